This is an optimization exercise on Yosys and OpenROAD, whose aim is small area, a short achievable clock period and few clock cycles, not a production implementation. At most, simulation tests tie the RTL to the original design; equivalence was not proved. The runs stand in the order in which they began. Some may have run side by side, so a run need not build on the results above it, and the first need not be the original design. Not every run is shown, and edits may drop behaviour that the tests do not exercise. The RTL of run 2 was laid out without a check of its function.

<file path="design/flow/design.v">
package dec_round_key_gen_pkg;
    localparam int NW_MAX_DEF = 60;
    localparam int KEY_W_DEF  = 256;
    typedef enum logic [1:0] {
        KEY_128     = 2'b00,
        KEY_192     = 2'b01,
        KEY_256     = 2'b10,
        KEY_256_ALT = 2'b11
    } key_mode_e;
    typedef enum logic [1:0] {
        ST_IDLE   = 2'b00,
        ST_EXPAND = 2'b01,
        ST_DRAIN  = 2'b10
    } state_e;
    localparam logic [3:0] NK_128 = 4'd4;
    localparam logic [3:0] NK_192 = 4'd6;
    localparam logic [3:0] NK_256 = 4'd8;
    localparam logic [3:0] NR_128 = 4'd10;
    localparam logic [3:0] NR_192 = 4'd12;
    localparam logic [3:0] NR_256 = 4'd14;
    function automatic logic [3:0] nk_of(input logic [1:0] mode);
        case (mode)
            2'b00: nk_of = NK_128;
            2'b01: nk_of = NK_192;
            default: nk_of = NK_256;
        endcase
    endfunction
    function automatic logic [3:0] nr_of(input logic [1:0] mode);
        case (mode)
            2'b00: nr_of = NR_128;
            2'b01: nr_of = NR_192;
            default: nr_of = NR_256;
        endcase
    endfunction
    function automatic logic [7:0] xtime(input logic [7:0] b);
        xtime = {b[6:0], 1'b0} ^ (b[7] ? 8'h1b : 8'h00);
    endfunction
    function automatic logic [7:0] gf_mul(input logic [7:0] a, input logic [7:0] b);
        logic [7:0] p;
        logic [7:0] x;
        p = 8'h00;
        x = a;
        for (int k = 0; k < 8; k++) begin
            if (b[k]) p = p ^ x;
            x = {x[6:0], 1'b0} ^ (x[7] ? 8'h1b : 8'h00);
        end
        gf_mul = p;
    endfunction
endpackage
import dec_round_key_gen_pkg::*;
module dec_key_word_step
(
    input  logic [31:0] i_Prev,
    input  logic [31:0] i_Back,
    input  logic [2:0]  i_ModCnt,
    input  logic        i_Nk8,
    input  logic [7:0]  i_Rcon,
    output logic [31:0] o_Word
);
    function automatic logic [7:0] gf_mul_l(input logic [7:0] a, input logic [7:0] b);
        logic [7:0] p;
        logic [7:0] x;
        p = 8'h00;
        x = a;
        for (int k = 0; k < 8; k++) begin
            if (b[k]) p = p ^ x;
            x = {x[6:0], 1'b0} ^ (x[7] ? 8'h1b : 8'h00);
        end
        gf_mul_l = p;
    endfunction
    function automatic logic [7:0] sbox(input logic [7:0] b);
        logic [7:0] inv;
        inv = 8'h01;
        for (int k = 7; k >= 0; k--) begin
            inv = gf_mul_l(inv, inv);
            if (k != 0) inv = gf_mul_l(inv, b);
        end
        sbox = inv ^ {inv[6:0], inv[7]} ^ {inv[5:0], inv[7:6]} ^
               {inv[4:0], inv[7:5]} ^ {inv[3:0], inv[7:4]} ^ 8'h63;
    endfunction
    logic [31:0] w_Rot;
    logic [31:0] w_SubIn;
    logic [31:0] w_SubOut;
    logic [31:0] w_Temp;
    assign w_Rot   = {i_Prev[23:0], i_Prev[31:24]};
    assign w_SubIn = (i_ModCnt == 3'd0) ? w_Rot : i_Prev;
    for (genvar g = 0; g < 4; g++) begin : g_sbox
        assign w_SubOut[8*g +: 8] = sbox(w_SubIn[8*g +: 8]);
    end
    always_comb begin
        w_Temp = i_Prev;
        if (i_ModCnt == 3'd0)
            w_Temp = w_SubOut ^ {i_Rcon, 24'h000000};
        else if (i_Nk8 && (i_ModCnt == 3'd4))
            w_Temp = w_SubOut;
    end
    assign o_Word = i_Back ^ w_Temp;
endmodule
import dec_round_key_gen_pkg::*;
module dec_round_key_gen
#(
    parameter int NW_MAX = NW_MAX_DEF,
    parameter int KEY_W  = KEY_W_DEF
) (
    input  logic             i_Clk,
    input  logic             i_Rst,
    input  logic             i_Start,
    input  logic [KEY_W-1:0] i_Key,
    input  logic [1:0]       i_Key_Mode,
    input  logic             i_Round_Ready,
    output logic [127:0]     o_Round_Key,
    output logic             o_Round_Valid,
    output logic [3:0]       o_Round_Idx,
    output logic             o_Last,
    output logic             o_Busy
);
    logic [1:0]  r_State;
    logic [3:0]  r_Nk;
    logic [3:0]  r_Nr;
    logic [5:0]  r_I;
    logic [5:0]  r_LastIdx;
    logic [2:0]  r_ModCnt;
    logic [7:0]  r_Rcon;
    logic [31:0] r_Buf [NW_MAX];
    logic             w_Accept;
    logic [3:0]       w_StartNk;
    logic [3:0]       w_StartNr;
    logic [KEY_W-1:0] w_KeyAligned;
    logic [31:0]      w_NewWord;
    logic [3:0]       w_NextRound;
    logic [5:0]       w_NextBase;
    logic [127:0]     w_NextRaw;
    logic [127:0]     w_NextKey;
    logic [127:0]     w_FirstKey;
    assign w_Accept     = i_Start && (r_State == ST_IDLE);
    assign w_StartNk    = (i_Key_Mode == KEY_128) ? NK_128 : (i_Key_Mode == KEY_192) ? NK_192 : NK_256;
    assign w_StartNr    = (i_Key_Mode == KEY_128) ? NR_128 : (i_Key_Mode == KEY_192) ? NR_192 : NR_256;
    assign w_KeyAligned = i_Key << (32 * (8 - int'(w_StartNk)));
    dec_key_word_step u_step (
        .i_Prev   (r_Buf[r_I - 6'd1]),
        .i_Back   (r_Buf[r_I - {2'b00, r_Nk}]),
        .i_ModCnt (r_ModCnt),
        .i_Nk8    (r_Nk == NK_256),
        .i_Rcon   (r_Rcon),
        .o_Word   (w_NewWord)
    );
    assign w_FirstKey  = {r_Buf[r_I - 6'd3], r_Buf[r_I - 6'd2], r_Buf[r_I - 6'd1], w_NewWord};
    assign w_NextRound = o_Round_Idx - 4'd1;
    assign w_NextBase  = {w_NextRound, 2'b00};
    assign w_NextRaw   = {r_Buf[w_NextBase], r_Buf[w_NextBase + 6'd1],
                          r_Buf[w_NextBase + 6'd2], r_Buf[w_NextBase + 6'd3]};
    assign w_NextKey = w_NextRaw;
    always_ff @(posedge i_Clk) begin
        if (w_Accept) begin
            for (int j = 0; j < 8; j++) begin
                if (4'(j) < w_StartNk)
                    r_Buf[6'(j)] <= w_KeyAligned[KEY_W-1-32*j -: 32];
            end
        end else if (r_State == ST_EXPAND) begin
            r_Buf[r_I] <= w_NewWord;
        end
    end
    always_ff @(posedge i_Clk or posedge i_Rst) begin
        if (i_Rst) begin
            r_State       <= ST_IDLE;
            r_Nk          <= 4'd0;
            r_Nr          <= 4'd0;
            r_I           <= 6'd0;
            r_LastIdx     <= 6'd0;
            r_ModCnt      <= 3'd0;
            r_Rcon        <= 8'h00;
            o_Round_Key   <= 128'd0;
            o_Round_Valid <= 1'b0;
            o_Round_Idx   <= 4'd0;
            o_Last        <= 1'b0;
            o_Busy        <= 1'b0;
        end else begin
            case (r_State)
                ST_IDLE: begin
                    if (i_Start) begin
                        r_Nk      <= w_StartNk;
                        r_Nr      <= w_StartNr;
                        r_LastIdx <= {w_StartNr, 2'b11};
                        r_I       <= {2'b00, w_StartNk};
                        r_ModCnt  <= 3'd0;
                        r_Rcon    <= 8'h01;
                        o_Busy    <= 1'b1;
                        r_State   <= ST_EXPAND;
                    end
                end
                ST_EXPAND: begin
                    r_I <= r_I + 6'd1;
                    if (r_ModCnt == 3'd0) r_Rcon <= {r_Rcon[6:0], 1'b0} ^ (r_Rcon[7] ? 8'h1b : 8'h00);
                    r_ModCnt <= (r_ModCnt == r_Nk[2:0] - 3'd1) ? 3'd0 : r_ModCnt + 3'd1;
                    if (r_I == r_LastIdx) begin
                        o_Round_Key   <= w_FirstKey;
                        o_Round_Idx   <= r_Nr;
                        o_Round_Valid <= 1'b1;
                        o_Last        <= 1'b0;
                        r_State       <= ST_DRAIN;
                    end
                end
                ST_DRAIN: begin
                    if (o_Round_Valid && i_Round_Ready) begin
                        if (o_Round_Idx == 4'd0) begin
                            o_Round_Key   <= 128'd0;
                            o_Round_Valid <= 1'b0;
                            o_Last        <= 1'b0;
                            o_Busy        <= 1'b0;
                            r_State       <= ST_IDLE;
                        end else begin
                            o_Round_Key <= w_NextKey;
                            o_Round_Idx <= w_NextRound;
                            o_Last      <= (w_NextRound == 4'd0);
                        end
                    end
                end
                default: r_State <= ST_IDLE;
            endcase
        end
    end
endmodule
</file>
<file path="design/flow/run.sh">
#!/bin/bash
# synth_recipe.tcl (not shown) runs the flow's synth.tcl, then flattens the netlist and writes it again
# the make line also repeats each setting of config.mk as NAME=value (left out here)
make -C /OpenROAD-flow-scripts/flow DESIGN_CONFIG=/design/flow/config.mk WORK_HOME=/design/flow/orfs CLKGATE_MAP_FILE= SYNTH_SCRIPT=/design/flow/synth_recipe.tcl finish
</file>
<file path="design/flow/config.mk">
export PLATFORM = sky130hd
export DESIGN_NAME = dec_round_key_gen
export DESIGN_NICKNAME = dec_round_key_gen
export VERILOG_FILES = /design/flow/design.v
export SDC_FILE = /design/flow/constraint.sdc
export NUM_CORES = 8
export LEC_CHECK = 0
export CAP_MARGIN = 20
export CORE_MARGIN = 2
export CORE_UTILIZATION = 40
export SETUP_SLACK_MARGIN = 2.0
export SLEW_MARGIN = 20
</file>
<file path="design/flow/constraint.sdc">
create_clock -name core_clock -period 32.0 [get_ports {i_Clk}]
set_input_delay 6.4000 -clock core_clock [delete_from_list [all_inputs] [get_ports {i_Clk}]]
set_output_delay 6.4000 -clock core_clock [all_outputs]
set_load 0.01 [all_outputs]
</file>
==> summary.txt, run 1 <==
* Mapped Area at about 220000 um2
* Hold Path Class: flip-flop to flip-flop
* Minimum clock period after layout at 29.25 ns
* Post-synthesis mux area share at 0.343
* DRC violations left at 0
* Final wirelength at 1040000 um
* Status: timing/DRC/antenna clean
* Top_reg_cell synth: edfxtp_1
* Worst Tran Pin Value at 1.40 ns
* CTS tree: done
* Final Non-Filler Cells at 25000
* Clock Skew at between 0.1 and 0.15 ns
* Vias in the first global route at around 170k
* Top Family by Delay on Critical Path: XOR/XNOR gates
* Clock Latency Late Sink at between 1 and 1.5 ns
* Seq/Total Area, Yosys at 0.297
* Worst Path Arrival at between 30 and 40 ns
* Buf/Inv on CP at 10
* Worst-path clk slew at 0.07 ns
* Distinct cells, synth at 194
* Rel. slew slack at 0.0641
* H-tree levels at 4
* Initial Util at 0.402
* Std cell rows at 272
* Area growth from synthesis to layout at 9.54%
* Core Region at 549000 um2
* Setup_tns at 0 ns
* Die Width at approximately 750 um
* Post-placement cell count at 24400
* Reg area at 65500 um2
* GRT Residual Overflow at 0
* Synth area leaders: edfxtp_1 (28%), mux4_2 (27%), xnor2_1 (5.2%), mux2i_1 (4.8%), xnor3_1 (3.2%)
* Clk buf depth at 4
* Vias per Instance at between 7 and 8
* Share of the synthesized area in the top cell type at 0.279
* Setup violators final at 0
* Number of nets with antenna violations after routing at 0
* Slew Limit Fails at 0
* Routability cong. at between 1 and 1.5
* Worst r2r path cells at 91
* Simple-gate share of the synthesized area at 0.0924
* Multi-input logic area at roughly 150000 um2
* CP Max Fanout at 65
* CP startpoint kind: flip-flop
* CP required at roughly 33 ns
* Max frequency at 0.0342 GHz
* Synth Net Count at around 18000
* Filler instances at 49500
* Layout cell share with drive strength beyond 1 at 0.278
* Unrepaired setup endpoints after global routing: yes
* Die H at 747 um
* Reg-to-Reg End: r_Buf[2][20]$_DFFE_PP_
* Yosys top cell by area: edfxtp_1
* Die ar. at 558000 um2
* Initial DRC Count at 33900
* Ys async rst share at 0.0725
* CTS root buffer: clkbuf_16
* PortBufs at 396
* Synth warn at 2
* Critical path capture point type: flip-flop
* Largest net degree at the start of global routing at 169
* TritonCTS Buffers at 239
* Max_cap viols at 0
* CP max stage delay at 0.80 ns
* Hold Path Sink: o_Round_Key[3]$_DFFE_PP0P_
* HPWL Detailed at 704000 um
* Top cells by count, synth: mux4_2 (2656), edfxtp_1 (2048), nand2_1 (1575)
* R2R Path Start: r_I[0]$_DFFE_PP0P_
* Final hold violations at 0
* R2R setup slack at 2.75 ns
* Drt pass-1 iters at 10
* Overall routing resource usage at 0.360
* Final critical-path share of the clock period at 0.914
* Drt wl/cell at 41.6 um
* Compound-Gate Fraction of Synth Area at 0.0827
* Largest family of logic cells by synthesized area: multiplexers
* Slowest cell on crit path: a2111oi_1
* Most used cell, CP: xnor2_1
* #FFs+latches synth at 2208
* Syn_area_per_cell at 12.6 um2
* Initial antenna violation count at 97
* Clk sink count at 2208
* Post-synthesis adder-cell area fraction at 0.00270
* HP Start: o_Round_Key[3]$_DFFE_PP0P_
* Critical path class: flip-flop to flip-flop
* First-pass GRT wire length at between 1000000 and 1500000 um
* WHS Path Cells at 2
* I/O pin count at around 400
* Syn Inst Count at 17600
* DR vias at 183000
* Number of synthesized flops with an enable pin at 2048
* NumNets Final at between 15000 and 20000
* Crit path launch: r_I[0]$_DFFE_PP0P_
* XOR/XNOR share of the synthesized area at 0.134
* Most common cell in the netlist: mux4_2
worst reg2reg max path: cells and delay by family, from the launching register on:
kind / cells / cell delay, ns
AOI/OAI and AO/OA: 17 / 5.52
xor gates and xnor gates: 46 / 16.13
adders and majority gates: 6 / 2.21
buffers and inverters: 10 / 2.39
DFF: 1 / 0.60
and+or+nand+nor: 12 / 2.29
flip-flops by register name (all words and copies together), names as in the netlist:
signal / count
o_Round_Valid: 1
r_LastIdx: 1
r_ModCnt: 3
r_I: 6
r_Nr: 2
o_Busy: 1
r_State: 2
o_Last: 1
o_Round_Idx: 4
r_Nk: 3
r_Buf: 2048
o_Round_Key: 128
r_Rcon: 8
how the worst max path moves through the flow:
| stage | to | slack, ns | cells after the start |
|---|---|---|---|
| after floorplan | r_Buf[10][5]$_DFFE_PP_ | 2.18 | 121 |
| after global placement | r_Buf[6][16]$_DFFE_PP_ | 0.1 | 94 |
| after detailed placement | o_Round_Key[24]$_DFFE_PP0P_ | 0.71 | 94 |
| after CTS | o_Round_Key[24]$_DFFE_PP0P_ | 1.93 | 96 |
| after global routing | r_Buf[37][3]$_DFFE_PP_ | 1.75 | 93 |
| final | r_Buf[2][20]$_DFFE_PP_ | 2.75 | 91 |
cell families after synthesis:
kind of cell | Yosys count
and+or+nand+nor | 4488
muxes | 4008
AOI/OAI and AO/OA | 2671
xor gates and xnor gates | 2428
DFF | 2208
buffers and inverters | 1727
adders and majority gates | 47
placed cells by master, fill, tap and decap left out, drive strengths merged, types with 151 or more instances in the layout:
cell	netlist	routed
o211ai	151	151
nor2	1360	1360
a211oi	164	164
nor3	239	239
o22ai	192	192
xnor2	1472	1474
mux4	2778	2780
clkbuf	910	291
nand3	597	597
a21oi	525	525
nand2	1590	1590
mux2i	1066	1066
o21ai	683	683
buf	659	830
edfxtp	2048	2048
xor2	517	520
xnor3	385	385
dfrtp	160	160
clkdlybuf4s50	7	394
mux2	164	164
stage by stage:
step	util	hold slack (ns)	instance area, um2	worst slack, ns
after floorplan	-	0.482	221000	2.18
after global placement	0.421	0.468	231000	0.0966
after detailed placement	0.421	0.475	231000	0.708
after CTS	0.436	0.491	240000	1.93
after global routing	0.440	0.509	242000	1.75
final	0.440	0.484	242000	2.75
area by class of cell:
cell class | count | share of cell area
Multi-Input combinational cell | 13600 | 0.608
Sequential cell | 2208 | 0.271
Timing Repair Buffer | 1228 | 0.0461
Tap cell | 7261 | 0.0376
Clock buffer | 287 | 0.0262
Clock inverter | 149 | 0.00729
Inverter | 139 | 0.00252
Antenna cell | 95 | 0.000984
Timing Repair inverter | 3 | 0.0000932
metal layers:
layer | up-vias | global-route usage | part of all wire | wire (um)
met5 | - | 0.00909 | 0.00070 | 725
li1 | 69700 | - | - | -
met1 | 91900 | 0.431 | 0.33 | 345000
met3 | 4118 | 0.163 | 0.16 | 165000
met4 | 63 | 0.266 | 0.095 | 98500
met2 | 17500 | 0.509 | 0.42 | 432000
what timing repair did:
item,4_1_cts,5_1_grt
gates resized for setup,41,154
setup buffers,8,74
endpoints found under the hold margin,0,0
endpoints found under the setup margin,1745,2080
hold buffers,0,0
pin swaps,3,26
gates cloned,4,7
Testbench counts, summed over its fixed seeds: cycles 11,848.
Power of run 1 is not shown: default switching activity piles up to over one toggle a cycle in this logic, so the estimate is an artifact.
==> inputs of run 2 (changes only) <==
==> design/flow/design.v (replaced) <==
package dec_round_key_gen_pkg;
    localparam int NW_MAX_DEF = 60;
    localparam int KEY_W_DEF  = 256;
    typedef enum logic [1:0] {
        KEY_128     = 2'b00,
        KEY_192     = 2'b01,
        KEY_256     = 2'b10,
        KEY_256_ALT = 2'b11
    } key_mode_e;
    localparam logic [3:0] NR_128 = 4'd10;
    localparam logic [3:0] NR_192 = 4'd12;
    localparam logic [3:0] NR_256 = 4'd14;
endpackage
module dec_sbox
(
    input  logic [7:0] i_X,
    output logic [7:0] o_Y
);
    logic U0, U1, U2, U3, U4, U5, U6, U7;
    assign {U0, U1, U2, U3, U4, U5, U6, U7} = i_X;
    logic T1, T2, T3, T4, T5, T6, T7, T8, T9, T10, T11, T12, T13, T14;
    logic T15, T16, T17, T18, T19, T20, T21, T22, T23, T24, T25, T26, T27;
    assign T1  = U0 ^ U3;   assign T2  = U0 ^ U5;   assign T3  = U0 ^ U6;
    assign T4  = U3 ^ U5;   assign T5  = U4 ^ U6;   assign T6  = T1 ^ T5;
    assign T7  = U1 ^ U2;   assign T8  = U7 ^ T6;   assign T9  = U7 ^ T7;
    assign T10 = T6 ^ T7;   assign T11 = U1 ^ U5;   assign T12 = U2 ^ U5;
    assign T13 = T3 ^ T4;   assign T14 = T6 ^ T11;  assign T15 = T5 ^ T11;
    assign T16 = T5 ^ T12;  assign T17 = T9 ^ T16;  assign T18 = U3 ^ U7;
    assign T19 = T7 ^ T18;  assign T20 = T1 ^ T19;  assign T21 = U6 ^ U7;
    assign T22 = T7 ^ T21;  assign T23 = T2 ^ T22;  assign T24 = T2 ^ T10;
    assign T25 = T20 ^ T17; assign T26 = T3 ^ T16;  assign T27 = T1 ^ T12;
    logic M1, M2, M3, M4, M5, M6, M7, M8, M9, M10, M11, M12, M13, M14, M15, M16;
    logic M17, M18, M19, M20, M21, M22, M23, M24, M25, M26, M27, M28, M29, M30, M31, M32;
    logic M33, M34, M35, M36, M37, M38, M39, M40, M41, M42, M43, M44, M45, M46, M47, M48;
    logic M49, M50, M51, M52, M53, M54, M55, M56, M57, M58, M59, M60, M61, M62, M63;
    assign M1  = T13 & T6;  assign M2  = T23 & T8;  assign M3  = T14 ^ M1;
    assign M4  = T19 & U7;  assign M5  = M4 ^ M1;   assign M6  = T3 & T16;
    assign M7  = T22 & T9;  assign M8  = T26 ^ M6;  assign M9  = T20 & T17;
    assign M10 = M9 ^ M6;   assign M11 = T1 & T15;  assign M12 = T4 & T27;
    assign M13 = M12 ^ M11; assign M14 = T2 & T10;  assign M15 = M14 ^ M11;
    assign M16 = M3 ^ M2;   assign M17 = M5 ^ T24;  assign M18 = M8 ^ M7;
    assign M19 = M10 ^ M15; assign M20 = M16 ^ M13; assign M21 = M17 ^ M15;
    assign M22 = M18 ^ M13; assign M23 = M19 ^ T25; assign M24 = M22 ^ M23;
    assign M25 = M22 & M20; assign M26 = M21 ^ M25; assign M27 = M20 ^ M21;
    assign M28 = M23 ^ M25; assign M29 = M28 & M27; assign M30 = M26 & M24;
    assign M31 = M20 & M23; assign M32 = M27 & M31; assign M33 = M27 ^ M25;
    assign M34 = M21 & M22; assign M35 = M24 & M34; assign M36 = M24 ^ M25;
    assign M37 = M21 ^ M29; assign M38 = M32 ^ M33; assign M39 = M23 ^ M30;
    assign M40 = M35 ^ M36; assign M41 = M38 ^ M40; assign M42 = M37 ^ M39;
    assign M43 = M37 ^ M38; assign M44 = M39 ^ M40; assign M45 = M42 ^ M41;
    assign M46 = M44 & T6;  assign M47 = M40 & T8;  assign M48 = M39 & U7;
    assign M49 = M43 & T16; assign M50 = M38 & T9;  assign M51 = M37 & T17;
    assign M52 = M42 & T15; assign M53 = M45 & T27; assign M54 = M41 & T10;
    assign M55 = M44 & T13; assign M56 = M40 & T23; assign M57 = M39 & T19;
    assign M58 = M43 & T3;  assign M59 = M38 & T22; assign M60 = M37 & T20;
    assign M61 = M42 & T1;  assign M62 = M45 & T4;  assign M63 = M41 & T2;
    logic L0, L1, L2, L3, L4, L5, L6, L7, L8, L9, L10, L11, L12, L13, L14;
    logic L15, L16, L17, L18, L19, L20, L21, L22, L23, L24, L25, L26, L27, L28, L29;
    assign L0  = M61 ^ M62; assign L1  = M50 ^ M56; assign L2  = M46 ^ M48;
    assign L3  = M47 ^ M55; assign L4  = M54 ^ M58; assign L5  = M49 ^ M61;
    assign L6  = M62 ^ L5;  assign L7  = M46 ^ L3;  assign L8  = M51 ^ M59;
    assign L9  = M52 ^ M53; assign L10 = M53 ^ L4;  assign L11 = M60 ^ L2;
    assign L12 = M48 ^ M51; assign L13 = M50 ^ L0;  assign L14 = M52 ^ M61;
    assign L15 = M55 ^ L1;  assign L16 = M56 ^ L0;  assign L17 = M57 ^ L1;
    assign L18 = M58 ^ L8;  assign L19 = M63 ^ L4;  assign L20 = L0 ^ L1;
    assign L21 = L1 ^ L7;   assign L22 = L3 ^ L12;  assign L23 = L18 ^ L2;
    assign L24 = L15 ^ L9;  assign L25 = L6 ^ L10;  assign L26 = L7 ^ L9;
    assign L27 = L8 ^ L10;  assign L28 = L11 ^ L14; assign L29 = L11 ^ L17;
    assign o_Y = {L6 ^ L24, ~(L16 ^ L26), ~(L19 ^ L28), L6 ^ L21,
                  L20 ^ L22, L25 ^ L29, ~(L13 ^ L27), ~(L6 ^ L23)};
endmodule
module dec_key_word_step
(
    input  logic [31:0] i_Word,
    output logic [31:0] o_Word
);
    for (genvar g = 0; g < 4; g++) begin : g_sbox
        dec_sbox u_sbox (.i_X(i_Word[8*g +: 8]), .o_Y(o_Word[8*g +: 8]));
    end
endmodule
import dec_round_key_gen_pkg::*;
module dec_round_key_gen
#(
    parameter int NW_MAX = NW_MAX_DEF,
    parameter int KEY_W  = KEY_W_DEF
) (
    input  logic             i_Clk,
    input  logic             i_Rst,
    input  logic             i_Start,
    input  logic [KEY_W-1:0] i_Key,
    input  logic [1:0]       i_Key_Mode,
    input  logic             i_Round_Ready,
    output logic [127:0]     o_Round_Key,
    output logic             o_Round_Valid,
    output logic             o_Last,
    output logic [3:0]       o_Round_Idx,
    output logic             o_Busy
);
    logic [31:0] r_W [8];
    logic        r_Nk6;          
    logic        r_Nk8;          
    logic [3:0]  r_Rnd;          
    logic        w_Fwd;          
    logic        w_Bwd;          
    logic        w_Sh2;          
    logic        w_J0;           
    logic        w_J2;           
    logic        w_Rot;          
    logic [3:0]  w_RcIdx;
    logic [7:0]  w_Rc;
    logic [3:0]  w_EndRnd;
    logic [31:0] w_SubIn;
    logic [31:0] w_SubOut;
    logic [31:0] w_T;
    logic [31:0] w_Back [4];
    logic [31:0] w_N [4];        
    logic [31:0] w_B [4];        
    assign w_Fwd = o_Busy && !o_Round_Valid;
    assign w_Bwd = o_Round_Valid && i_Round_Ready;
    assign w_Sh2 = r_Nk6 && (r_Rnd == 4'd0);
    function automatic logic [7:0] rcon(input logic [3:0] idx);
        case (idx)
            4'd1:    rcon = 8'h01;
            4'd2:    rcon = 8'h02;
            4'd3:    rcon = 8'h04;
            4'd4:    rcon = 8'h08;
            4'd5:    rcon = 8'h10;
            4'd6:    rcon = 8'h20;
            4'd7:    rcon = 8'h40;
            4'd8:    rcon = 8'h80;
            4'd9:    rcon = 8'h1b;
            4'd10:   rcon = 8'h36;
            default: rcon = 8'h00;
        endcase
    endfunction
    always_comb begin
        w_J0    = 1'b0;
        w_J2    = 1'b0;
        w_Rot   = 1'b1;
        w_RcIdx = 4'd0;
        if (!o_Round_Valid) begin
            if (r_Nk8) begin
                w_J0    = 1'b1;
                w_Rot   = r_Rnd[0];
                w_RcIdx = (r_Rnd + 4'd1) >> 1;
            end else if (r_Nk6) begin
                case (r_Rnd)
                    4'd0:  begin w_J0 = 1'b1; w_RcIdx = 4'd1; end
                    4'd2:  begin w_J0 = 1'b1; w_RcIdx = 4'd2; end
                    4'd3:  begin w_J2 = 1'b1; w_RcIdx = 4'd3; end
                    4'd5:  begin w_J0 = 1'b1; w_RcIdx = 4'd4; end
                    4'd6:  begin w_J2 = 1'b1; w_RcIdx = 4'd5; end
                    4'd8:  begin w_J0 = 1'b1; w_RcIdx = 4'd6; end
                    4'd9:  begin w_J2 = 1'b1; w_RcIdx = 4'd7; end
                    4'd11: begin w_J0 = 1'b1; w_RcIdx = 4'd8; end
                    default: ;
                endcase
            end else begin
                w_J0    = 1'b1;
                w_RcIdx = r_Rnd + 4'd1;
            end
        end else begin
            if (r_Nk8) begin
                w_J0    = 1'b1;
                w_Rot   = !r_Rnd[0];
                w_RcIdx = r_Rnd >> 1;
            end else if (r_Nk6) begin
                case (r_Rnd)
                    4'd2:  begin w_J0 = 1'b1; w_RcIdx = 4'd1; end
                    4'd3:  begin w_J2 = 1'b1; w_RcIdx = 4'd2; end
                    4'd5:  begin w_J0 = 1'b1; w_RcIdx = 4'd3; end
                    4'd6:  begin w_J2 = 1'b1; w_RcIdx = 4'd4; end
                    4'd8:  begin w_J0 = 1'b1; w_RcIdx = 4'd5; end
                    4'd9:  begin w_J2 = 1'b1; w_RcIdx = 4'd6; end
                    4'd11: begin w_J0 = 1'b1; w_RcIdx = 4'd7; end
                    4'd12: begin w_J2 = 1'b1; w_RcIdx = 4'd8; end
                    default: ;
                endcase
            end else begin
                w_J0    = 1'b1;
                w_RcIdx = r_Rnd - 4'd1;
            end
        end
    end
    assign w_Rc = rcon(w_RcIdx);
    always_comb begin
        if (!o_Round_Valid)
            w_SubIn = w_J2 ? (r_W[3] ^ r_W[2] ^ r_W[7]) : r_W[7];
        else if (r_Nk8)
            w_SubIn = r_W[3];
        else if (r_Nk6)
            w_SubIn = w_J2 ? r_W[3] : r_W[1];
        else
            w_SubIn = r_W[3] ^ r_W[2];
    end
    dec_key_word_step u_sub (.i_Word(w_SubIn), .o_Word(w_SubOut));
    assign w_T = w_Rot ? ({w_SubOut[23:0], w_SubOut[31:24]} ^ {w_Rc, 24'h000000}) : w_SubOut;
    always_comb begin
        for (int j = 0; j < 4; j++)
            w_Back[j] = r_Nk8 ? r_W[j] : r_Nk6 ? r_W[j+2] : r_W[j+4];
        w_N[0] = w_Back[0] ^ (w_J0 ? w_T : r_W[7]);
        w_N[1] = w_Back[1] ^ w_N[0];
        w_N[2] = w_Back[2] ^ (w_J2 ? w_T : w_N[1]);
        w_N[3] = w_Back[3] ^ w_N[2];
    end
    always_comb begin
        if (r_Nk8) begin
            w_B[0] = r_W[4] ^ w_T;
            w_B[1] = r_W[5] ^ r_W[4];
            w_B[2] = r_W[6] ^ r_W[5];
            w_B[3] = r_W[7] ^ r_W[6];
        end else if (r_Nk6) begin
            w_B[0] = r_W[2] ^ (w_J0 ? w_T : r_W[1]);
            w_B[1] = r_W[3] ^ r_W[2];
            w_B[2] = r_W[4] ^ (w_J2 ? w_T : r_W[3]);
            w_B[3] = r_W[5] ^ r_W[4];
        end else begin
            w_B[0] = r_W[0] ^ w_T;
            w_B[1] = r_W[1] ^ r_W[0];
            w_B[2] = r_W[2] ^ r_W[1];
            w_B[3] = r_W[3] ^ r_W[2];
        end
    end
    always_ff @(posedge i_Clk) begin
        if (!o_Busy) begin
            for (int k = 0; k < 8; k++)
                r_W[k] <= i_Key[KEY_W-1-32*k -: 32];
        end else if (w_Fwd) begin
            if (w_Sh2) begin
                for (int k = 0; k < 6; k++)
                    r_W[k] <= r_W[k+2];
                r_W[6] <= w_N[0];
                r_W[7] <= w_N[1];
            end else begin
                for (int k = 0; k < 4; k++) begin
                    r_W[k]   <= r_W[k+4];
                    r_W[k+4] <= w_N[k];
                end
            end
        end else if (w_Bwd) begin
            for (int k = 0; k < 4; k++) begin
                r_W[k]   <= w_B[k];
                r_W[k+4] <= r_W[k];
            end
        end
    end
    assign w_EndRnd = r_Nk8 ? NR_256 : r_Nk6 ? NR_192 : NR_128;
    always_ff @(posedge i_Clk) begin
        if (!o_Busy) begin
            r_Nk6 <= (i_Key_Mode == KEY_192);
            r_Nk8 <= i_Key_Mode[1];
            r_Rnd <= {3'b000, i_Key_Mode[1]};
        end else if (w_Fwd) begin
            r_Rnd <= r_Rnd + 4'd1;
        end else if (w_Bwd) begin
            r_Rnd <= r_Rnd - 4'd1;
        end
    end
    always_ff @(posedge i_Clk or posedge i_Rst) begin
        if (i_Rst) begin
            o_Busy        <= 1'b0;
            o_Round_Valid <= 1'b0;
            o_Last        <= 1'b0;
        end else if (!o_Busy) begin
            o_Busy <= i_Start;
        end else if (w_Fwd) begin
            if (r_Rnd == w_EndRnd - 4'd1)
                o_Round_Valid <= 1'b1;
        end else if (w_Bwd) begin
            o_Last <= (r_Rnd == 4'd1);
            if (o_Last) begin
                o_Busy        <= 1'b0;
                o_Round_Valid <= 1'b0;
            end
        end
    end
    assign o_Round_Key = {r_W[4], r_W[5], r_W[6], r_W[7]};
    assign o_Round_Idx = r_Rnd;
endmodule
==> run 2 against run 1 <==
Net effect: core utilization rose by 2.2 points; sequential share of layout area fell by 9.1 points; synthesized cell count fell by 71%; cell area fell by 82%; hold slack improved by 0.052 ns; fmax rose to 2.8 times the previous value; critical endpoint is now r_W[6][2]$_DFFE_PP_; clock skew fell by 0.097 ns.
==> summary.txt, run 2 <==
* Seq/Total Area, Yosys at 0.206 (-0.0911)
* Vias per Instance at 6.44 (-12%)
* Largest register FFs at 256 (-88%)
* Synth area leaders: edfxtp_1 (20%), xnor2_1 (11%), a21oi_1 (7.4%), mux2i_1 (6.3%), nand2_1 (6.2%)
* GRT Residual Overflow at 0 (unchanged)
* Most used cell, CP: xnor2_1
* CTS tree: done
* Die Width at 314 um (-58%)
* Distinct cells, synth at 128 (-34%)
* Setup violators final at 0 (unchanged)
* Mapped Area at 38400 um2 (-83%)
* Max frequency at 0.0944 GHz (+180%)
* Unrepaired setup endpoints after global routing: no
* Critical path class: flip-flop to flip-flop
* Minimum clock period after layout at 10.59 ns (-18.66 ns)
* First-pass GRT wire length at 252000 um (-82%)
* CP max stage delay at 1.17 ns (+0.37 ns)
* Hold buffers post-CTS at 0 (unchanged)
* Die H at 314 um (-58%)
* #FFs+latches synth at 265 (-88%)
* Overall routing resource usage at 0.332 (-0.0286)
* Max_cap viols at 0 (unchanged)
* CP Max Fanout at 114 (+75%)
* Die ar. at 98600 um2 (-82%)
* Worst-path clk slew at 0.06 ns (about the same)
* Largest Register: r_W
* Clock Skew at 0.0321 ns (-0.0970 ns)
* Largest net degree at the start of global routing at 166 (-1.8%)
* Most frequent cells in the layout: nand2_1 (635), a21oi_1 (567), nor2_1 (494)
* Clk sink count at 265 (-88%)
* Top Family by Delay on Critical Path: XOR/XNOR gates
* CP startpoint kind: flip-flop
* Post-placement cell count at 6298 (-74%)
* Ys async rst share at 0.0113 (-0.0611)
* HPWL Detailed at 116000 um (-84%)
* NumNets Final at 5358 (-70%)
* Area growth from synthesis to layout at 14.4%
* Hold Path Class: flip-flop to flip-flop
* Top flop regs: r_W: 256 flops, r_Rnd: 4 flops
* Buf/Inv on CP at 5 (-5)
* DR vias at 41000 (-78%)
* I/O pin count at 397 (unchanged)
* Clock Latency Late Sink at 0.60 ns (-0.42 ns)
* HP Start: o_Last$_DFFE_PP0P_
* Filler instances at 9456 (-81%)
* Final Non-Filler Cells at 6373 (-75%)
* Initial antenna violation count at 8 (-92%)
* PortBufs at 396 (unchanged)
* H-tree levels at 2 (-2)
* Initial DRC Count at 5336 (-84%)
* Final wirelength at 171000 um (-84%)
* Synth Net Count at 5375 (-70%)
* Vias in the first global route at 37100 (-78%)
* Commonest non-fill, non-tap cell in the layout: nand2_1
* Crit path launch: r_Nk6$_DFFE_PN_
* Most common cell in the netlist: nand2_1
* Drt pass-1 iters at 7 (-3)
* Slowest cell on crit path: xnor3_1
* Final hold violations at 0 (unchanged)
* Initial Util at 0.404 (+0.00213)
* Top_reg_cell synth: edfxtp_1
* Setup_tns at 0 ns (unchanged)
* Number of synthesized flops with an enable pin at 259 (-87%)
* Final critical-path share of the clock period at 0.331 (-0.583)
* Share of the synthesized area in the top cell type at 0.202 (-0.0764)
* CTS root buffer: clkbuf_16
* R2R Path Start: r_Nk6$_DFFE_PN_
* Std cell rows at 113 (-58%)
* Clk buf depth at 3 (-1)
* Layout cell share with drive strength beyond 1 at 0.0644 (-0.214)
* Rel. slew slack at 0.144 (+0.0803)
* Status: timing/DRC/antenna clean
* TritonCTS Buffers at 40 (-83%)
* Syn_area_per_cell at 7.55 um2 (-40%)
* Drt wl/cell at 26.9 um (-35%)
* Routability cong. at 0.985 (-2.9%)
* Worst Path Arrival at 10.93 ns (-19.12 ns)
* Yosys top cell by area: edfxtp_1
* Synth warn at 5 (+3)
* Syn Inst Count at 5093 (-71%)
* Core Region at 95200 um2 (-83%)
* Number of nets with antenna violations after routing at 0 (unchanged)
* Top cells by count, synth: nand2_1 (640), a21oi_1 (567), nor2_1 (500)
* # resized after CTS at 0 (-100%)
* Slew Limit Fails at 0 (unchanged)
* Worst Tran Pin Value at 1.28 ns (-0.118 ns)
* DRC violations left at 0 (unchanged)
* Critical path capture point type: flip-flop
* Setup bufs post-CTS at 0 (-8)
* CP required at 32.34 ns (-0.46 ns)
[run 2: cell types whose count changed after synthesis, moves of 157 or more]
cell | previous run | this run
buf_1 | 241 | 65
clkbuf_1 | 749 | 417
dfrtp_1 | 160 | 3
edfxtp_1 | 2048 | 259
mux2i_1 | 1058 | 242
mux4_2 | 2656 | 1
nand2_1 | 1575 | 640
nand3_1 | 590 | 73
nor2_1 | 1336 | 500
nor3_1 | 226 | 62
o21ai_0 | 534 | 337
xnor2_1 | 1319 | 463
xnor3_1 | 313 | 36
xor2_1 | 449 | 225
[run 2: path summary, 6_finish.rpt]
kind	endpoint	slack (ns)	cells after the start
worst min register to register	o_Busy$_DFF_PP0_	0.54	1
min in group asynchronous	o_Round_Valid$_DFFE_PP0P_	6.00	2
worst max register to register	r_W[6][2]$_DFFE_PP_	21.41	29
max in group asynchronous	o_Busy$_DFF_PP0_	25.85	2
worst min-delay path	o_Busy$_DFF_PP0_	0.54	1
worst max-delay path	r_W[6][2]$_DFFE_PP_	21.41	29
[run 2: layer usage]
layer	vias up	GRT usage	routed length, um
met5	-	0	25
met4	4	0.119	6460
met3	310	0.0666	18700
met2	2472	0.497	73900
met1	19900	0.470	72300
li1	18400	-	-
[run 2: metrics by stage]
| stage | utilization | hold WS (ns) | area (um2) | setup WS, ns |
|---|---|---|---|---|
| 4_1_cts | 0.462 | 0.527 | 44000 | 21.49 |
| 2_1_floorplan | - | 0.524 | 38400 | 21.99 |
| 3_5_place_dp | 0.448 | 0.517 | 42700 | 21.51 |
| 3_3_place_gp | 0.448 | 0.503 | 42700 | 21.60 |
| 5_1_grt | 0.462 | 0.566 | 44000 | 20.65 |
| 6_report | 0.462 | 0.536 | 44000 | 21.41 |
[run 2: worst reg2reg max path, delay by kind of cell, from the launching register on]
family                     cells  cell delay [ns]
xor gates and xnor gates       8             3.56
AOI/OAI and AO/OA             10             2.59
adders and majority gates      1             0.32
buffers and inverters          5             2.40
and+or+nand+nor                4             0.67
DFF                            1             0.56
muxes                          1             0.27
[run 2: cell families (layout without fill, tap and decap cells)]
family          count (synthesis)  in the layout  synth area share
compound gates               1646           1646             0.282
simple gates                 1524           1524             0.174
xor+xnor                      758            758             0.194
buf+inv                       598            611            0.0621
mux                           281            281            0.0760
flops                         265            265             0.206
fa+ha+maj                      21             21           0.00677
other cells                     0              2                 0
[run 2: layout make-up]
cell class | count | area, um2 | share of cell area
sequential | 265 | 7920 | 0.180
clock inverter | 20 | 209 | 0.00475
tap | 1265 | 1580 | 0.0360
inverter | 53 | 206 | 0.00469
multi-input combinational | 4230 | 28300 | 0.644
clock buffer | 52 | 1090 | 0.0247
timing repair buffer | 486 | 4660 | 0.106
antenna | 2 | 5.00 | 0.000114
Power of run 2 is left out for the same reason.
==> inputs of run 3 (changes only) <==
--- a/design/flow/design.v
+++ b/design/flow/design.v
@@ -92,32 +92,20 @@
     input  logic             i_Round_Ready,
     output logic [127:0]     o_Round_Key,
     output logic             o_Round_Valid,
+    output logic [3:0]       o_Round_Idx,
     output logic             o_Last,
-    output logic [3:0]       o_Round_Idx,
     output logic             o_Busy
 );
-    logic [31:0] r_W [8];
-    logic        r_Nk6;          
-    logic        r_Nk8;          
-    logic [3:0]  r_Rnd;          
-    logic        w_Fwd;          
-    logic        w_Bwd;          
-    logic        w_Sh2;          
-    logic        w_J0;           
-    logic        w_J2;           
-    logic        w_Rot;          
-    logic [3:0]  w_RcIdx;
-    logic [7:0]  w_Rc;
-    logic [3:0]  w_EndRnd;
-    logic [31:0] w_SubIn;
-    logic [31:0] w_SubOut;
-    logic [31:0] w_T;
-    logic [31:0] w_Back [4];
-    logic [31:0] w_N [4];        
-    logic [31:0] w_B [4];        
-    assign w_Fwd = o_Busy && !o_Round_Valid;
-    assign w_Bwd = o_Round_Valid && i_Round_Ready;
-    assign w_Sh2 = r_Nk6 && (r_Rnd == 4'd0);
+    typedef struct packed {
+        logic       sh2;     
+        logic [2:0] off;     
+        logic       j0;      
+        logic       j2;      
+        logic [3:0] g;       
+        logic       rot;     
+        logic [7:0] rc;      
+        logic [3:0] sin;     
+    } ctrl_t;
     function automatic logic [7:0] rcon(input logic [3:0] idx);
         case (idx)
             4'd1:    rcon = 8'h01;
@@ -133,127 +121,154 @@
             default: rcon = 8'h00;
         endcase
     endfunction
-    always_comb begin
-        w_J0    = 1'b0;
-        w_J2    = 1'b0;
-        w_Rot   = 1'b1;
-        w_RcIdx = 4'd0;
-        if (!o_Round_Valid) begin
-            if (r_Nk8) begin
-                w_J0    = 1'b1;
-                w_Rot   = r_Rnd[0];
-                w_RcIdx = (r_Rnd + 4'd1) >> 1;
-            end else if (r_Nk6) begin
-                case (r_Rnd)
-                    4'd0:  begin w_J0 = 1'b1; w_RcIdx = 4'd1; end
-                    4'd2:  begin w_J0 = 1'b1; w_RcIdx = 4'd2; end
-                    4'd3:  begin w_J2 = 1'b1; w_RcIdx = 4'd3; end
-                    4'd5:  begin w_J0 = 1'b1; w_RcIdx = 4'd4; end
-                    4'd6:  begin w_J2 = 1'b1; w_RcIdx = 4'd5; end
-                    4'd8:  begin w_J0 = 1'b1; w_RcIdx = 4'd6; end
-                    4'd9:  begin w_J2 = 1'b1; w_RcIdx = 4'd7; end
-                    4'd11: begin w_J0 = 1'b1; w_RcIdx = 4'd8; end
+    function automatic ctrl_t step_ctrl(input logic nk6, input logic nk8, input logic [3:0] r,
+                                        input logic bwd);
+        ctrl_t      c;
+        logic [3:0] idx;
+        c     = '0;
+        idx   = 4'd0;
+        c.rot = 1'b1;
+        if (!bwd) begin
+            if (nk8) begin
+                c.j0  = 1'b1;
+                c.rot = r[0];
+                idx   = (r + 4'd1) >> 1;
+                c.off = 3'b001;
+            end else if (nk6) begin
+                c.off = 3'b010;
+                case (r)
+                    4'd0:  begin c.j2 = 1'b1; idx = 4'd1; c.sh2 = 1'b1; c.off = 3'b001; end
+                    4'd2:  begin c.j0 = 1'b1; idx = 4'd2; end
+                    4'd3:  begin c.j2 = 1'b1; idx = 4'd3; end
+                    4'd5:  begin c.j0 = 1'b1; idx = 4'd4; end
+                    4'd6:  begin c.j2 = 1'b1; idx = 4'd5; end
+                    4'd8:  begin c.j0 = 1'b1; idx = 4'd6; end
+                    4'd9:  begin c.j2 = 1'b1; idx = 4'd7; end
+                    4'd11: begin c.j0 = 1'b1; idx = 4'd8; end
                     default: ;
                 endcase
             end else begin
-                w_J0    = 1'b1;
-                w_RcIdx = r_Rnd + 4'd1;
-            end
+                c.j0  = 1'b1;
+                idx   = r + 4'd1;
+                c.off = 3'b100;
+            end
+            c.sin = (c.j2 && !c.sh2) ? 4'b1110 : 4'b1000;
+            c.g   = {c.j0 | c.j2, c.j0 | c.j2, c.j0, c.j0};
         end else begin
-            if (r_Nk8) begin
-                w_J0    = 1'b1;
-                w_Rot   = !r_Rnd[0];
-                w_RcIdx = r_Rnd >> 1;
-            end else if (r_Nk6) begin
-                case (r_Rnd)
-                    4'd2:  begin w_J0 = 1'b1; w_RcIdx = 4'd1; end
-                    4'd3:  begin w_J2 = 1'b1; w_RcIdx = 4'd2; end
-                    4'd5:  begin w_J0 = 1'b1; w_RcIdx = 4'd3; end
-                    4'd6:  begin w_J2 = 1'b1; w_RcIdx = 4'd4; end
-                    4'd8:  begin w_J0 = 1'b1; w_RcIdx = 4'd5; end
-                    4'd9:  begin w_J2 = 1'b1; w_RcIdx = 4'd6; end
-                    4'd11: begin w_J0 = 1'b1; w_RcIdx = 4'd7; end
-                    4'd12: begin w_J2 = 1'b1; w_RcIdx = 4'd8; end
+            if (nk8) begin
+                c.j0  = 1'b1;
+                c.rot = !r[0];
+                idx   = r >> 1;
+                c.off = 3'b100;
+                c.sin = 4'b0100;
+            end else if (nk6) begin
+                c.off = 3'b010;
+                case (r)
+                    4'd2:  begin c.j0 = 1'b1; idx = 4'd1; end
+                    4'd3:  begin c.j2 = 1'b1; idx = 4'd2; end
+                    4'd5:  begin c.j0 = 1'b1; idx = 4'd3; end
+                    4'd6:  begin c.j2 = 1'b1; idx = 4'd4; end
+                    4'd8:  begin c.j0 = 1'b1; idx = 4'd5; end
+                    4'd9:  begin c.j2 = 1'b1; idx = 4'd6; end
+                    4'd11: begin c.j0 = 1'b1; idx = 4'd7; end
+                    4'd12: begin c.j2 = 1'b1; idx = 4'd8; end
                     default: ;
                 endcase
+                c.sin = c.j2 ? 4'b0100 : 4'b0001;
             end else begin
-                w_J0    = 1'b1;
-                w_RcIdx = r_Rnd - 4'd1;
-            end
-        end
-    end
-    assign w_Rc = rcon(w_RcIdx);
-    always_comb begin
-        if (!o_Round_Valid)
-            w_SubIn = w_J2 ? (r_W[3] ^ r_W[2] ^ r_W[7]) : r_W[7];
-        else if (r_Nk8)
-            w_SubIn = r_W[3];
-        else if (r_Nk6)
-            w_SubIn = w_J2 ? r_W[3] : r_W[1];
-        else
-            w_SubIn = r_W[3] ^ r_W[2];
-    end
+                c.j0  = 1'b1;
+                idx   = r - 4'd1;
+                c.off = 3'b001;
+                c.sin = 4'b0110;
+            end
+            c.g = {1'b0, c.j2, 1'b0, c.j0};
+        end
+        c.rc = c.rot ? rcon(idx) : 8'h00;
+        step_ctrl = c;
+    endfunction
+    logic [31:0] r_W [8];
+    logic        r_Nk6;          
+    logic        r_Nk8;          
+    logic [3:0]  r_Rnd;          
+    ctrl_t       r_C;            
+    logic        w_Fwd;
+    logic        w_Adv;          
+    logic [3:0]  w_EndRnd;
+    logic        w_FwdLast;
+    logic [3:0]  w_RndNext;
+    logic        w_BwdNext;
+    ctrl_t       w_CFirst;
+    ctrl_t       w_CNext;
+    logic [31:0] w_SubIn;
+    logic [31:0] w_SubOut;
+    logic [31:0] w_T;
+    logic [31:0] w_P [4];
+    logic [31:0] w_A [4];
+    logic [31:0] w_Y [4];
+    logic [31:0] w_Rc0;
+    logic [31:0] w_Rc2;
+    assign w_Fwd     = o_Busy && !o_Round_Valid;
+    assign w_Adv     = !o_Round_Valid || i_Round_Ready;
+    assign w_EndRnd  = r_Nk8 ? NR_256 : r_Nk6 ? NR_192 : NR_128;
+    assign w_FwdLast = (r_Rnd == w_EndRnd - 4'd1);
+    assign w_SubIn = ({32{r_C.sin[3]}} & r_W[7]) ^ ({32{r_C.sin[2]}} & r_W[3]) ^
+                     ({32{r_C.sin[1]}} & r_W[2]) ^ ({32{r_C.sin[0]}} & r_W[1]);
     dec_key_word_step u_sub (.i_Word(w_SubIn), .o_Word(w_SubOut));
-    assign w_T = w_Rot ? ({w_SubOut[23:0], w_SubOut[31:24]} ^ {w_Rc, 24'h000000}) : w_SubOut;
+    assign w_T = r_C.rot ? {w_SubOut[23:0], w_SubOut[31:24]} : w_SubOut;
+    assign w_Rc0 = {r_C.j0 ? r_C.rc : 8'h00, 24'h000000};
+    assign w_Rc2 = {r_C.j2 ? r_C.rc : 8'h00, 24'h000000};
     always_comb begin
         for (int j = 0; j < 4; j++)
-            w_Back[j] = r_Nk8 ? r_W[j] : r_Nk6 ? r_W[j+2] : r_W[j+4];
-        w_N[0] = w_Back[0] ^ (w_J0 ? w_T : r_W[7]);
-        w_N[1] = w_Back[1] ^ w_N[0];
-        w_N[2] = w_Back[2] ^ (w_J2 ? w_T : w_N[1]);
-        w_N[3] = w_Back[3] ^ w_N[2];
-    end
-    always_comb begin
-        if (r_Nk8) begin
-            w_B[0] = r_W[4] ^ w_T;
-            w_B[1] = r_W[5] ^ r_W[4];
-            w_B[2] = r_W[6] ^ r_W[5];
-            w_B[3] = r_W[7] ^ r_W[6];
-        end else if (r_Nk6) begin
-            w_B[0] = r_W[2] ^ (w_J0 ? w_T : r_W[1]);
-            w_B[1] = r_W[3] ^ r_W[2];
-            w_B[2] = r_W[4] ^ (w_J2 ? w_T : r_W[3]);
-            w_B[3] = r_W[5] ^ r_W[4];
-        end else begin
-            w_B[0] = r_W[0] ^ w_T;
-            w_B[1] = r_W[1] ^ r_W[0];
-            w_B[2] = r_W[2] ^ r_W[1];
-            w_B[3] = r_W[3] ^ r_W[2];
-        end
+            w_P[j] = ({32{r_C.off[0]}} & r_W[j]) | ({32{r_C.off[1]}} & r_W[j+2]) |
+                     ({32{r_C.off[2]}} & r_W[j+4]);
+        w_A[0] = w_P[0] ^ w_Rc0 ^ (r_C.j0 ? 32'h0 : (o_Round_Valid ? r_W[1] : r_W[7]));
+        w_A[1] = w_P[1] ^ (o_Round_Valid ? w_P[0] : w_A[0]);
+        w_A[2] = w_P[2] ^ w_Rc2 ^ (r_C.j2 ? 32'h0 : (o_Round_Valid ? w_P[1] : w_A[1]));
+        w_A[3] = w_P[3] ^ (o_Round_Valid ? w_P[2] : w_A[2]);
+        for (int j = 0; j < 4; j++)
+            w_Y[j] = w_A[j] ^ ({32{r_C.g[j]}} & w_T);
     end
     always_ff @(posedge i_Clk) begin
         if (!o_Busy) begin
             for (int k = 0; k < 8; k++)
                 r_W[k] <= i_Key[KEY_W-1-32*k -: 32];
         end else if (w_Fwd) begin
-            if (w_Sh2) begin
-                for (int k = 0; k < 6; k++)
+            for (int k = 0; k < 4; k++) begin
+                r_W[k]   <= r_W[k+4];
+                r_W[k+4] <= w_Y[k];
+            end
+            if (r_C.sh2) begin
+                for (int k = 2; k < 6; k++)
                     r_W[k] <= r_W[k+2];
-                r_W[6] <= w_N[0];
-                r_W[7] <= w_N[1];
-            end else begin
-                for (int k = 0; k < 4; k++) begin
-                    r_W[k]   <= r_W[k+4];
-                    r_W[k+4] <= w_N[k];
-                end
-            end
-        end else if (w_Bwd) begin
+            end
+        end else if (i_Round_Ready) begin
             for (int k = 0; k < 4; k++) begin
-                r_W[k]   <= w_B[k];
+                r_W[k]   <= w_Y[k];
                 r_W[k+4] <= r_W[k];
             end
         end
     end
-    assign w_EndRnd = r_Nk8 ? NR_256 : r_Nk6 ? NR_192 : NR_128;
+    assign w_CFirst = step_ctrl(i_Key_Mode == KEY_192, i_Key_Mode[1], {3'b000, i_Key_Mode[1]}, 1'b0);
+    always_comb begin
+        w_RndNext = r_Rnd;
+        w_BwdNext = o_Round_Valid;
+        if (w_Fwd) begin
+            w_RndNext = r_Rnd + 4'd1;
+            w_BwdNext = w_FwdLast;
+        end else begin
+            w_RndNext = r_Rnd - 4'd1;
+        end
+    end
+    assign w_CNext = step_ctrl(r_Nk6, r_Nk8, w_RndNext, w_BwdNext);
     always_ff @(posedge i_Clk) begin
         if (!o_Busy) begin
             r_Nk6 <= (i_Key_Mode == KEY_192);
             r_Nk8 <= i_Key_Mode[1];
             r_Rnd <= {3'b000, i_Key_Mode[1]};
-        end else if (w_Fwd) begin
-            r_Rnd <= r_Rnd + 4'd1;
-        end else if (w_Bwd) begin
-            r_Rnd <= r_Rnd - 4'd1;
+            r_C   <= w_CFirst;
+        end else if (w_Adv) begin
+            r_Rnd <= w_RndNext;
+            r_C   <= w_CNext;
         end
     end
     always_ff @(posedge i_Clk or posedge i_Rst) begin
@@ -264,9 +279,9 @@
         end else if (!o_Busy) begin
             o_Busy <= i_Start;
         end else if (w_Fwd) begin
-            if (r_Rnd == w_EndRnd - 4'd1)
+            if (w_FwdLast)
                 o_Round_Valid <= 1'b1;
-        end else if (w_Bwd) begin
+        end else if (i_Round_Ready) begin
             o_Last <= (r_Rnd == 4'd1);
             if (o_Last) begin
                 o_Busy        <= 1'b0;
==> design/flow/flow/run.sh (new file) <==
#!/bin/bash
# Layout flow: the standard ORFS flow (standard.sh) with two changes.
#  1. Synthesis maps the logic with an area-oriented ABC script (flow/area.abc) in place of
#     ORFS's speed script. Registers are mapped before ABC runs, so they are exactly the
#     standard synthesis's registers, with the same names and cells.
#  2. ORFS's timing repair aims for the setup slack in flow/margin.txt (ns) at the design's
#     clock period, instead of the small default margin.
# Every tool's output goes to ORFS's per-step logs under orfs/logs, and make's to flow.log.
set -uo pipefail
W=$PWD
MARGIN=$(cat flow/margin.txt)
{
  echo "proc abc {args} { set i [lsearch \$args -script]; if {\$i >= 0} { set args [lreplace \$args \$i [expr {\$i+1}] -script $W/flow/area.abc] }; yosys abc {*}\$args }"
  cat synth_recipe.tcl
} > my_synth.tcl
sed -e "s#SYNTH_SCRIPT=[^ ]*#SYNTH_SCRIPT=$W/my_synth.tcl#" \
    -e "s#SETUP_SLACK_MARGIN=[^ ]*#SETUP_SLACK_MARGIN=$MARGIN#" standard.sh > my_standard.sh
bash my_standard.sh > flow.log 2>&1
==> design/flow/flow/area.abc (new file) <==
strash
&get -n
&dch -f
&nf -R 1000
&put
==> design/flow/flow/margin.txt (new file) <==
24
==> design/flow/standard.sh (new file) <==
#!/bin/bash
# synth_recipe.tcl (not shown) runs the flow's synth.tcl, then flattens the netlist and writes it again
# the make line also repeats each setting of config.mk as NAME=value (left out here)
make -C /OpenROAD-flow-scripts/flow DESIGN_CONFIG=/design/flow/config.mk WORK_HOME=/design/flow/orfs CLKGATE_MAP_FILE= SYNTH_SCRIPT=/design/flow/synth_recipe.tcl "${@:-finish}"
removed: design/flow/run.sh
==> run 3 against run 2 <==
Net effect: still clean on timing, DRC and antenna; global-route usage is 3.7 points lower; register-to-register slack improved by 3.1 ns; critical endpoint is now o_Round_Key[108]; cell area fell by 24%.
==> summary.txt, run 3 <==
* Overall routing resource usage at 0.295 (-0.0371)
* Top Family by Delay on Critical Path: buffers and inverters
* Filler instances at 6007 (-36%)
* Commonest non-fill, non-tap cell in the layout: nand2_1
* NumNets Final at 3845 (-28%)
* Seq/Total Area, Yosys at 0.330 (+0.124)
* Core Region at 64100 um2 (-33%)
* DRC violations left at 0 (unchanged)
* CP startpoint kind: flip-flop
* Number of synthesized flops with an enable pin at 276 (+6.6%)
* Worst Tran Pin Value at 1.09 ns (-0.187 ns)
* Yosys top cell by area: edfxtp_1
* CP max stage delay at 0.58 ns (-0.59 ns)
* R2R setup slack at 24.51 ns (+3.10 ns)
* Max frequency at 0.125 GHz (+33%)
* Clock Skew at 0.0181 ns (-0.0140 ns)
* Ys async rst share at 0.0105 (-0.000868)
* Die ar. at 66600 um2 (-32%)
* Status: timing/DRC/antenna clean
* Final hold violations at 0 (unchanged)
* Drt wl/cell at 23.1 um (-14%)
* Slew Limit Fails at 0 (unchanged)
* Worst-path clk slew at 0.06 ns (about the same)
* CTS tree: done
* Hold buffers post-CTS at 0 (unchanged)
* Initial Util at 0.403 (-0.00153)
* Synth Net Count at 3281 (-39%)
* Synth warn at 5 (unchanged)
* Largest Register: r_W
* Fin util at 0.521 (+0.0583)
* Share of the synthesized area in the top cell type at 0.321 (+0.119)
* Hold Path Class: flip-flop to flip-flop
* Slowest cell on crit path: clkdlybuf4s50_1
* First-pass GRT wire length at 154000 um (-39%)
* Setup violators final at 0 (unchanged)
* Critical path class: flip-flop to output pin
* Drt pass-1 iters at 12 (+5)
* Mapped Area at 25800 um2 (-33%)
* Clk sink count at 287 (+8.3%)
* CP Max Fanout at 5 (-96%)
* Most frequent cells in the layout: nand2_1 (483), xnor2_1 (396), clkdlybuf4s50_1 (361)
* Max_cap viols at 0 (unchanged)
* Buf/Inv on CP at 1 (-4)
* TritonCTS Buffers at 40 (unchanged)
* HPWL Detailed at 65200 um (-44%)
* Final wirelength at 103000 um (-40%)
* Number of nets with antenna violations after routing at 0 (unchanged)
* Distinct cells, synth at 38 (-70%)
* H-tree levels at 2 (unchanged)
* Unrepaired setup endpoints after global routing: no
* Initial DRC Count at 3901 (-27%)
* #FFs+latches synth at 287 (+8.3%)
* Largest register FFs at 256 (unchanged)
* Top cells by count, synth: nand2_1 (484), xnor2_1 (410), nor2_1 (307)
* Setup_tns at 0 ns (unchanged)
* Worst Path Arrival at 1.57 ns (-9.36 ns)
* Most common cell in the netlist: nand2_1
* I/O pin count at 397 (unchanged)
* Number of diodes at 0 (-2)
* Vias in the first global route at 25900 (-30%)
* Die H at 258 um (-18%)
* DR vias at 26800 (-35%)
* Area growth from synthesis to layout at 29.3%
* Critical path capture point type: output pin
* Minimum clock period after layout at 7.97 ns (-2.62 ns)
* Crit-path cells: clkdlybuf4s50_1
* CTS root buffer: clkbuf_16
* Die Width at 258 um (-18%)
* Layout cell share with drive strength beyond 1 at 0.0627 (-0.00169)
* Final critical-path share of the clock period at 0.249 (-0.0819)
* Clk buf depth at 3 (unchanged)
* Synth area leaders: edfxtp_1 (32%), xnor2_1 (14%), xor2_1 (8.8%), nand2_1 (7.0%), o21ai_0 (5.1%)
* Initial antenna violation count at 0 (-8)
* Vias per Instance at 6.03 (-6.4%)
* Clock Latency Late Sink at 0.57 ns (-0.03 ns)
* PortBufs at 396 (unchanged)
* Routability cong. at 0.912 (-7.5%)
* Syn_area_per_cell at 8.61 um2 (+14%)
* Top_reg_cell synth: edfxtp_1
* Syn Inst Count at 2996 (-41%)
* Largest net degree at the start of global routing at 172 (+3.6%)
* CP required at 25.60 ns (-6.74 ns)
* Top flop regs: r_W: 256 flops, r_C: 22 flops, r_Rnd: 4 flops
* Rel. slew slack at 0.271 (+0.126)
* GRT Residual Overflow at 0 (unchanged)
* Std cell rows at 93 (-18%)
run 3: through the flow:
step | instances | area, um2 | hold slack (ns) | worst slack (ns)
2_1_floorplan | 2996 | 25900 | 0.523 | 21.67
3_3_place_gp | 4287 | 31300 | 0.592 | 22.86
3_5_place_dp | 4287 | 31300 | 0.591 | 22.83
4_1_cts | 4411 | 33000 | 0.535 | 24.00
5_1_grt | 4441 | 33400 | 0.567 | 24.00
6_report | 4441 | 33400 | 0.533 | 24.03
run 3: final cells by class:
| cell class | instances | area, um2 | share of cell area |
|---|---|---|---|
| tap | 855 | 1070 | 0.0321 |
| timing repair buffer | 522 | 4990 | 0.149 |
| clock buffer | 55 | 1170 | 0.0352 |
| inverter | 118 | 479 | 0.0144 |
| multi-input combinational | 2590 | 17000 | 0.511 |
| sequential | 287 | 8550 | 0.256 |
| clock inverter | 13 | 58.8 | 0.00176 |
| timing repair inverter | 1 | 11.3 | 0.000337 |
run 3: worst paths after layout:
path / from / cells after the start / to
worst max-delay path: r_W[4][12]$_DFFE_PP_ / 1 / o_Round_Key[108]
worst min-delay path: r_Rnd[3]$_SDFFE_PN0N_ / 2 / r_Rnd[3]$_SDFFE_PN0N_
worst max register to register: r_C[3]$_SDFFE_PN1N_ / 24 / r_W[6][0]$_DFFE_PP_
worst min register to register: r_Rnd[3]$_SDFFE_PN0N_ / 2 / r_Rnd[3]$_SDFFE_PN0N_
max in group asynchronous: i_Rst / 2 / o_Busy$_DFF_PP0_
min in group asynchronous: i_Rst / 2 / o_Last$_DFFE_PP0P_
run 3: cells by family (layout without fill, tap and decap cells):
kind of cell / Yosys count / count (layout) / share of synthesized area
xor gates and xnor gates: 669 / 669 / 0.227
muxes: 101 / 101 / 0.0395
DFF: 287 / 287 / 0.330
adders and majority gates: 23 / 23 / 0.0112
buffers and inverters: 119 / 709 / 0.0173
AOI/OAI and AO/OA: 846 / 846 / 0.221
and+or+nand+nor: 951 / 951 / 0.153
run 3: layer usage:
metal	up-vias	part of all wire	GRT usage
met1	12900	0.41	0.402
li1	12100	-	-
met2	1535	0.46	0.478
met5	-	0	0
met3	217	0.098	0.0455
met4	0	0.033	0.0963
run 3: worst register-to-register path: cells and delay by family (launching register included):
kind / cells / cell delay, ns
AO/OA/AOI/OAI: 3 / 1.37
adder cells (fa/ha/maj): 1 / 0.31
XOR/XNOR: 14 / 3.89
flip-flops: 1 / 0.66
buffers and inverters: 2 / 0.48
AND/OR/NAND/NOR: 4 / 0.53
run 3: repair_timing:
| item | in CTS | in global routing |
|---|---|---|
| gates resized for setup | 34 | 40 |
| cloned | 0 | 1 |
| endpoints found under the setup margin | 230 | 330 |
| endpoints found under the hold margin | 0 | 0 |
| setup buffers | 56 | 29 |
Testbench counts for the RTL of run 3, summed over its fixed seeds: cycles 5,064.
Power of run 3 is left out for the same reason.
==> inputs of run 4 (changes only) <==
==> design/flow/flow/run.sh (replaced) <==
#!/bin/bash
# Layout flow: the standard ORFS flow (standard.sh) with these changes, set in flow/params.sh:
#  1. Synthesis maps the logic with an area-oriented ABC script (flow/area.abc) in place of
#     ORFS's speed script. Registers are mapped before ABC runs, so they are exactly the
#     standard synthesis's registers, with the same names and cells.
#  2. ORFS's timing repair aims for MARGIN ns of setup slack at the design's clock period,
#     instead of the small default margin.
#  3. Ports are buffered with BUF_CELL (every input and output still gets its own buffer).
# Every tool's output goes to ORFS's per-step logs under orfs/logs, and make's to flow.log.
set -uo pipefail
W=$PWD
source flow/params.sh
{
  echo "proc abc {args} { set i [lsearch \$args -script]; if {\$i >= 0} { set args [lreplace \$args \$i [expr {\$i+1}] -script $W/flow/area.abc] }; yosys abc {*}\$args }"
  cat synth_recipe.tcl
} > my_synth.tcl
sed -e "s#SYNTH_SCRIPT=[^ ]*#SYNTH_SCRIPT=$W/my_synth.tcl#" \
    -e "s#SETUP_SLACK_MARGIN=[^ ]*#SETUP_SLACK_MARGIN=$MARGIN#" standard.sh > my_standard.sh
export BUFFER_PORTS_ARGS="-buffer_cell $BUF_CELL"
bash my_standard.sh > flow.log 2>&1
==> design/flow/flow/params.sh (new file) <==
MARGIN=25
BUF_CELL=sky130_fd_sc_hd__buf_1
removed: design/flow/flow/margin.txt
==> run 4 against run 3 <==
Net effect: still clean on timing, DRC and antenna; register-to-register slack better by 0.86 ns; clock skew increased by 0.00099 ns; routed wire length is 4.4% higher; fmax increased by 4.0%; die area did not move; sequential share of layout area is 0.88 points lower; core utilization rose by 1.9 points; global-route usage rose by 0.47 points; clock-buffer cell count fell by 3; highest routed layer unchanged.
==> summary.txt, run 4 <==
* Simple-gate share of the synthesized area at 0.153 (unchanged)
* TritonCTS Buffers at 38 (-5.0%)
* #FFs+latches synth at 287 (unchanged)
* Overall routing resource usage at 0.299 (+0.00473)
* Top Family by Delay on Critical Path: flip-flops
* Status: timing/DRC/antenna clean
* I/O pin count at 397 (unchanged)
* CTS tree: done
* Filler instances at 5980 (-0.45%)
* First-pass GRT wire length at 154000 um (+0.32%)
* NumNets Final at 4066 (+5.7%)
* Initial Util at 0.403 (unchanged)
* Clock Skew at 0.0191 ns (+0.000988 ns)
* Crit-path cells: buf_6
* Setup violators final at 0 (unchanged)
* Met3 Use GR at 0.0418 (-0.00373)
* Layout cell share with drive strength beyond 1 at 0.169 (+0.107)
* Final critical-path share of the clock period at 0.240 (-0.00950)
* Initial antenna violation count at 0 (unchanged)
* GRT busiest layer: met2
* Top cells by count, synth: nand2_1 (484), xnor2_1 (410), nor2_1 (307)
* Most frequent cells in the layout: nand2_1 (482), xnor2_1 (362), nor2_1 (303)
* Slew Limit Fails at 0 (unchanged)
* Critical path class: flip-flop to output pin
* Drt wl/cell at 23.0 um (-0.55%)
* Worst-path clk slew at 0.06 ns (about the same)
* Synth Net Count at 3281 (unchanged)
* Largest register FFs at 256 (unchanged)
* Worst r2r path cells at 26 (+8.3%)
* Compound-Gate Fraction of Synth Area at 0.221 (unchanged)
* Mapped Area at 25800 um2 (unchanged)
* Syn_area_per_cell at 8.61 um2 (unchanged)
* Std cell rows at 93 (unchanged)
* Clock Latency Late Sink at 0.57 ns (about the same)
* R2R setup slack at 25.37 ns (+0.86 ns)
* Drt pass-1 iters at 10 (-2)
* Top_reg_cell synth: edfxtp_1
* DR vias at 27200 (+1.7%)
* XOR/XNOR share of the synthesized area at 0.227 (unchanged)
* CP Max Fanout at 2 (-3)
* Largest net degree at the start of global routing at 176 (+2.3%)
* Clk buf depth at 3 (unchanged)
* Synth warn at 5 (unchanged)
* Post-synthesis mux area share at 0.0395 (unchanged)
* Rel. slew slack at 0.240 (-0.0313)
* H-tree levels at 2 (unchanged)
* Most common cell in the netlist: nand2_1
* Largest family of logic cells by synthesized area: XOR/XNOR gates
* Slowest cell on crit path: dfrtp_4
* GRT Residual Overflow at 0 (unchanged)
* Final hold violations at 0 (unchanged)
* Critical path capture point type: output pin
* Buf/Inv on CP at 1 (unchanged)
* Routability cong. at 0.920 (+0.87%)
* Top flop regs: r_W: 256 flops, r_C: 22 flops, r_Rnd: 4 flops
* Syn Inst Count at 2996 (unchanged)
* Number of diodes at 0 (unchanged)
* Hold Path Sink: r_C[12]$_SDFFE_PN1N_
* Max frequency at 0.130 GHz (+4.0%)
* Clk sink count at 287 (unchanged)
* Number of synthesized flops with an enable pin at 276 (unchanged)
* CP required at 25.60 ns (about the same)
* Vias per Instance at 5.84 (-3.1%)
* M2 GR Usage at 0.486 (+0.00836)
* CTS root buffer: clkbuf_16
* Vias in the first global route at 25400 (-2.0%)
* Max_cap viols at 0 (unchanged)
* Finished Cell Area at 34600 um2 (+3.7%)
* Setup_tns at 0 ns (unchanged)
* Final wirelength at 107000 um (+4.4%)
* Reg-to-Reg End: r_W[4][26]$_DFFE_PP_
* Unrepaired setup endpoints after global routing: yes
* Die H at 258 um (unchanged)
* Ys async rst share at 0.0105 (unchanged)
* R2R Path Start: r_C[2]$_SDFFE_PN0N_
* HP Start: r_C[12]$_SDFFE_PN1N_
* WHS Path Cells at 2 (unchanged)
* Initial DRC Count at 3849 (-1.3%)
* Placed instance area at 28800 um2 (-7.8%)
* Minimum clock period after layout at 7.67 ns (-0.304 ns)
* Worst Tran Pin Value at 1.14 ns (+0.0469 ns)
* Number of nets with antenna violations after routing at 0 (unchanged)
* Seq/Total Area, Yosys at 0.330 (unchanged)
* Yosys top cell by area: edfxtp_1
* Post-synthesis adder-cell area fraction at 0.0112 (unchanged)
* Synth area leaders: edfxtp_1 (32%), xnor2_1 (14%), xor2_1 (8.8%), nand2_1 (7.0%), o21ai_0 (5.1%)
* CP max stage delay at 0.55 ns (-0.03 ns)
* Die Width at 258 um (unchanged)
* Largest Register: r_W
* Share of the synthesized area in the top cell type at 0.321 (unchanged)
* DRC violations left at 0 (unchanged)
* Area growth from synthesis to layout at 34.1%
* Commonest non-fill, non-tap cell in the layout: nand2_1
* CP startpoint kind: flip-flop
* PortBufs at 396 (unchanged)
* Hold Path Class: flip-flop to flip-flop
* Distinct cells, synth at 38 (unchanged)
* Worst Path Arrival at 1.27 ns (-0.30 ns)
* HPWL Detailed at 63600 um (-2.5%)
* Core Region at 64100 um2 (unchanged)
* Met1 Resource Use GR at 0.407 (+0.00534)
* Die ar. at 66600 um2 (unchanged)
run 4: stage by stage:
step	std cells	hold slack, ns	setup slack, ns	util
after detailed placement	4292	0.524	22.41	0.450
after global routing	4663	0.592	24.32	0.540
final	4663	0.582	24.33	0.540
after CTS	4557	0.571	24.33	0.513
after global placement	4291	0.520	22.43	0.449
after floorplan	2996	0.528	21.67	-
run 4: worst max-delay path by stage:
| stage | start | end | slack [ns] | cells after the start |
|---|---|---|---|---|
| 2_1_floorplan | o_Busy$_DFF_PP0_ | r_C[8]$_SDFFCE_PN0P_ | 21.67 | 12 |
| 3_3_place_gp | i_Round_Ready | r_W[3][3]$_DFFE_PP_ | 22.43 | 6 |
| 3_5_place_dp | i_Round_Ready | r_W[4][3]$_DFFE_PP_ | 22.41 | 6 |
| 4_1_cts | o_Round_Valid$_DFFE_PP0P_ | o_Round_Valid | 24.33 | 1 |
| 5_1_grt | o_Round_Valid$_DFFE_PP0P_ | o_Round_Valid | 24.32 | 1 |
| 6_report | o_Round_Valid$_DFFE_PP0P_ | o_Round_Valid | 24.33 | 1 |
run 4: layer usage:
| metal | wire length [um] | vias up |
|---|---|---|
| met3 | 9460 | 199 |
| met2 | 49800 | 1465 |
| li1 | - | 12600 |
| met5 | 0 | - |
| met4 | 3500 | 0 |
| met1 | 44300 | 13000 |
run 4: what timing repair did:
action	4_1_cts	5_1_grt
hold buffers	0	0
pin swaps	1	19
endpoints found under the setup margin	683	674
gates resized for setup	219	204
setup buffers	170	87
cloned	28	19
run 4: cell families after synthesis:
family / Yosys count
adder cells (fa/ha/maj): 23
AO/OA/AOI/OAI: 846
flip-flops: 287
multiplexers: 101
buffers and inverters: 119
XOR/XNOR: 669
AND/OR/NAND/NOR: 951
run 4: layout make-up:
type / count / area [um2] / area share
sequential: 287 / 8560 / 0.247
tap: 855 / 1070 / 0.0309
clock inverter: 15 / 115 / 0.00333
timing repair inverter: 24 / 423 / 0.0122
inverter: 118 / 494 / 0.0143
timing repair buffer: 722 / 5260 / 0.152
multi-input combinational: 2590 / 17600 / 0.509
clock buffer: 52 / 1080 / 0.0311
Power of run 4 is left out for the same reason.
==> inputs of run 5 (changes only) <==
==> design/flow/flow/params.sh (replaced) <==
MARGIN=24.5
BUF_CELL=sky130_fd_sc_hd__buf_1
==> run 5 against run 4 <==
Net effect: routed wire length decreased by 6.7%; cell area decreased by 7.5%; largest cell class unchanged; fmax decreased by 0.14%; flip-flop and latch count unchanged; critical endpoint is now o_Busy; still clean on timing, DRC and antenna; sequential share of layout area increased by 2.0 points.
==> summary.txt, run 5 <==
* Post-synthesis mux area share at 0.0395 (unchanged)
* Synth Net Count at 3281 (unchanged)
* Overall routing resource usage at 0.286 (-0.0135)
* Initial Util at 0.403 (unchanged)
* Std cell rows at 93 (unchanged)
* Distinct cells, synth at 38 (unchanged)
* R2R Path Start: r_W[7][17]$_DFFE_PP_
* Worst Path Arrival at 1.28 ns (about the same)
* NumNets Final at 3952 (-2.8%)
* Setup_tns at 0 ns (unchanged)
* Drt pass-1 iters at 10 (unchanged)
* Core Region at 64100 um2 (unchanged)
* Die Width at 258 um (unchanged)
* Commonest non-fill, non-tap cell in the layout: nand2_1
* Yosys top cell by area: edfxtp_1
* #FFs+latches synth at 287 (unchanged)
* Hold Path Sink: r_C[12]$_SDFFE_PN1N_
* Critical path class: flip-flop to output pin
* Setup violators final at 0 (unchanged)
* Top flop regs: r_W: 256 flops, r_C: 22 flops, r_Rnd: 4 flops
* GRT Residual Overflow at 0 (unchanged)
* Largest net degree at the start of global routing at 133 (-24%)
* Clk sink count at 287 (unchanged)
* Clock Latency Late Sink at 0.56 ns (about the same)
* Die H at 258 um (unchanged)
* Die ar. at 66600 um2 (unchanged)
* Initial antenna violation count at 2 (+2)
* Initial DRC Count at 3434 (-11%)
* Vias per Instance at 5.85 (+0.17%)
* H-tree levels at 2 (unchanged)
* Largest family of logic cells by synthesized area: XOR/XNOR gates
* Largest Register: r_W
* Minimum clock period after layout at 7.68 ns (+0.0110 ns)
* XOR/XNOR share of the synthesized area at 0.227 (unchanged)
* Final hold violations at 0 (unchanged)
* Largest register FFs at 256 (unchanged)
* Routability cong. at 0.918 (-0.14%)
* TritonCTS Buffers at 37 (-2.6%)
* Seq/Total Area, Yosys at 0.330 (unchanged)
* Area growth from synthesis to layout at 24.1%
* Synth warn at 5 (unchanged)
* Critical path capture point type: output pin
* HPWL Detailed at 63500 um (about the same)
* CP max stage delay at 0.56 ns (about the same)
* Final wirelength at 99800 um (-6.7%)
* CP Max Fanout at 2 (unchanged)
* Layout cell share with drive strength beyond 1 at 0.123 (-0.0459)
* Number of nets with antenna violations after routing at 0 (unchanged)
* Simple-gate share of the synthesized area at 0.153 (unchanged)
* Unrepaired setup endpoints after global routing: yes
* Reg-to-Reg End: r_W[6][24]$_DFFE_PP_
* Slew Limit Fails at 0 (unchanged)
* CTS root buffer: clkbuf_16
* Status: timing/DRC/antenna clean
* Hold Path Class: flip-flop to flip-flop
* R2R setup slack at 24.93 ns (-0.44 ns)
* PortBufs at 396 (unchanged)
* Most frequent cells in the layout: nand2_1 (483), xnor2_1 (387), nor2_1 (305)
* Placed instance area at 28800 um2 (about the same)
* Clk buf depth at 3 (unchanged)
* Worst Tran Pin Value at 1.22 ns (+0.0832 ns)
* Crit-path cells: buf_6
* Synth area leaders: edfxtp_1 (32%), xnor2_1 (14%), xor2_1 (8.8%), nand2_1 (7.0%), o21ai_0 (5.1%)
* Final critical-path share of the clock period at 0.240 (+0.000344)
* Ys async rst share at 0.0105 (unchanged)
* Vias in the first global route at 24800 (-2.3%)
* HP Start: r_C[12]$_SDFFE_PN1N_
* I/O pin count at 397 (unchanged)
* First-pass GRT wire length at 149000 um (-3.6%)
* Worst-path clk slew at 0.06 ns (about the same)
* DR vias at 26600 (-2.4%)
* Slowest cell on crit path: dfrtp_4
* Hold buffers post-CTS at 0 (unchanged)
* Worst r2r path cells at 26 (unchanged)
* Fin util at 0.500 (-0.0403)
* Post-synthesis adder-cell area fraction at 0.0112 (unchanged)
* Compound-Gate Fraction of Synth Area at 0.221 (unchanged)
* CTS tree: done
* Number of synthesized flops with an enable pin at 276 (unchanged)
* Max_cap viols at 0 (unchanged)
* DRC violations left at 0 (unchanged)
* Max frequency at 0.130 GHz (-0.14%)
* Worst slack, placed at 22.47 ns (+0.0649 ns)
* CP required at 25.60 ns (about the same)
* Syn_area_per_cell at 8.61 um2 (unchanged)
* Drt wl/cell at 22.0 um (-4.3%)
* Buf/Inv on CP at 1 (unchanged)
* Top_reg_cell synth: edfxtp_1
* Setup slack after layout at 24.32 ns (-0.0110 ns)
* WHS Path Cells at 2 (unchanged)
* Mapped Area at 25800 um2 (unchanged)
* CP startpoint kind: flip-flop
* Top Family by Delay on Critical Path: flip-flops
* Rel. slew slack at 0.184 (-0.0555)
* Share of the synthesized area in the top cell type at 0.321 (unchanged)
* Most common cell in the netlist: nand2_1
* Top cells by count, synth: nand2_1 (484), xnor2_1 (410), nor2_1 (307)
* Syn Inst Count at 2996 (unchanged)
* Clock Skew at 0.0157 ns (-0.00346 ns)
* Finished Cell Area at 32000 um2 (-7.5%)
[run 5: cell types whose count changed in the layout (fill, tap and decap cells not counted), moves of 10 or more]
cell	previous run	this run
inv_8	10	0
buf_12	24	1
buf_6	34	24
buf_16	29	2
xnor2_2	44	23
o21ai_0	237	249
xnor2_1	362	387
buf_4	254	224
clkbuf_2	86	76
[run 5: worst reg2reg max path: stages (launching register included)]
cell and delay [ns]:
edfxtp_1 0.41, buf_4 0.13, buf_4 0.13, nand2_1 0.07, xor2_1 0.17, xnor2_1 0.69, xnor2_1 0.37, xor2_2 0.35
xnor2_1 0.19, clkinv_1 0.10, ha_1 0.21, xor2_1 0.29, xnor2_1 0.17, xnor2_2 0.20, nor2_1 0.14, nor2_1 0.06
xnor2_1 0.38, xor2_1 0.33, xor2_1 0.13, nor2_1 0.18, xor2_2 0.30, xor2_1 0.37, xnor2_1 0.17, a21oi_1 0.59
nand2_1 0.15, xnor2_1 0.20, a221o_1 0.33
[run 5: kinds of logic (layout without fill, tap and decap cells)]
kind of cell,after synthesis,after routing
and+or+nand+nor,951,951
AOI/OAI and AO/OA,846,846
xor gates and xnor gates,669,669
DFF,287,287
buffers and inverters,119,808
muxes,101,101
adders and majority gates,23,23
other,0,3
[run 5: what timing repair did]
action / in CTS / in global routing
resized for setup: 98 / 118
setup buffers: 140 / 45
setup endpoints to repair: 517 / 382
cloned: 4 / 1
pin swaps: 0 / 2
[run 5: per-stage QoR]
| step | cells | hold slack (ns) |
|---|---|---|
| after floorplan | 2996 | 0.523 |
| after detailed placement | 4293 | 0.454 |
| after global routing | 4540 | 0.513 |
| after CTS | 4494 | 0.466 |
| final | 4543 | 0.467 |
| after global placement | 4292 | 0.444 |
[run 5: layout make-up]
type / count / area (um2)
diodes: 3 / 7.51
clock buffers: 47 / 963
clock inverters: 10 / 67.6
fillers: 6280 / 32100
inverters: 118 / 479
multi-input cells: 2590 / 17200
flip-flops and latches: 287 / 8560
well taps: 855 / 1070
repair buffers: 631 / 3690
repair inverters: 2 / 32.5
[run 5: worst max-delay path by stage]
stage | from | to | slack, ns | cells past startpoint
2_1_floorplan | o_Busy$_DFF_PP0_ | r_C[8]$_SDFFCE_PN0P_ | 21.67 | 12
4_1_cts | o_Busy$_DFF_PP0_ | o_Busy | 24.30 | 1
3_3_place_gp | i_Round_Ready | r_W[4][3]$_DFFE_PP_ | 22.43 | 6
3_5_place_dp | i_Round_Ready | r_W[0][3]$_DFFE_PP_ | 22.47 | 6
5_1_grt | o_Busy$_DFF_PP0_ | o_Busy | 24.30 | 1
6_report | o_Busy$_DFF_PP0_ | o_Busy | 24.32 | 1
[run 5: layer usage]
metal  vias up  share of wire  global-route usage
met5         -        0.00013                   0
met4         2          0.033              0.0983
met3       187          0.084              0.0407
met2      1336           0.46               0.462
met1     12700           0.42               0.391
li1      12300              -                   -
Power of run 5 is left out for the same reason.
==> inputs of run 6 (changes only) <==
--- a/design/flow/design.v
+++ b/design/flow/design.v
@@ -191,7 +191,14 @@
     logic        r_Nk8;          
     logic [3:0]  r_Rnd;          
     ctrl_t       r_C;            
+    logic        r_Idle;
+    logic        r_NValid;
+    logic        r_Busy;
+    logic        r_Valid;
     logic        w_Fwd;
+    logic        w_BusyNext;
+    logic        w_ValidNext;
+    logic        w_LastNext;
     logic        w_Adv;          
     logic [3:0]  w_EndRnd;
     logic        w_FwdLast;
@@ -207,8 +214,8 @@
     logic [31:0] w_Y [4];
     logic [31:0] w_Rc0;
     logic [31:0] w_Rc2;
-    assign w_Fwd     = o_Busy && !o_Round_Valid;
-    assign w_Adv     = !o_Round_Valid || i_Round_Ready;
+    assign w_Fwd     = r_Busy && !r_Valid;
+    assign w_Adv     = !r_Valid || i_Round_Ready;
     assign w_EndRnd  = r_Nk8 ? NR_256 : r_Nk6 ? NR_192 : NR_128;
     assign w_FwdLast = (r_Rnd == w_EndRnd - 4'd1);
     assign w_SubIn = ({32{r_C.sin[3]}} & r_W[7]) ^ ({32{r_C.sin[2]}} & r_W[3]) ^
@@ -221,15 +228,15 @@
         for (int j = 0; j < 4; j++)
             w_P[j] = ({32{r_C.off[0]}} & r_W[j]) | ({32{r_C.off[1]}} & r_W[j+2]) |
                      ({32{r_C.off[2]}} & r_W[j+4]);
-        w_A[0] = w_P[0] ^ w_Rc0 ^ (r_C.j0 ? 32'h0 : (o_Round_Valid ? r_W[1] : r_W[7]));
-        w_A[1] = w_P[1] ^ (o_Round_Valid ? w_P[0] : w_A[0]);
-        w_A[2] = w_P[2] ^ w_Rc2 ^ (r_C.j2 ? 32'h0 : (o_Round_Valid ? w_P[1] : w_A[1]));
-        w_A[3] = w_P[3] ^ (o_Round_Valid ? w_P[2] : w_A[2]);
+        w_A[0] = w_P[0] ^ w_Rc0 ^ (r_C.j0 ? 32'h0 : (r_Valid ? r_W[1] : r_W[7]));
+        w_A[1] = w_P[1] ^ (r_Valid ? w_P[0] : w_A[0]);
+        w_A[2] = w_P[2] ^ w_Rc2 ^ (r_C.j2 ? 32'h0 : (r_Valid ? w_P[1] : w_A[1]));
+        w_A[3] = w_P[3] ^ (r_Valid ? w_P[2] : w_A[2]);
         for (int j = 0; j < 4; j++)
             w_Y[j] = w_A[j] ^ ({32{r_C.g[j]}} & w_T);
     end
     always_ff @(posedge i_Clk) begin
-        if (!o_Busy) begin
+        if (!r_Busy) begin
             for (int k = 0; k < 8; k++)
                 r_W[k] <= i_Key[KEY_W-1-32*k -: 32];
         end else if (w_Fwd) begin
@@ -251,7 +258,7 @@
     assign w_CFirst = step_ctrl(i_Key_Mode == KEY_192, i_Key_Mode[1], {3'b000, i_Key_Mode[1]}, 1'b0);
     always_comb begin
         w_RndNext = r_Rnd;
-        w_BwdNext = o_Round_Valid;
+        w_BwdNext = r_Valid;
         if (w_Fwd) begin
             w_RndNext = r_Rnd + 4'd1;
             w_BwdNext = w_FwdLast;
@@ -261,7 +268,7 @@
     end
     assign w_CNext = step_ctrl(r_Nk6, r_Nk8, w_RndNext, w_BwdNext);
     always_ff @(posedge i_Clk) begin
-        if (!o_Busy) begin
+        if (!r_Busy) begin
             r_Nk6 <= (i_Key_Mode == KEY_192);
             r_Nk8 <= i_Key_Mode[1];
             r_Rnd <= {3'b000, i_Key_Mode[1]};
@@ -271,22 +278,38 @@
             r_C   <= w_CNext;
         end
     end
+    assign r_Busy  = !r_Idle;
+    assign r_Valid = !r_NValid;
+    always_comb begin
+        w_BusyNext  = r_Busy;
+        w_ValidNext = r_Valid;
+        w_LastNext  = o_Last;
+        if (!r_Busy) begin
+            w_BusyNext = i_Start;
+        end else if (w_Fwd) begin
+            if (w_FwdLast)
+                w_ValidNext = 1'b1;
+        end else if (i_Round_Ready) begin
+            w_LastNext = (r_Rnd == 4'd1);
+            if (r_Rnd == 4'd0) begin
+                w_BusyNext  = 1'b0;
+                w_ValidNext = 1'b0;
+            end
+        end
+    end
     always_ff @(posedge i_Clk or posedge i_Rst) begin
         if (i_Rst) begin
+            r_Idle        <= 1'b1;
+            r_NValid      <= 1'b1;
             o_Busy        <= 1'b0;
             o_Round_Valid <= 1'b0;
             o_Last        <= 1'b0;
-        end else if (!o_Busy) begin
-            o_Busy <= i_Start;
-        end else if (w_Fwd) begin
-            if (w_FwdLast)
-                o_Round_Valid <= 1'b1;
-        end else if (i_Round_Ready) begin
-            o_Last <= (r_Rnd == 4'd1);
-            if (o_Last) begin
-                o_Busy        <= 1'b0;
-                o_Round_Valid <= 1'b0;
-            end
+        end else begin
+            r_Idle        <= !w_BusyNext;
+            r_NValid      <= !w_ValidNext;
+            o_Busy        <= w_BusyNext;
+            o_Round_Valid <= w_ValidNext;
+            o_Last        <= w_LastNext;
         end
     end
     assign o_Round_Key = {r_W[4], r_W[5], r_W[6], r_W[7]};
==> run 6 against run 5 <==
Net effect: critical path type unchanged; global-route usage rose by 0.25 points; worst setup slack improved by 0.039 ns; clock-buffer cell count rose by 2; non-clock buffer count fell by 24; hold slack improved by 0.0031 ns; cell area fell by 2.6%; sequential share of layout area rose by 0.88 points.
==> summary.txt, run 6 <==
* Status: timing/DRC/antenna clean
* CP required at 25.60 ns (about the same)
* Setup_tns at 0 ns (unchanged)
* Initial antenna violation count at 2 (unchanged)
* NumNets Final at 3762 (-4.8%)
* Synth warn at 5 (unchanged)
* Largest net degree at the start of global routing at 133 (unchanged)
* Die Width at 254 um (-1.5%)
* H-tree levels at 2 (unchanged)
* Share of the synthesized area in the top cell type at 0.331 (+0.0100)
* Slew Limit Fails at 0 (unchanged)
* GRT Residual Overflow at 0 (unchanged)
* Critical path capture point type: output pin
* TritonCTS Buffers at 37 (unchanged)
* Most frequent cells in the layout: nand2_1 (549), xnor2_1 (418), o21ai_0 (282)
* Final hold violations at 0 (unchanged)
* Clock Latency Late Sink at 0.58 ns (+0.02 ns)
* HPWL Detailed at 60900 um (-4.2%)
* Clk sink count at 289 (+0.70%)
* Number of nets with antenna violations after routing at 0 (unchanged)
* Worst-path clk slew at 0.06 ns (about the same)
* Core Region at 61800 um2 (-3.6%)
* CP Max Fanout at 5 (+3)
* Crit-path cells: buf_1
* Initial DRC Count at 3192 (-7.0%)
* Number of synthesized flops with an enable pin at 276 (unchanged)
* Max frequency at 0.131 GHz (+0.51%)
* Top_reg_cell synth: edfxtp_1
* Vias in the first global route at 23800 (-4.1%)
* Drt pass-1 iters at 8 (-2)
* Worst Tran Pin Value at 1.15 ns (-0.0710 ns)
* CTS root buffer: clkbuf_16
* First-pass GRT wire length at 144000 um (-3.6%)
* Top Family by Delay on Critical Path: flip-flops
* Drt wl/cell at 22.2 um (+1.1%)
* Hold Path Class: flip-flop to flip-flop
* Rel. slew slack at 0.231 (+0.0473)
* CP startpoint kind: flip-flop
* Top cells by count, synth: nand2_1 (550), xnor2_1 (438), o21ai_0 (295)
* Slowest cell on crit path: edfxtp_1
* Ys async rst share at 0.0173 (+0.00685)
* Largest Register: r_W
* Unrepaired setup endpoints after global routing: yes
* Yosys top cell by area: edfxtp_1
* Minimum clock period after layout at 7.64 ns (-0.0386 ns)
* I/O pin count at 397 (unchanged)
* Commonest non-fill, non-tap cell in the layout: nand2_1
* Largest register FFs at 256 (unchanged)
* Layout cell share with drive strength beyond 1 at 0.132 (+0.00859)
* Die ar. at 64600 um2 (-3.0%)
* Top flop regs: r_W: 256 flops, r_C: 22 flops, r_Rnd: 4 flops
* Vias per Instance at 5.87 (+0.39%)
* DR vias at 25500 (-4.0%)
* Buf/Inv on CP at 1 (unchanged)
* CP max stage delay at 0.50 ns (-0.06 ns)
* Area growth from synthesis to layout at 24.6%
* Worst Path Arrival at 1.24 ns (-0.04 ns)
* DRC violations left at 0 (unchanged)
* Hold buffers post-CTS at 0 (unchanged)
* Std cell rows at 91 (-2.2%)
* Critical path class: flip-flop to output pin
* PortBufs at 396 (unchanged)
* Setup violators final at 0 (unchanged)
* Routability cong. at 0.921 (+0.24%)
* Overall routing resource usage at 0.288 (+0.00246)
* Clk buf depth at 3 (unchanged)
* Syn_area_per_cell at 8.84 um2 (+2.6%)
* Seq/Total Area, Yosys at 0.343 (+0.0124)
* Clock Skew at 0.0271 ns (+0.0115 ns)
* CTS tree: done
* Most common cell in the netlist: nand2_1
* Final wirelength at 96500 um (-3.4%)
* Synth area leaders: edfxtp_1 (33%), xnor2_1 (15%), xor2_1 (9.1%), nand2_1 (8.2%), a22oi_1 (6.0%)
* Final critical-path share of the clock period at 0.239 (-0.00121)
* Synth Net Count at 3116 (-5.0%)
* Filler instances at 6038 (-3.9%)
* Max_cap viols at 0 (unchanged)
* Mapped Area at 25000 um2 (-3.0%)
* Die H at 254 um (-1.5%)
* Syn Inst Count at 2831 (-5.5%)
* Distinct cells, synth at 44 (+16%)
* #FFs+latches synth at 289 (+0.70%)
* Initial Util at 0.405 (+0.00228)
## run 6: changes by cell type in the layout (fill, tap and decap cells not counted), sizes merged, moves of 31 or more
cell / change
a221o: -71
nor2b: -66
a21oi: -31
a22oi: +194
nand2: +66
clkinv: -36
and3: -43
nor2: -135
a31oi: -63
mux2i: -34
o21ai: +34
## run 6: logic make-up (layout without fill, tap and decap cells)
kind of cell	after synthesis	after routing	synth area share
compound gates	878	878	0.233
simple gates	791	791	0.125
xor+xnor	701	701	0.246
flops	289	289	0.343
buf+inv	77	752	0.0115
mux	72	72	0.0294
fa+ha+maj	23	23	0.0115
other cells	0	2	0
## run 6: timing repair
item                       4_1_cts  5_1_grt
resized for setup              100      124
setup endpoints to repair      476      342
setup buffers                  135       41
pin swaps                        1        1
gates cloned                     1        0
## run 6: path summary, 6_finish.rpt
path | from | to | slack (ns) | cells past startpoint
max | r_W[5][27]$_DFFE_PP_ | o_Round_Key[91] | 24.36 | 1
min in group asynchronous | i_Rst | o_Last$_DFFE_PP0P_ | 5.67 | 2
max in group asynchronous | i_Rst | r_Idle$_DFF_PP1_ | 26.11 | 2
min | r_C[0]$_SDFFE_PP0N_ | r_C[0]$_SDFFE_PP0N_ | 0.47 | 1
min reg2reg | r_C[0]$_SDFFE_PP0N_ | r_C[0]$_SDFFE_PP0N_ | 0.47 | 1
max reg2reg | r_C[2]$_SDFFE_PP0N_ | r_W[2][18]$_DFFE_PP_ | 24.96 | 26
## run 6: stage by stage
stage	std cells	hold WS [ns]	util	area (um2)	worst slack [ns]
final	4345	0.470	0.505	31200	24.36
after global routing	4345	0.496	0.505	31200	24.32
after CTS	4302	0.461	0.494	30500	24.34
after detailed placement	4098	0.449	0.453	28000	22.86
after global placement	4098	0.453	0.453	28000	22.90
after floorplan	2831	0.545	-	25100	23.58
## run 6: area by class of cell
class	instances	area, um2	share of cell area
sequential	289	8610	0.276
clock inverter	19	189	0.00606
multi-input combinational	2465	16500	0.530
clock buffer	49	1040	0.0335
timing repair inverter	1	8.76	0.000281
tap	837	1050	0.0336
antenna	2	5.00	0.000160
inverter	76	322	0.0103
timing repair buffer	607	3450	0.111
## run 6: routing by layer
layer / wire length [um] / track usage / vias up
met5: 0 / 0 / -
met4: 2700 / 0.0933 / 0
met3: 8130 / 0.0350 / 156
met2: 44900 / 0.469 / 1233
met1: 40800 / 0.399 / 12300
li1: - / - / 11800
Testbench counts for the RTL of run 6, summed over its fixed seeds: cycles 5,064.
Power of run 6 is left out for the same reason.
==> inputs of run 7 (changes only) <==
==> design/flow/flow/params.sh (replaced) <==
MARGIN=24.3
BUF_CELL=sky130_fd_sc_hd__buf_1
--- a/design/flow/config.mk
+++ b/design/flow/config.mk
@@ -7,6 +7,6 @@
 export LEC_CHECK = 0
 export CAP_MARGIN = 20
 export CORE_MARGIN = 2
-export CORE_UTILIZATION = 40
+export CORE_UTILIZATION = 50
 export SETUP_SLACK_MARGIN = 2.0
 export SLEW_MARGIN = 20
==> run 7 against run 6 <==
Net effect: cell count fell by 7.9%; still clean on timing, DRC and antenna; flip-flop and latch count stayed put; cell area fell by 6.2%; register-to-register slack lost 0.17 ns; largest cell class unchanged; global-route usage up 4.6 points; hold slack improved by 0.067 ns; sequential share of layout area increased by 1.8 points; first-iteration DRC count increased by 8.5%; critical path type unchanged.
==> summary.txt, run 7 <==
* R2R setup slack at 24.79 ns (-0.17 ns)
* HP Start: r_C[1]$_SDFFE_PP0N_
* I/O pin count at 397 (unchanged)
* Top cells by count, synth: nand2_1 (550), xnor2_1 (438), o21ai_0 (295)
* Largest net degree at the start of global routing at 210 (+58%)
* Mapped Area at 25000 um2 (unchanged)
* R2R Path Start: r_C[2]$_SDFFE_PP0N_
* DRC violations left at 0 (unchanged)
* Vias per Instance at 6.22 (+5.9%)
* Hold Path Class: flip-flop to flip-flop
* Seq/Total Area, Yosys at 0.343 (unchanged)
* Most frequent cells in the layout: nand2_1 (549), xnor2_1 (420), buf_1 (392)
* Crit-path cells: buf_1
* Area growth from synthesis to layout at 16.9%
* Minimum clock period after layout at 7.68 ns (+0.0464 ns)
* Most common cell in the netlist: nand2_1
* Commonest non-fill, non-tap cell in the layout: nand2_1
* Synth warn at 5 (unchanged)
* Overall routing resource usage at 0.335 (+0.0462)
* Worst Path Arrival at 1.28 ns (+0.04 ns)
* CP required at 25.60 ns (about the same)
* H-tree levels at 2 (unchanged)
* Ys async rst share at 0.0173 (unchanged)
* HPWL Detailed at 57600 um (-5.3%)
* Worst Tran Pin Value at 1.09 ns (-0.0670 ns)
* Rel. slew slack at 0.276 (+0.0447)
* Hold buffers post-CTS at 0 (unchanged)
* CP startpoint kind: flip-flop
* Max frequency at 0.130 GHz (-0.60%)
* Routability cong. at 0.923 (+0.21%)
* Unrepaired setup endpoints after global routing: no
* Top flop regs: r_W: 256 flops, r_C: 22 flops, r_Rnd: 4 flops
* Final hold violations at 0 (unchanged)
* Buf/Inv on CP at 1 (unchanged)
* NumNets Final at 3590 (-4.6%)
* Clock Skew at 0.0217 ns (-0.00542 ns)
* Largest Register: r_W
* TritonCTS Buffers at 38 (+2.7%)
* Crit path launch: r_W[7][14]$_DFFE_PP_
* Top Family by Delay on Critical Path: flip-flops
* Setup violators final at 0 (unchanged)
* Syn_area_per_cell at 8.84 um2 (unchanged)
* CTS tree: done
* Clk buf depth at 3 (unchanged)
* Clock Latency Late Sink at 0.57 ns (about the same)
* Core Region at 49200 um2 (-20%)
* First-pass GRT wire length at 139000 um (-3.4%)
* Share of the synthesized area in the top cell type at 0.331 (unchanged)
* Die H at 228 um (-10%)
* Number of nets with antenna violations after routing at 0 (unchanged)
* Drt pass-1 iters at 10 (+2)
* DR vias at 24900 (-2.4%)
* Layout cell share with drive strength beyond 1 at 0.0480 (-0.0840)
* Slew Limit Fails at 0 (unchanged)
* Critical path class: flip-flop to output pin
* Critical path capture point type: output pin
* Syn Inst Count at 2831 (unchanged)
* Initial antenna violation count at 8 (+6)
* Clk sink count at 289 (unchanged)
* Status: timing/DRC/antenna clean
* Number of synthesized flops with an enable pin at 276 (unchanged)
* Worst-path clk slew at 0.06 ns (about the same)
* CP max stage delay at 0.51 ns (about the same)
* GRT Residual Overflow at 0 (unchanged)
* Die Width at 228 um (-10%)
* Std cell rows at 81 (-11%)
* Initial Util at 0.509 (+0.104)
* Max_cap viols at 0 (unchanged)
* Initial DRC Count at 3463 (+8.5%)
* CTS root buffer: clkbuf_16
* #FFs+latches synth at 289 (unchanged)
* CP Max Fanout at 6 (+1)
* Die ar. at 51900 um2 (-20%)
* Top_reg_cell synth: edfxtp_1
* Synth Net Count at 3116 (unchanged)
* Final critical-path share of the clock period at 0.240 (+0.00145)
* Largest register FFs at 256 (unchanged)
* Setup_tns at 0 ns (unchanged)
* Synth area leaders: edfxtp_1 (33%), xnor2_1 (15%), xor2_1 (9.1%), nand2_1 (8.2%), a22oi_1 (6.0%)
* PortBufs at 396 (unchanged)
* Final wirelength at 90200 um (-6.5%)
* Vias in the first global route at 24000 (+0.95%)
* Slowest cell on crit path: edfxtp_1
* Distinct cells, synth at 44 (unchanged)
* Yosys top cell by area: edfxtp_1
* Drt wl/cell at 22.5 um (+1.5%)
==> run 7: logic make-up (layout without fill, tap and decap cells) <==
logic type / count (synthesis) / after routing / synth area share
other: 0 / 6 / 0
AOI/OAI and AO/OA: 878 / 878 / 0.233
muxes: 72 / 72 / 0.0294
adders and majority gates: 23 / 23 / 0.0115
buffers and inverters: 77 / 577 / 0.0115
xor gates and xnor gates: 701 / 701 / 0.246
and+or+nand+nor: 791 / 791 / 0.125
DFF: 289 / 289 / 0.343
==> run 7: metrics by stage <==
step	hold WS, ns	util	worst slack, ns	instances	area, um2
CTS	0.530	0.589	24.24	3989	29000
finish	0.536	0.595	24.32	4001	29300
detailed placement	0.517	0.564	22.72	3921	27700
global placement	0.509	0.564	22.80	3921	27700
floorplan	0.545	-	23.58	2831	25100
global route	0.571	0.595	24.30	4000	29300
==> run 7: final timing paths <==
kind	to	cells after the start
max in group asynchronous	r_Idle$_DFF_PP1_	2
max	o_Round_Key[14]	1
max reg2reg	r_W[5][26]$_DFFE_PP_	27
min reg2reg	r_C[1]$_SDFFE_PP0N_	2
min in group asynchronous	o_Last$_DFFE_PP0P_	2
min	r_C[1]$_SDFFE_PP0N_	2
==> run 7: final cells by class <==
| cell class | count | area, um2 |
|---|---|---|
| fill | 4494 | 19900 |
| multi-input combinational | 2465 | 16500 |
| sequential | 289 | 8590 |
| timing repair buffer | 434 | 1850 |
| clock buffer | 45 | 1040 |
| tap | 664 | 831 |
| inverter | 76 | 318 |
| clock inverter | 21 | 118 |
| timing repair inverter | 1 | 16.3 |
| antenna | 6 | 15.0 |
==> run 7: timing repair <==
action / CTS / global route
endpoints found under the setup margin: 297 / 296
pin swaps: 0 / 1
resized for setup: 13 / 38
setup buffers: 1 / 5
cloned: 1 / 0
==> run 7: worst register-to-register path: stages (launching register included) <==
cell     delay [ns]
dfxtp_4        0.59
buf_4          0.38
nand2_1        0.11
xor2_1         0.18
xnor2_1        0.43
xnor2_1        0.27
xor2_2         0.39
xor2_1         0.23
ha_1           0.27
xnor2_1        0.19
xnor2_1        0.18
xor2_2         0.31
xnor2_1        0.12
a21oi_1        0.40
xnor2_1        0.25
xnor2_1        0.17
nor2_1         0.09
xnor2_2        0.36
xor2_2         0.32
xor2_1         0.22
xnor2_1        0.16
a21oi_1        0.45
nand2_1        0.13
xnor2_1        0.23
nor2_1         0.06
a21oi_1        0.15
nor2_1         0.05
a221o_1        0.28
==> run 7: metal layers <==
layer / global-route usage / up-vias / part of all wire
met5: 0 / - / 0.00025
met4: 0.110 / 4 / 0.028
met3: 0.0521 / 170 / 0.090
met2: 0.551 / 1289 / 0.47
met1: 0.450 / 12000 / 0.41
li1: - / 11400 / -
Power of run 7 is left out for the same reason.
==> inputs of run 8 (changes only) <==
--- a/design/flow/config.mk
+++ b/design/flow/config.mk
@@ -8,5 +8,7 @@
 export CAP_MARGIN = 20
 export CORE_MARGIN = 2
 export CORE_UTILIZATION = 50
+export CTS_CLUSTER_DIAMETER = 100
+export CTS_CLUSTER_SIZE = 20
 export SETUP_SLACK_MARGIN = 2.0
 export SLEW_MARGIN = 20
==> run 8 against run 7 <==
Net effect: hold slack better by 0.0057 ns; clock skew hardly changed; routed wire length is 0.31% lower; synthesized cell count stayed put; cell count is 0.60% lower; first-iteration DRC count is 2.8% lower; via count is 0.18% lower; critical path type unchanged.
==> summary.txt, run 8 <==
* Status: timing/DRC/antenna clean
* Number of synthesized flops with an enable pin at 276 (unchanged)
* TritonCTS Buffers at 20 (-47%)
* Worst hold margin at 0.542 ns (+0.00567 ns)
* DR vias at 24800 (-0.18%)
* Rel. slew slack at 0.205 (-0.0713)
* Largest net degree at the start of global routing at 210 (unchanged)
* Share of the synthesized area in the top cell type at 0.331 (unchanged)
* Filler instances at 4528 (+0.76%)
* Reg-to-Reg End: r_W[5][26]$_DFFE_PP_
* Drt pass-1 iters at 8 (-2)
* Hold buffers post-CTS at 0 (unchanged)
* R2R setup slack at 24.74 ns (-0.05 ns)
* Number of nets with antenna violations after routing at 0 (unchanged)
* Area growth from synthesis to layout at 14.9%
* Drt wl/cell at 22.6 um (+0.29%)
* Core Region at 49200 um2 (unchanged)
* Layout cell share with drive strength beyond 1 at 0.0433 (-0.00478)
* I/O pin count at 397 (unchanged)
* Distinct cells, synth at 44 (unchanged)
* Vias in the first global route at 23800 (-0.69%)
* GRT Residual Overflow at 0 (unchanged)
* CP max stage delay at 0.49 ns (-0.02 ns)
* Most common cell in the netlist: nand2_1
* Buf/Inv on CP at 1 (unchanged)
* CP startpoint kind: flip-flop
* Clock Skew at 0.0216 ns (-0.000104 ns)
* HPWL Detailed at 57600 um (unchanged)
* #FFs+latches synth at 289 (unchanged)
* Overall routing resource usage at 0.332 (-0.00264)
* Setup violators final at 0 (unchanged)
* CTS tree: done
* Setup slack after layout at 24.31 ns (-0.000400 ns)
* Clock Latency Late Sink at 0.56 ns (about the same)
* Worst Tran Pin Value at 1.19 ns (+0.107 ns)
* Syn Inst Count at 2831 (unchanged)
* Minimum clock period after layout at 7.69 ns (+0.000400 ns)
* Final critical-path share of the clock period at 0.240 (about the same)
* Std cell rows at 81 (unchanged)
* Critical path capture point type: output pin
* CP Capture Point: o_Round_Key[8]
* Worst-path clk slew at 0.08 ns (+0.02 ns)
* Top_reg_cell synth: edfxtp_1
* Worst slack, placed at 22.72 ns (unchanged)
* Vias per Instance at 6.25 (+0.42%)
* PortBufs at 396 (unchanged)
* Initial DRC Count at 3367 (-2.8%)
* Slowest cell on crit path: edfxtp_1
* NumNets Final at 3580 (-0.28%)
* Unrepaired setup endpoints after global routing: no
* Top Family by Delay on Critical Path: flip-flops
* DRC violations left at 0 (unchanged)
* Die Width at 228 um (unchanged)
* Synth area leaders: edfxtp_1 (33%), xnor2_1 (15%), xor2_1 (9.1%), nand2_1 (8.2%), a22oi_1 (6.0%)
* Setup_tns at 0 ns (unchanged)
* Crit path launch: r_W[7][8]$_DFFE_PP_
* Worst r2r path cells at 27 (unchanged)
* Final wirelength at 89900 um (-0.31%)
* Clk sink count at 289 (unchanged)
* First-pass GRT wire length at 138000 um (-0.58%)
* H-tree levels at 1 (-1)
* Routability cong. at 0.923 (unchanged)
* Initial antenna violation count at 7 (-1)
* Critical path class: flip-flop to output pin
* Hold Path Class: flip-flop to flip-flop
* Worst Path Arrival at 1.29 ns (about the same)
* CP required at 25.60 ns (about the same)
* CTS root buffer: clkbuf_16
* Crit-path cells: buf_1
* Seq/Total Area, Yosys at 0.343 (unchanged)
* Yosys top cell by area: edfxtp_1
* Clk buf depth at 3 (unchanged)
* Commonest non-fill, non-tap cell in the layout: nand2_1
* Most frequent cells in the layout: nand2_1 (549), xnor2_1 (422), buf_1 (392)
* Max frequency at 0.130 GHz (about the same)
* Largest register FFs at 256 (unchanged)
* Max_cap viols at 0 (unchanged)
* Mapped Area at 25000 um2 (unchanged)
* Largest Register: r_W
* CP Max Fanout at 6 (unchanged)
* R2R Path Start: r_C[2]$_SDFFE_PP0N_
* Final hold violations at 0 (unchanged)
* Die ar. at 51900 um2 (unchanged)
* Syn_area_per_cell at 8.84 um2 (unchanged)
* Ys async rst share at 0.0173 (unchanged)
* Die H at 228 um (unchanged)
* Top flop regs: r_W: 256 flops, r_C: 22 flops, r_Rnd: 4 flops
* Initial Util at 0.509 (unchanged)
* Synth warn at 5 (unchanged)
* Top cells by count, synth: nand2_1 (550), xnor2_1 (438), o21ai_0 (295)
* Slew Limit Fails at 0 (unchanged)
* Placed instance area at 27700 um2 (unchanged)
* Finished Cell Area at 28700 um2 (-1.7%)
* WP depth at 1 (unchanged)
* Synth Net Count at 3116 (unchanged)
run 8: cell counts after synthesis:
No cell type changed its count.
run 8: final cells by class:
cell class | instances | area [um2] | share of cell area
Sequential cell | 289 | 8590 | 0.299
Timing Repair inverter | 2 | 25.0 | 0.000870
Clock buffer | 25 | 541 | 0.0188
Timing Repair Buffer | 441 | 1870 | 0.0649
Clock inverter | 8 | 115 | 0.00400
Inverter | 76 | 304 | 0.0106
Multi-Input combinational cell | 2465 | 16500 | 0.572
Tap cell | 664 | 831 | 0.0289
Antenna cell | 7 | 17.5 | 0.000609
run 8: routing by layer:
metal  GRT usage  wire length, um
met1       0.454            36800
met4      0.0966             2350
met3      0.0411             7980
met5           0               13
met2       0.551            42800
run 8: worst min path at each step:
| stage | slack, ns | from | to | cells after the start |
|---|---|---|---|---|
| after global placement | 0.51 | r_C[1]$_SDFFE_PP0N_ | r_C[1]$_SDFFE_PP0N_ | 2 |
| after global routing | 0.58 | r_Rnd[2]$_SDFFE_PP0N_ | r_Rnd[2]$_SDFFE_PP0N_ | 2 |
| final | 0.54 | r_C[1]$_SDFFE_PP0N_ | r_C[1]$_SDFFE_PP0N_ | 2 |
| after detailed placement | 0.52 | r_C[1]$_SDFFE_PP0N_ | r_C[1]$_SDFFE_PP0N_ | 2 |
| after CTS | 0.54 | r_C[1]$_SDFFE_PP0N_ | r_C[1]$_SDFFE_PP0N_ | 2 |
| after floorplan | 0.54 | r_W[0][0]$_DFFE_PP_ | r_W[4][0]$_DFFE_PP_ | 2 |
run 8: timing repair:
action / in CTS / in global routing
pin swaps: 1 / 0
gates cloned: 2 / 0
setup endpoints to repair: 296 / 217
hold endpoints to repair: 0 / 0
setup buffers: 4 / 10
resized for setup: 10 / 37
run 8: per-stage QoR:
stage           util  instances
2_1_floorplan      -       2831
3_3_place_gp   0.564       3921
3_5_place_dp   0.564       3921
4_1_cts        0.579       3960
5_1_grt        0.585       3975
6_report       0.585       3977
run 8: cells by family (layout without fill, tap and decap cells):
logic type               count (synthesis)  in the layout  synth area share
AND/OR/NAND/NOR                        791            791             0.125
adder cells (fa/ha/maj)                 23             23            0.0115
multiplexers                            72             72            0.0294
AO/OA/AOI/OAI                          878            878             0.233
flip-flops                             289            289             0.343
other                                    0              7                 0
XOR/XNOR                               701            701             0.246
buffers and inverters                   77            552            0.0115
Power of run 8 is left out for the same reason.
==> inputs of run 9 (changes only) <==
--- a/design/flow/design.v
+++ b/design/flow/design.v
@@ -103,8 +103,8 @@
         logic       j2;      
         logic [3:0] g;       
         logic       rot;     
-        logic [7:0] rc;      
-        logic [3:0] sin;     
+        logic [3:0] rci;     
+        logic [4:0] sin;     
     } ctrl_t;
     function automatic logic [7:0] rcon(input logic [3:0] idx);
         case (idx)
@@ -152,7 +152,7 @@
                 idx   = r + 4'd1;
                 c.off = 3'b100;
             end
-            c.sin = (c.j2 && !c.sh2) ? 4'b1110 : 4'b1000;
+            c.sin = (c.j2 && !c.sh2) ? 5'b01000 : 5'b10000;
             c.g   = {c.j0 | c.j2, c.j0 | c.j2, c.j0, c.j0};
         end else begin
             if (nk8) begin
@@ -160,7 +160,7 @@
                 c.rot = !r[0];
                 idx   = r >> 1;
                 c.off = 3'b100;
-                c.sin = 4'b0100;
+                c.sin = 5'b00010;
             end else if (nk6) begin
                 c.off = 3'b010;
                 case (r)
@@ -174,16 +174,16 @@
                     4'd12: begin c.j2 = 1'b1; idx = 4'd8; end
                     default: ;
                 endcase
-                c.sin = c.j2 ? 4'b0100 : 4'b0001;
+                c.sin = c.j2 ? 5'b00010 : 5'b00001;
             end else begin
                 c.j0  = 1'b1;
                 idx   = r - 4'd1;
                 c.off = 3'b001;
-                c.sin = 4'b0110;
+                c.sin = 5'b00100;
             end
             c.g = {1'b0, c.j2, 1'b0, c.j0};
         end
-        c.rc = c.rot ? rcon(idx) : 8'h00;
+        c.rci = c.rot ? idx : 4'd0;
         step_ctrl = c;
     endfunction
     logic [31:0] r_W [8];
@@ -206,24 +206,31 @@
     logic        w_BwdNext;
     ctrl_t       w_CFirst;
     ctrl_t       w_CNext;
+    logic [31:0] w_X32;
+    logic [31:0] w_X327;
     logic [31:0] w_SubIn;
     logic [31:0] w_SubOut;
     logic [31:0] w_T;
     logic [31:0] w_P [4];
     logic [31:0] w_A [4];
     logic [31:0] w_Y [4];
+    logic [7:0]  w_Rc;
     logic [31:0] w_Rc0;
     logic [31:0] w_Rc2;
     assign w_Fwd     = r_Busy && !r_Valid;
     assign w_Adv     = !r_Valid || i_Round_Ready;
     assign w_EndRnd  = r_Nk8 ? NR_256 : r_Nk6 ? NR_192 : NR_128;
     assign w_FwdLast = (r_Rnd == w_EndRnd - 4'd1);
-    assign w_SubIn = ({32{r_C.sin[3]}} & r_W[7]) ^ ({32{r_C.sin[2]}} & r_W[3]) ^
-                     ({32{r_C.sin[1]}} & r_W[2]) ^ ({32{r_C.sin[0]}} & r_W[1]);
+    assign w_X32  = r_W[3] ^ r_W[2];
+    assign w_X327 = w_X32 ^ r_W[7];
+    assign w_SubIn = ({32{r_C.sin[4]}} & r_W[7]) | ({32{r_C.sin[3]}} & w_X327) |
+                     ({32{r_C.sin[2]}} & w_X32)  | ({32{r_C.sin[1]}} & r_W[3]) |
+                     ({32{r_C.sin[0]}} & r_W[1]);
     dec_key_word_step u_sub (.i_Word(w_SubIn), .o_Word(w_SubOut));
     assign w_T = r_C.rot ? {w_SubOut[23:0], w_SubOut[31:24]} : w_SubOut;
-    assign w_Rc0 = {r_C.j0 ? r_C.rc : 8'h00, 24'h000000};
-    assign w_Rc2 = {r_C.j2 ? r_C.rc : 8'h00, 24'h000000};
+    assign w_Rc  = rcon(r_C.rci);
+    assign w_Rc0 = {r_C.j0 ? w_Rc : 8'h00, 24'h000000};
+    assign w_Rc2 = {r_C.j2 ? w_Rc : 8'h00, 24'h000000};
     always_comb begin
         for (int j = 0; j < 4; j++)
             w_P[j] = ({32{r_C.off[0]}} & r_W[j]) | ({32{r_C.off[1]}} & r_W[j+2]) |
==> run 9 against run 8 <==
Net effect: synthesized area is 1.2% lower; still clean; global-route usage is 1.4 points higher; fmax is 0.15% lower; largest cell class unchanged.
==> summary.txt, run 9 <==
* Largest net degree at the start of global routing at 206 (-1.9%)
* Clk sink count at 286 (-1.0%)
* Met1 Resource Use GR at 0.485 (+0.0310)
* Clk buf depth at 3 (unchanged)
* Initial antenna violation count at 7 (unchanged)
* Clock Latency Late Sink at 0.55 ns (about the same)
* NumNets Final at 3534 (-1.3%)
* CP Max Fanout at 5 (-1)
* CTS tree: done
* Final hold violations at 0 (unchanged)
* Worst-path clk slew at 0.09 ns (about the same)
* PortBufs at 396 (unchanged)
* Clock Skew at 0.0218 ns (+0.000188 ns)
* Worst Tran Pin Value at 1.21 ns (+0.0133 ns)
* Share of the synthesized area in the top cell type at 0.330 (-0.000752)
* Crit-path cells: buf_1
* DR vias at 25300 (+1.8%)
* H-tree levels at 1 (unchanged)
* Status: timing/DRC/antenna clean
* CTS root buffer: clkbuf_16
* Top_reg_cell synth: edfxtp_1
* Met3 Use GR at 0.0561 (+0.0150)
* Die ar. at 51200 um2 (-1.2%)
* Syn_area_per_cell at 8.88 um2 (+0.48%)
* Reg-to-Reg End: r_W[4][8]$_DFFE_PP_
* Synth warn at 5 (unchanged)
* CP max stage delay at 0.54 ns (+0.05 ns)
* CP Capture Point: o_Round_Key[71]
* Critical path class: flip-flop to output pin
* Drt pass-1 iters at 10 (+2)
* DRC violations left at 0 (unchanged)
* Seq/Total Area, Yosys at 0.343 (about the same)
* Yosys top cell by area: edfxtp_1
* Area growth from synthesis to layout at 14.0%
* Commonest non-fill, non-tap cell in the layout: nand2_1
* Die Width at 226 um (-0.60%)
* Distinct cells, synth at 44 (unchanged)
* WHS Path Cells at 1 (-1)
* Largest register FFs at 256 (unchanged)
* Hold Path Class: flip-flop to flip-flop
* Unrepaired setup endpoints after global routing: no
* Number of synthesized flops with an enable pin at 272 (-1.4%)
* CP startpoint kind: flip-flop
* Most frequent cells in the layout: nand2_1 (460), buf_1 (393), xnor2_1 (368)
* Worst Path Arrival at 1.30 ns (about the same)
* Top cells by count, synth: nand2_1 (461), xnor2_1 (377), o21ai_0 (310)
* HPWL Detailed at 59600 um (+3.3%)
* Most common cell in the netlist: nand2_1
* Crit path launch: r_W[5][7]$_DFFE_PP_
* Syn Inst Count at 2783 (-1.7%)
* Number of nets with antenna violations after routing at 0 (unchanged)
* Std cell rows at 81 (unchanged)
* Vias per Instance at 6.44 (+3.1%)
* #FFs+latches synth at 286 (-1.0%)
* Routability cong. at 0.923 (about the same)
* Largest Register: r_W
* GRT busiest layer: met2
* Setup_tns at 0 ns (unchanged)
* M2 GR Usage at 0.548 (-0.00288)
* R2R Path Start: r_C[4]$_SDFFE_PP1N_
* Max frequency at 0.130 GHz (-0.15%)
* Top Family by Delay on Critical Path: flip-flops
* Slew Limit Fails at 0 (unchanged)
* WP depth at 1 (unchanged)
* Initial Util at 0.506 (-0.00311)
* CP required at 25.60 ns (about the same)
* Final critical-path share of the clock period at 0.241 (+0.000356)
* Mapped Area at 24700 um2 (-1.2%)
* Synth area leaders: edfxtp_1 (33%), xnor2_1 (13%), xor2_1 (10%), nand2_1 (7.0%), a222oi_1 (6.5%)
* Vias in the first global route at 23700 (-0.74%)
* Final wirelength at 92500 um (+2.8%)
* Minimum clock period after layout at 7.70 ns (+0.0114 ns)
* Ys async rst share at 0.0175 (+0.000181)
* I/O pin count at 397 (unchanged)
* Worst r2r path cells at 25 (-7.4%)
* Buf/Inv on CP at 1 (unchanged)
* Setup violators final at 0 (unchanged)
* Die H at 226 um (-0.60%)
* TritonCTS Buffers at 18 (-10%)
* Max_cap viols at 0 (unchanged)
* Critical path capture point type: output pin
* Layout cell share with drive strength beyond 1 at 0.0322 (-0.0110)
* Rel. slew slack at 0.196 (-0.00884)
* Core Region at 48800 um2 (-0.62%)
* GRT Residual Overflow at 0 (unchanged)
* Synth Net Count at 3069 (-1.5%)
* R2R setup slack at 24.72 ns (-0.02 ns)
* Drt wl/cell at 23.6 um (+4.2%)
* Initial DRC Count at 3661 (+8.7%)
* Slowest cell on crit path: edfxtp_1
* First-pass GRT wire length at 139000 um (+0.43%)
* Overall routing resource usage at 0.346 (+0.0140)
* Top flop regs: r_W: 256 flops, r_C: 19 flops, r_Rnd: 4 flops
## run 9: cell count changes in the layout (fill, tap and decap cells not counted), sizes merged, moves of 6 or more
cell    delta
a21oi     +24
a221o      -7
a222oi    +32
and2       +6
mux2i      -6
nand2     -89
nand2b    -17
nand3     +28
nor2       +6
nor2b      -7
o21ai     +15
o221ai     +9
xnor2     -61
xor2      +26
## run 9: what timing repair did
item | in CTS | in global routing
endpoints found under the setup margin | 258 | 168
hold buffers | 0 | 0
gates resized for setup | 5 | 26
pin swaps | 0 | 1
gates cloned | 1 | 0
setup buffers | 1 | 12
## run 9: how the worst min path moves through the flow
stage / startpoint / end / slack, ns
6_report: r_C[2]$_SDFFE_PP0N_ / r_C[2]$_SDFFE_PP0N_ / 0.47
5_1_grt: r_C[2]$_SDFFE_PP0N_ / r_C[2]$_SDFFE_PP0N_ / 0.49
4_1_cts: r_C[4]$_SDFFE_PP1N_ / r_C[4]$_SDFFE_PP1N_ / 0.47
3_5_place_dp: r_C[4]$_SDFFE_PP1N_ / r_C[4]$_SDFFE_PP1N_ / 0.45
3_3_place_gp: r_C[4]$_SDFFE_PP1N_ / r_C[4]$_SDFFE_PP1N_ / 0.44
2_1_floorplan: r_W[0][0]$_DFFE_PP_ / r_W[4][0]$_DFFE_PP_ / 0.54
## run 9: routing by layer
metal,wire length [um],part of all wire,vias to the layer above
met4,2340,0.025,6
met1,38200,0.41,12100
li1,-,-,11400
met5,36,0.00039,-
met3,9700,0.10,173
met2,42200,0.46,1537
## run 9: kinds of logic after synthesis
logic type | after synthesis | synth area share
AO/OA/AOI/OAI | 949 | 0.257
adder cells (fa/ha/maj) | 24 | 0.0121
XOR/XNOR | 664 | 0.235
AND/OR/NAND/NOR | 720 | 0.115
buffers and inverters | 79 | 0.0120
flip-flops | 286 | 0.343
multiplexers | 61 | 0.0251
## run 9: area by class of cell
type                    count  area [um2]
well taps                 664         831
inverters                  78         305
repair inverters            1        8.76
diodes                      5        12.5
clock buffers              26         502
repair buffers            445        1910
fillers                  4553       20700
flip-flops and latches    286        8490
multi-input cells        2418       16100
clock inverters             2        17.5
## run 9: through the flow
stage	setup slack, ns	std cells	util	hold WS [ns]	cell area, um2
floorplan	23.72	2783	-	0.545	24700
global placement	23.09	3876	0.560	0.438	27400
detailed placement	22.95	3876	0.560	0.446	27400
CTS	24.30	3906	0.571	0.469	27900
global route	24.30	3923	0.577	0.490	28200
finish	24.30	3925	0.577	0.470	28200
Testbench counts for the RTL of run 9, summed over its fixed seeds: cycles 5,064.
Power of run 9 is left out for the same reason.

==> afterwards: timing with drivers on the ports <==
In the flow no input, the clock included, has a driving cell. The finished layouts below were timed again as built, in two steps.
Step 1, drivers: a clkbuf_16 drives i_Clk and a buf_2 each remaining input, both assumed.
Step 2, shift: input delay + t, output delay - t, t = (earliest + latest rising clock arrival at the registers) / 2. This alone moves slack from input paths to output paths.
Three values: no drivers, after step 1, after step 2; two values: the first two.
run	shift t [ns]	setup WS [ns]	worst setup path after step 2	worst register clock-pin slew, ns	worst slew at a driven data input, ns
run 1	1.081	2.749 / 2.749 / 2.749	register to register	0.08 / 0.08	0.16
run 2	0.662	21.408 / 21.408 / 21.408	register to register	0.08 / 0.08	0.15
run 3	0.622	24.030 / 23.964 / 23.540	input to register	0.07 / 0.07	0.05
run 4	0.621	24.334 / 24.274 / 24.172	input to register	0.06 / 0.06	0.11
run 5	0.609	24.323 / 24.264 / 23.974	input to register	0.06 / 0.06	0.12
run 6	0.627	24.362 / 24.298 / 24.042	input to register	0.06 / 0.06	0.12
run 7	0.621	24.315 / 24.251 / 23.732	input to register	0.06 / 0.06	0.10
run 8	0.614	24.315 / 24.249 / 23.838	input to register	0.10 / 0.10	0.11
run 9	0.604	24.303 / 24.237 / 23.823	input to register	0.10 / 0.10	0.10
After both steps every run listed still meets setup and hold. The setup slack of run 7, which loses most, moves by -0.064 ns with the drivers and by -0.583 ns with both steps.
